Context: an optimization exercise on an open-source flow, tuned for a short achievable clock period and few clock cycles. The choices shown serve that exercise and are no tape-out recipe. RTL that was checked went through simulation tests only; none was proved equivalent to the original. The runs stand in the order in which they began. Some may have run side by side, so a run need not build on the results above it, and the first need not be the original design. Some runs may be left out. An edit can pass the tests and still lose a function that they never use. Only the layout flow was run in runs 1 and 4; the RTL was not checked for function there. No activity file was given, so power comes from the tool's default toggle rates.

File: design/flow/config.mk
export PLATFORM = sky130hd
export DESIGN_NAME = dcache_top
export DESIGN_NICKNAME = dcache_top
export VERILOG_FILES = /design/flow/design.v
export SDC_FILE = /design/flow/constraint.sdc
export NUM_CORES = 4
export LEC_CHECK = 0
export ABC_CLOCK_PERIOD_IN_PS = 2500
export CAP_MARGIN = 20
export CORE_MARGIN = 2
export CORE_UTILIZATION = 30
export SETUP_SLACK_MARGIN = 5.0
export SLEW_MARGIN = 20
export TNS_END_PERCENT = 100
File: design/flow/constraint.sdc
create_clock -name core_clock -period 9.0 [get_ports {CLK}]
set_input_delay 1.8000 -clock core_clock [delete_from_list [all_inputs] [get_ports {CLK}]]
set_output_delay 1.8000 -clock core_clock [all_outputs]
set_load 0.01 [all_outputs]
File: design/flow/design.v
package dcache_pkg;
	typedef union packed {
		logic [32-1:0] word;  
		struct packed {
			logic [26-1:0]   tag;
			logic [3-1:0] index;  
			logic                   word_off;  
			logic [1:0]             byte_off;  
		} fields;
	} dc_addr_t;
endpackage
module dcache_top (
	input  logic                  CLK,
	input  logic                  nRST,
	input  dcache_pkg::dc_addr_t  dmem_addr,
	input  logic                  dmem_ren,
	input  logic                  dmem_wen,
	input  logic [32-1:0] dmem_store,
	input  logic                  halt,
	output logic                  dhit,
	output logic [32-1:0] dmem_load,
	output logic                  flushed,
	output logic                  mem_ren,
	output logic                  mem_wen,
	output logic [32-1:0] mem_addr,
	output logic [32-1:0] mem_store,
	input  logic [32-1:0] mem_load,
	input  logic                  mem_wait
);
	localparam int TW = 26;
	localparam int WW = 32;
	localparam int IW = 3;
	localparam int NS = 8;
	localparam int NF = 2 * NS;      
	localparam int BW = TW + IW;     
	localparam int NB = 4;  
	localparam int PW = $clog2(NB);
	typedef enum logic [3:0] {
		st_idle,    
		st_check,   
		st_rdq,     
		st_rdwait,  
		st_rddone,  
		st_scan,    
		st_drain,   
		st_hitw,    
		st_done
	} state_t;
	logic [NF-1:0][TW-1:0]      tag_q;
	logic [NF-1:0]              valid_q;
	logic [NF-1:0][1:0]         wv_q;    
	logic [NF-1:0][1:0]         wd_q;    
	logic [NF-1:0][1:0][WW-1:0] data_q;
	logic [NS-1:0]              repl_q;  
	logic [NB-1:0]              wbv_q;
	logic [NB-1:0][BW-1:0]      wba_q;
	logic [NB-1:0][1:0]         wbm_q;  
	logic [NB-1:0][1:0][WW-1:0] wbd_q;
	logic [PW-1:0]              wb_head, wb_tail;
	logic          busy_q, mwe_q;
	logic [WW-1:0] maddr_q, mstore_q;
	state_t        state;
	logic [WW-1:0] hit_count;
	logic [3:0]    fp_q;  
	logic          head_v;
	logic [1:0]    head_m;
	logic [BW-1:0] head_a;
	logic [WW-1:0] head_d;
	logic          hw_word;  
	logic [NB-1:0] at_head, at_tail;
	always_comb begin
		head_v = 1'b0;
		head_m = '0;
		head_a = '0;
		for (int e = 0; e < NB; e++) begin
			at_head[e] = (wb_head == PW'(e));
			at_tail[e] = (wb_tail == PW'(e));
			if (at_head[e]) begin
				head_v = wbv_q[e];
				head_m = wbm_q[e];
				head_a = wba_q[e];
			end
		end
		hw_word = !head_m[0];
		head_d  = '0;
		for (int e = 0; e < NB; e++)
			head_d = head_d | ({WW{at_head[e]}} & wbd_q[e][hw_word]);
	end
	logic [TW-1:0] a_tag;
	logic [IW-1:0] a_set;
	logic          a_wo;
	assign a_tag = dmem_addr.fields.tag;
	assign a_set = dmem_addr.fields.index;
	assign a_wo  = dmem_addr.fields.word_off;
	logic [NS-1:0]      a_dec;
	logic [NF-1:0]      eq, hf_n, vf_n;
	logic [1:0]         m_n, wvs_n, vs_n, vmask_n;
	logic [1:0][WW-1:0] dsel_n;
	logic               rp_n, v_n;
	logic [NB-1:0]      fsel_n;
	logic [WW-1:0]      fdat_n;
	logic               infl_n, start_write;
	always_comb begin
		for (int s = 0; s < NS; s++)
			a_dec[s] = (a_set == IW'(s));
		m_n    = '0;
		wvs_n  = '0;
		vs_n   = '0;
		dsel_n = '0;
		rp_n   = 1'b0;
		for (int f = 0; f < NF; f++) begin
			eq[f]   = valid_q[f] && (tag_q[f] == a_tag);
			hf_n[f] = eq[f] && a_dec[f/2];
			m_n[f%2]    = m_n[f%2] | hf_n[f];
			wvs_n[f%2]  = wvs_n[f%2] | (a_dec[f/2] & wv_q[f][a_wo]);
			vs_n[f%2]   = vs_n[f%2] | (a_dec[f/2] & valid_q[f]);
			dsel_n[f%2] = dsel_n[f%2] | ({WW{a_dec[f/2]}} & data_q[f][a_wo]);
		end
		for (int s = 0; s < NS; s++)
			rp_n = rp_n | (a_dec[s] & repl_q[s]);
		v_n = !vs_n[0] ? 1'b0 : !vs_n[1] ? 1'b1 : rp_n;
		vmask_n = '0;
		for (int f = 0; f < NF; f++) begin
			vf_n[f] = a_dec[f/2] && ((f%2) == int'(v_n));
			vmask_n = vmask_n | ({2{vf_n[f]}} & wd_q[f]);
		end
		fdat_n = '0;
		for (int e = 0; e < NB; e++) begin
			fsel_n[e] = wbv_q[e] && wbm_q[e][a_wo] && (wba_q[e] == {a_tag, a_set});
			fdat_n    = fdat_n | ({WW{fsel_n[e]}} & wbd_q[e][a_wo]);
		end
		infl_n = (busy_q && mwe_q && mem_wait
		          && maddr_q[WW-1:2] == {a_tag, a_set, a_wo})
		         || (start_write && |(fsel_n & at_head) && hw_word == a_wo);
	end
	logic               re_q, we_q, wo_q;
	logic [IW-1:0]      set_q;
	logic [TW-1:0]      rtag_q;
	logic [WW-1:0]      st_q;
	logic [1:0]         m_q, wvs_q, vmask_q;
	logic [NF-1:0]      hf_q, vf_q;
	logic [1:0][WW-1:0] dsel_q;
	logic [NB-1:0]      fsel_q;
	logic [WW-1:0]      fdat_q;
	logic               infl_q, v_q;
	always_ff @(posedge CLK) begin
		re_q    <= dmem_ren;
		we_q    <= dmem_wen;
		wo_q    <= a_wo;
		set_q   <= a_set;
		rtag_q  <= a_tag;
		st_q    <= dmem_store;
		m_q     <= m_n;
		wvs_q   <= wvs_n;
		hf_q    <= hf_n;
		vf_q    <= vf_n;
		v_q     <= v_n;
		vmask_q <= vmask_n;
		dsel_q  <= dsel_n;
		fsel_q  <= fsel_n;
		fdat_q  <= fdat_n;
		infl_q  <= infl_n;
	end
	logic chk, hit, wvalid, fwd, vdirty, wb_full, can_alloc, ok;
	logic alloc, wr_ok, rd_cache, rd_fwd, rd_mem, start_read, rd_done;
	logic [NF-1:0] wf;  
	assign chk       = (state == st_check);
	assign hit       = |m_q;
	assign wvalid    = |(m_q & wvs_q);
	always_comb begin
		fwd = 1'b0;
		for (int e = 0; e < NB; e++)
			fwd = fwd | (fsel_q[e] & wbm_q[e][wo_q]);
	end
	assign vdirty    = |vmask_q;
	assign wb_full   = |(wbv_q & at_tail);
	assign can_alloc = !vdirty || !wb_full;
	assign ok        = hit || can_alloc;
	assign alloc     = chk && !hit && can_alloc && !(we_q && infl_q);
	assign wf        = hit ? hf_q : vf_q;
	assign wr_ok      = chk && we_q && ok && !infl_q;
	assign rd_cache   = chk && re_q && wvalid;
	assign rd_fwd     = chk && re_q && !wvalid && fwd && ok;
	assign rd_mem     = chk && re_q && !wvalid && !fwd && ok;
	assign start_read = ((rd_mem && can_alloc) || state == st_rdq) && !busy_q;
	assign rd_done    = (state == st_rdwait) && busy_q && !mem_wait;
	logic [NF-1:0] rdf_q;  
	logic          rddone_q;
	logic [WW-1:0] load_q;
	logic          s0, s1, sf;
	assign s0 = !rddone_q && m_q[0] && wvs_q[0];
	assign s1 = !rddone_q && m_q[1] && wvs_q[1];
	assign sf = !rddone_q && !(m_q[0] && wvs_q[0]) && !(m_q[1] && wvs_q[1]);
	assign dhit      = wr_ok || rd_cache || rd_fwd || rddone_q;
	assign dmem_load = ({WW{rddone_q}} & load_q) | ({WW{s0}} & dsel_q[0])
	                 | ({WW{s1}} & dsel_q[1]) | ({WW{sf}} & fdat_q);
	assign flushed   = (state == st_done);
	logic rd_slot, start_hitw, head_empty, wr_block;
	assign rd_slot     = (chk && re_q && can_alloc) || state == st_rdq;
	assign head_empty  = head_v && !(|head_m);
	assign wr_block    = chk && we_q && ok && |(fsel_q & at_head);
	assign start_write = !busy_q && !rd_slot && !wr_block && head_v && (|head_m)
	                     && state != st_rdwait && state != st_idle;
	assign start_hitw  = (state == st_drain) && !busy_q && !(|wbv_q);
	always_comb begin
		if (busy_q) begin
			mem_ren   = !mwe_q;
			mem_wen   = mwe_q;
			mem_addr  = maddr_q;
			mem_store = mstore_q;
		end else begin
			mem_ren   = start_read;
			mem_wen   = start_write || start_hitw;
			if (rd_slot)
				mem_addr = {rtag_q, set_q, wo_q, 2'b00};
			else if (start_hitw)
				mem_addr = 32'h3100;
			else
				mem_addr = {head_a, hw_word, 2'b00};
			mem_store = start_hitw ? hit_count : head_d;
		end
	end
	logic          scan, fpush, fadv;
	logic [1:0]    fmask;
	logic [NF-1:0] fp_dec;
	always_comb begin
		fmask = '0;
		for (int f = 0; f < NF; f++) begin
			fp_dec[f] = (fp_q == 4'(f));
			fmask     = fmask | ({2{fp_dec[f]}} & wd_q[f]);
		end
	end
	assign scan  = (state == st_scan);
	assign fpush = scan && (|fmask) && !wb_full;
	assign fadv  = scan && (!(|fmask) || !wb_full);
	logic               push;
	logic [NF-1:0]      pf;  
	logic [BW-1:0]      push_a;
	logic [1:0]         push_m;
	logic [1:0][WW-1:0] push_d;
	assign push   = (alloc && vdirty) || fpush;
	assign pf     = scan ? fp_dec : vf_q;
	assign push_m = scan ? fmask : vmask_q;
	always_comb begin
		push_a = '0;
		push_d = '0;
		for (int f = 0; f < NF; f++) begin
			push_a = push_a | ({BW{pf[f]}} & {tag_q[f], IW'(f/2)});
			push_d = push_d | ({2*WW{pf[f]}} & data_q[f]);
		end
	end
	logic [NS-1:0] set_dec;
	always_comb
		for (int s = 0; s < NS; s++)
			set_dec[s] = (set_q == IW'(s));
	always_ff @(posedge CLK, negedge nRST) begin
		if (!nRST) begin
			valid_q   <= '0;
			wv_q      <= '0;
			wd_q      <= '0;
			repl_q    <= '0;
			wbv_q     <= '0;
			wbm_q     <= '0;
			wb_head   <= '0;
			wb_tail   <= '0;
			busy_q    <= 1'b0;
			mwe_q     <= 1'b0;
			state     <= st_idle;
			rddone_q  <= 1'b0;
			hit_count <= '0;
			fp_q      <= '0;
		end else begin
			for (int f = 0; f < NF; f++) begin
				if (alloc && vf_q[f]) begin
					valid_q[f] <= 1'b1;
					wv_q[f]    <= 2'b00;
					wd_q[f]    <= 2'b00;
				end
				for (int o = 0; o < 2; o++) begin
					if (wf[f] && wo_q == 1'(o)) begin
						if (wr_ok) begin
							wv_q[f][o] <= 1'b1;
							wd_q[f][o] <= 1'b1;
						end
						if (rd_fwd)
							wv_q[f][o] <= 1'b1;  
					end
					if (rd_done && rdf_q[f] && wo_q == 1'(o))
						wv_q[f][o] <= 1'b1;
				end
			end
			for (int s = 0; s < NS; s++)
				if (alloc && set_dec[s])
					repl_q[s] <= !v_q;
			for (int e = 0; e < NB; e++) begin
				if (at_head[e]) begin
					if (start_write) begin
						wbm_q[e][hw_word] <= 1'b0;
						if (!head_m[!hw_word])
							wbv_q[e] <= 1'b0;
					end else if (head_empty) begin
						wbv_q[e] <= 1'b0;
					end
				end
				if (wr_ok && fsel_q[e])
					wbm_q[e][wo_q] <= 1'b0;
				if (push && at_tail[e]) begin
					wbv_q[e] <= 1'b1;
					wbm_q[e] <= push_m;
				end
			end
			if ((start_write && !head_m[!hw_word]) || (!start_write && head_empty))
				wb_head <= wb_head + 1'b1;
			if (push)
				wb_tail <= wb_tail + 1'b1;
			if (busy_q) begin
				if (!mem_wait)
					busy_q <= 1'b0;
			end else if (start_read || start_write || start_hitw) begin
				busy_q <= 1'b1;
				mwe_q  <= !start_read;
			end
			if (chk && hit && (dhit || rd_mem))
				hit_count <= hit_count + 1'b1;
			rddone_q <= rd_done;
			case (state)
				st_idle: begin
					if (dmem_ren || dmem_wen)
						state <= st_check;
					else if (halt)
						state <= st_scan;
				end
				st_check: begin
					if (dhit)
						state <= st_idle;
					else if (rd_mem)
						state <= start_read ? st_rdwait : st_rdq;
				end
				st_rdq:    if (start_read) state <= st_rdwait;
				st_rdwait: if (rd_done) state <= st_rddone;
				st_rddone: state <= st_idle;
				st_scan: begin
					if (fadv) begin
						fp_q <= fp_q + 1'b1;
						if (&fp_q) state <= st_drain;
					end
				end
				st_drain: if (start_hitw) state <= st_hitw;
				st_hitw:  if (busy_q && !mem_wait) state <= st_done;
				st_done:  state <= st_done;
				default:  state <= st_idle;
			endcase
		end
	end
	logic [WW-1:0] wdata;
	assign wdata = (state == st_rdwait) ? mem_load : we_q ? st_q : fdat_q;
	always_ff @(posedge CLK) begin
		if (!busy_q) begin
			maddr_q  <= mem_addr;
			mstore_q <= mem_store;
		end
		if (rd_mem)
			rdf_q <= wf;
		if (rd_done)
			load_q <= mem_load;
		for (int f = 0; f < NF; f++) begin
			if (alloc && vf_q[f])
				tag_q[f] <= rtag_q;
			for (int o = 0; o < 2; o++)
				if (((wr_ok || rd_fwd) && wf[f] && wo_q == 1'(o))
				    || (rd_done && rdf_q[f] && wo_q == 1'(o)))
					data_q[f][o] <= wdata;
		end
		for (int e = 0; e < NB; e++)
			if (push && at_tail[e]) begin
				wba_q[e] <= push_a;
				wbd_q[e] <= push_d;
			end
	end
endmodule
File: design/flow/run.sh
#!/bin/bash
# synth_recipe.tcl (not shown) runs the flow's synth.tcl, then flattens the netlist and writes it again
# the make line also repeats each setting of config.mk as NAME=value (left out here)
make -C /OpenROAD-flow-scripts/flow DESIGN_CONFIG=/design/flow/config.mk WORK_HOME=/design/flow/orfs CLKGATE_MAP_FILE= SYNTH_SCRIPT=/design/flow/synth_recipe.tcl finish
==> summary.txt, run 1 <==
Post-Route WL: 427 mm
Critical path endpoint category: primary output
Switch share: 35.1%
Final Hold Viols: 0
Worst path max stage delay: 490 ps
Post-DP HPWL: 252 mm
Post-DR wirelength/cell: 36.0 um
Final instance area: 0.119 sq mm
Comb pwr share: 32.9%
Synth unique cells: 81
Clock period minus worst slack: 5620 ps
# H-tree levels: 4
EDFF count, synth: 1924
Hold Buf Count CTS: 0
Die Span Y: 578 um
Total grt overflow: 0
Critical path class: reg2out
Pin count of the biggest net entering global routing: 117
DP Area: 0.107 sq mm
I/O pin cnt: 202
Top-area cell type share of the netlist area: 58.4%
Vias/cell: 6.22
Port Buffer Count: 199
Share of cells above drive strength 1: 18.3%
Finished Core Util: 36.4%
#FFs+latches synth: 2275
WP data arrival: 3820 ps
Routed vias: 73600
Final Cycle Share: 62.5%
Post-route DRC: 0
Total CTS buffers: 222
Setup Viol. Count Final: 0
P_int: 22.9 mW
Max cap viols: 0
Antenna Nets Post-Route: 0
First-pass GRT wire length: 575 mm
Sequential area share after synthesis: 66.2%
Core Rows: 210
Min-delay worst type: reg2reg
Actual transition at the worst max-transition pin: 1220 ps
Max stage delay cell, worst path: a311o_2
DRT iter0 DRCs: 13000
Avg Cell Area, Syn: 14.2 sq um
Sequential share of power: 39.6%
Fillers: 30700
Max-slew headroom: 18.8%
Mapped Area: 0.0990 sq mm
Layout Skew: 81.6 ps
Clk network pwr share: 27.5%
Starting Density: 30.2%
Root Buffer: clkbuf_16
FFs w/ async S/R, synth: 6.46%
CP Max Fanout: 8
Run status: complete, no violations
Synth Flop Type: edfxtp_1
GRT Total Usage: 24.4%
WP data required: 7200 ps
CP cell instances: ha_4 -> buf_12 -> nand3b_1 -> a311o_2 -> clkbuf_16 -> buf_16 -> buf_4 -> mux2i_1 -> o221ai_1 -> o22ai_2 -> o21ai_2 -> buf_2
DR pass1 iterations: 9
VDD IR-drop max: 0.174 mV
Power per cell area: 296 mW/mm^2
FMAX: 178 MHz
Worst-path clk slew: 70 ps
Core footprint: 0.328 sq mm
Cell count after synthesis: 6945
NetSw: 12.4 mW
Die W: 578 um
Final slew viol count: 0
Initial antenna violation count: 29
Synth Net Count: 7060
CTS tree: built
Bufs on Longest Clock Path: 4
Leakage power: 40.4 nW
GPL Wtd Cong: 0.980
Number of global-route vias before repair: 70000
Area of the die: 0.334 sq mm
Cell taking the most area after synthesis: edfxtp_1
CP Launch Type: flop
RSZ-0062 raised after global routing: true
Layout Nets: 7414
Worst-skew pair later-pin latency: 930 ps
Clk sinks: 2275
YS warnings: 1
Synth-to-layout area growth: 20.4%
Setup tns final: 0 ps
Largest cells by area after synthesis: edfxtp_1, mux2i_1, a22o_1
cell families (layout without fill, tap and decap cells):
kind of cell	count (synthesis)	after routing	synth area share, %
compound gates	1798	1801	14.4
xor+xnor	599	599	5.30
fa+ha+maj	13	13	0.164
buf+inv	612	1148	2.48
flops	2275	2275	66.2
mux	572	572	5.97
other cells	0	19	0
simple gates	1076	1077	5.46
timing repair:
action                                  4_1_cts  5_1_grt
resized for setup                           668      191
endpoints found under the setup margin     1444      621
pin swaps                                   138       89
setup buffers                               121       84
gates cloned                                 23        8
cell usage after synthesis (9+ instances only):
master	count
edfxtp_1	1924
mux2i_1	506
a22o_1	468
a221oi_1	460
clkbuf_1	358
nand2_1	355
xnor2_1	342
xor2_1	257
dfxtp_1	204
nand4_1	194
o21ai_0	164
nor2_1	150
dfrtp_1	147
a22oi_1	143
o22ai_1	141
buf_2	108
nor4_1	89
inv_1	84
a31oi_1	67
nor3_1	65
nand3_1	64
o221ai_1	63
mux2_2	56
or3_1	53
buf_1	51
a21oi_1	50
a222oi_1	36
o22a_1	34
a21o_1	28
o31ai_1	27
nand2b_1	23
a211oi_1	20
a311oi_1	19
o2bb2ai_1	19
ha_1	13
nor2b_1	13
and3_1	12
o21ai_1	12
and2_1	11
or4_1	11
a41o_1	10
mux4_2	9
worst paths after layout:
check,from,endpoint,cells past startpoint,slack [ps]
setup / recovery,wb_head[0]$_DFFE_PN0P_,mem_store[5],12,3380
hold / removal,rtag_q[11]$_DFF_P_,tag_q[271]$_DFFE_PP_,0,430
setup reg to reg,state[3]$_DFFE_PN0P_,wbd_q[29]$_DFFE_PP_,8,4950
hold reg to reg,rtag_q[11]$_DFF_P_,tag_q[271]$_DFFE_PP_,0,430
max in group asynchronous,nRST,valid_q[10]$_DFFE_PN0P_,2,6710
min in group asynchronous,nRST,hit_count[23]$_DFFE_PN0P_,1,990
critical path: cells and delay by family (launching register included):
family,cells,cell delay [ps]
flops,1,460
fa+ha+maj,1,190
buf+inv,5,840
mux,1,110
compound gates,4,1130
simple gates,1,180
power groups by stage:
| stage | Combinational (mW) | Clock (mW) | Sequential [mW] |
|---|---|---|---|
| 5_1_grt | 11.9 | 10.1 | 14.0 |
| 2_1_floorplan | 4.89 | 0 | 13.9 |
| 6_report | 11.6 | 9.70 | 14.0 |
| 4_1_cts | 10.4 | 9.73 | 13.9 |
| 3_3_place_gp | 8.72 | 0 | 14.1 |
| 3_5_place_dp | 8.83 | 0 | 14.1 |
cells in the final DEF, fill, tap and decap left out, types with 36 or more instances in the layout:
| cell type | synthesis | layout |
|---|---|---|
| o21ai_4 | 0 | 39 |
| nand3_1 | 64 | 62 |
| dfxtp_1 | 204 | 201 |
| xnor2_1 | 342 | 342 |
| edfxtp_1 | 1924 | 1924 |
| buf_2 | 108 | 59 |
| mux2i_1 | 506 | 505 |
| a221oi_1 | 460 | 407 |
| inv_1 | 84 | 64 |
| nor2_1 | 150 | 108 |
| mux2_2 | 56 | 50 |
| nand2_1 | 355 | 333 |
| clkbuf_16 | 0 | 233 |
| clkdlybuf4s50_1 | 0 | 74 |
| nor2_4 | 0 | 40 |
| nor4_1 | 89 | 68 |
| buf_4 | 6 | 305 |
| or3_1 | 53 | 52 |
| a31oi_1 | 67 | 67 |
| o22ai_1 | 141 | 129 |
| buf_6 | 0 | 99 |
| a222oi_1 | 36 | 36 |
| a22o_1 | 468 | 467 |
| o221ai_1 | 63 | 57 |
| a22oi_1 | 143 | 141 |
| nor3_1 | 65 | 61 |
| xor2_1 | 257 | 257 |
| dfrtp_1 | 147 | 137 |
| buf_12 | 0 | 46 |
| nand4_1 | 194 | 194 |
| o21ai_0 | 164 | 110 |
area by class of cell:
type	count	area, sq um	share of cell area [%]
Antenna cell	19	47.5	0.0399
Clock buffer	266	5890	4.95
Clock inverter	144	1530	1.28
Inverter	89	349	0.293
Multi-Input combinational cell	4062	33600	28.2
Sequential cell	2275	65600	55.0
Tap cell	4346	5440	4.56
Timing Repair Buffer	648	6670	5.60
Timing Repair inverter	1	7.51	0.00630
through the flow:
stage | cells | power (mW) | worst slack, ps | hold WS [ps]
after floorplan | 6945 | 18.7 | 4190 | 443
after global placement | 11200 | 22.8 | 2780 | 414
after detailed placement | 11200 | 22.9 | 2790 | 417
after CTS | 11700 | 34.1 | 3330 | 435
after global routing | 11800 | 36.0 | 3340 | 438
final | 11900 | 35.3 | 3380 | 431
sequential cells by signal (all words and copies together) (netlist names), 64 cells and up:
signal / flops
dsel_q: 64
wbd_q: 256
tag_q: 416
wba_q: 116
data_q: 1024
layer usage:
layer | up-vias | GRT usage, % | part of all wire, %
met2 | 6528 | 36.6 | 43
met5 | - | 0 | 0.014
li1 | 28700 | - | -
met1 | 37200 | 31.6 | 36
met3 | 1167 | 8.37 | 15
met4 | 8 | 10.9 | 5.4
==> inputs of run 2 (changes only) <==
--- a/design/flow/design.v
+++ b/design/flow/design.v
@@ -34,7 +34,7 @@
 	localparam int NF = 2 * NS;      
 	localparam int BW = TW + IW;     
 	localparam int NB = 4;  
-	localparam int PW = $clog2(NB);
+	localparam int PW = 2;
 	typedef enum logic [3:0] {
 		st_idle,    
 		st_check,   
==> summary.txt, run 2 <==
RSZ-0062 raised after global routing: true (unchanged)
WP data arrival: 3820 ps (about the same)
Largest cells by area after synthesis: edfxtp_1, mux2i_1, a22o_1 (unchanged)
EDFF count, synth: 1924 (unchanged)
Final Cycle Share: 62.5% (unchanged)
Avg Cell Area, Syn: 14.2 sq um (unchanged)
Mapped Area: 0.0990 sq mm (unchanged)
Power per cell area: 296 mW/mm^2 (unchanged)
DRT iter0 DRCs: 13000 (unchanged)
Run status: complete, no violations (unchanged)
Synth Flop Type: edfxtp_1 (unchanged)
Top sig layer: met5 (unchanged)
Commonest non-fill, non-tap cells in the layout: edfxtp_1, mux2i_1, a22o_1, a221oi_1, xnor2_1 (unchanged)
Commonest non-fill, non-tap cell in the layout: edfxtp_1 (unchanged)
WP data required: 7200 ps (about the same)
Reg with most FFs: data_q (unchanged)
Clk sinks: 2275 (unchanged)
Die Span Y: 578 um (unchanged)
Critical path endpoint category: primary output (unchanged)
GRT Total Usage: 24.4% (unchanged)
Layout Skew: 81.6 ps (unchanged)
Total CTS buffers: 222 (unchanged)
Final slew viol count: 0 (unchanged)
Final Hold Viols: 0 (unchanged)
Core footprint: 0.328 sq mm (unchanged)
Critical path class: reg2out (unchanged)
Post-route DRC: 0 (unchanged)
Cells on worst reg2reg path: 8 (unchanged)
Max-slew headroom: 18.8% (unchanged)
Synth-to-layout area growth: 20.4% (unchanged)
Port Buffer Count: 199 (unchanged)
Clock period minus worst slack: 5620 ps (unchanged)
Hold-critical path depth: 0 (unchanged)
Adder-cell area share of the yosys netlist: 0.164% (unchanged)
Hold Buf Count CTS: 0 (unchanged)
Cell count after synthesis: 6945 (unchanged)
Die W: 578 um (unchanged)
Routed vias: 73600 (unchanged)
VDD IR-drop max: 0.174 mV (unchanged)
Post-DP HPWL: 252 mm (unchanged)
FMAX: 178 MHz (unchanged)
Synth Net Count: 7060 (unchanged)
Antenna Nets Post-Route: 0 (unchanged)
Worst-skew pair later-pin latency: 930 ps (about the same)
Post-Route WL: 427 mm (unchanged)
Post-synthesis xor/xnor area fraction: 5.30% (unchanged)
First-pass GRT wire length: 575 mm (unchanged)
Initial antenna violation count: 29 (unchanged)
Sequential area share after synthesis: 66.2% (unchanged)
Final cell count without fillers: 11900 (unchanged)
Number of global-route vias before repair: 70000 (unchanged)
Worst-path clk slew: 70 ps (about the same)
FFs w/ async S/R, synth: 6.46% (unchanged)
DR pass1 iterations: 9 (unchanged)
Leakage power: 40.4 nW (unchanged)
Share of cells above drive strength 1: 18.3% (unchanged)
Met2 WL post-DR: 184 mm (unchanged)
Area of the die: 0.334 sq mm (unchanged)
Area taken by multi-input logic gates: 0.0336 sq mm (unchanged)
Multiplexer share of the synthesized area: 5.97% (unchanged)
Top flop regs: data_q x1024, tag_q x416, wbd_q x256 (unchanged)
Total grt overflow: 0 (unchanged)
Actual transition at the worst max-transition pin: 1220 ps (unchanged)
Reg area: 0.0656 sq mm (unchanged)
Min-delay worst type: reg2reg (unchanged)
GPL Wtd Cong: 0.980 (unchanged)
I/O pin cnt: 202 (unchanged)
CP Launch Type: flop (unchanged)
Hold WS: 431 ps (unchanged)
Wl on met1: 154 mm (unchanged)
CTS tree: built (unchanged)
Pin count of the biggest net entering global routing: 117 (unchanged)
Starting Density: 30.2% (unchanged)
Layout Nets: 7414 (unchanged)
CP Max Fanout: 8 (unchanged)
Compound-gate portion of the synthesized area: 14.4% (unchanged)
Synth unique cells: 81 (unchanged)
Post-DR wirelength/cell: 36.0 um (unchanged)
Top-area cell type share of the netlist area: 58.4% (unchanged)
YS warnings: 1 (unchanged)
Setup tns final: 0 ps (unchanged)
Max FFs per register: 1024 (unchanged)
Synth cell count leaders: edfxtp_1, mux2i_1, a22o_1 (unchanged)
# H-tree levels: 4 (unchanged)
Max cap viols: 0 (unchanged)
Simple-gate share of the synthesized area: 5.46% (unchanged)
Cell taking the most area after synthesis: edfxtp_1 (unchanged)
Core Rows: 210 (unchanged)
Root Buffer: clkbuf_16 (unchanged)
Dpl cells: 11200 (unchanged)
Largest family of logic cells by synthesized area: compound AO/OA/AOI/OAI gates (unchanged)
Setup Viol. Count Final: 0 (unchanged)
Vias/cell: 6.22 (unchanged)
#FFs+latches synth: 2275 (unchanged)
Bufs on Longest Clock Path: 4 (unchanged)
Met3 wire len: 65.4 mm (unchanged)
Fillers: 30700 (unchanged)
Top-count cell post-synth: edfxtp_1 (unchanged)
## run 2: cell counts after synthesis
No cell type changed its count.
## run 2: worst max-delay path, cell delays in order, from the launching register on
cell and delay [ps]:
dfrtp_2 460, ha_4 190, buf_12 120, nand3b_1 180
a311o_2 490, clkbuf_16 220, buf_16 170, buf_4 150
mux2i_1 110, o221ai_1 220, o22ai_2 170, o21ai_2 250
buf_2 180
## run 2: routing by layer
metal  GRT usage (%)  vias up
met2            36.6     6528
li1                -    28700
met5               0        -
met4            10.9        8
met1            31.6    37200
met3            8.37     1167
## run 2: worst paths after layout
check / start / end / slack (ps)
worst max-delay path: wb_head[0]$_DFFE_PN0P_ / mem_store[5] / 3380
worst min-delay path: rtag_q[11]$_DFF_P_ / tag_q[271]$_DFFE_PP_ / 430
worst max register to register: state[3]$_DFFE_PN0P_ / wbd_q[29]$_DFFE_PP_ / 4950
worst min register to register: rtag_q[11]$_DFF_P_ / tag_q[271]$_DFFE_PP_ / 430
max in group asynchronous: nRST / valid_q[10]$_DFFE_PN0P_ / 6710
min in group asynchronous: nRST / hit_count[23]$_DFFE_PN0P_ / 990
## run 2: area by class of cell
cell class / instances / area share, %
Timing Repair Buffer: 648 / 5.60
Clock buffer: 266 / 4.95
Inverter: 89 / 0.293
Timing Repair inverter: 1 / 0.00630
Clock inverter: 144 / 1.28
Multi-Input combinational cell: 4062 / 28.2
Antenna cell: 19 / 0.0399
Sequential cell: 2275 / 55.0
Tap cell: 4346 / 4.56
## run 2: cell families (layout without fill, tap and decap cells)
kind of cell               Yosys count  count (layout)
DFF                               2275            2275
and+or+nand+nor                   1076            1077
other                                0              19
muxes                              572             572
buffers and inverters              612            1148
AOI/OAI and AO/OA                 1798            1801
xor gates and xnor gates           599             599
adders and majority gates           13              13
## run 2: through the flow
stage | area, sq um | setup WS (ps) | util (%) | total power [mW]
CTS | 117000 | 3330 | 35.8 | 34.1
global placement | 107000 | 2780 | 32.6 | 22.8
finish | 119000 | 3380 | 36.4 | 35.3
global route | 119000 | 3340 | 36.4 | 36.0
floorplan | 99700 | 4190 | - | 18.7
detailed placement | 107000 | 2790 | 32.7 | 22.9
## run 2: power by group
part           internal, mW  total (mW)  switching [mW]
logic                  4.23        11.6            7.38
registers              13.2        14.0           0.717
clock network          5.42        9.70            4.29
total                  22.9        35.3            12.4
## run 2: what timing repair did
item	in CTS	in global routing
cloned	23	8
pin swaps	138	89
endpoints found under the setup margin	1444	621
setup buffers	121	84
gates resized for setup	668	191
Testbench counts for the RTL of run 2, summed over its fixed seeds: cycles 12,045.
==> inputs of run 3 (changes only) <==
==> design/flow/design.v (replaced) <==
package dcache_pkg;
	typedef union packed {
		logic [32-1:0] word;  
		struct packed {
			logic [26-1:0]   tag;
			logic [3-1:0] index;  
			logic                   word_off;  
			logic [1:0]             byte_off;  
		} fields;
	} dc_addr_t;
endpackage
module dcache_top (
	input  logic                  CLK,
	input  logic                  nRST,
	input  dcache_pkg::dc_addr_t  dmem_addr,
	input  logic                  dmem_ren,
	input  logic                  dmem_wen,
	input  logic [32-1:0] dmem_store,
	input  logic                  halt,
	output logic                  dhit,
	output logic [32-1:0] dmem_load,
	output logic                  flushed,
	output logic                  mem_ren,
	output logic                  mem_wen,
	output logic [32-1:0] mem_addr,
	output logic [32-1:0] mem_store,
	input  logic [32-1:0] mem_load,
	input  logic                  mem_wait
);
	localparam int TW = 26;
	localparam int WW = 32;
	localparam int IW = 3;
	localparam int NS = 8;
	localparam int NF = 2 * NS;      
	localparam int BW = TW + IW;     
	localparam int NB = 4;  
	localparam int PW = 2;
	typedef enum logic [3:0] {
		st_idle,    
		st_ack,     
		st_rd,      
		st_rddone,  
		st_scan,    
		st_drain,   
		st_hitw,    
		st_done
	} state_t;
	logic [NF-1:0][TW-1:0]      tag_q;
	logic [NF-1:0]              valid_q;
	logic [NF-1:0][1:0]         wv_q;    
	logic [NF-1:0][1:0]         wd_q;    
	logic [NF-1:0][1:0][WW-1:0] data_q;
	logic [NS-1:0]              repl_q;  
	logic [NB-1:0]              wbv_q;
	logic [NB-1:0][BW-1:0]      wba_q;
	logic [NB-1:0][1:0]         wbm_q;  
	logic [NB-1:0][1:0][WW-1:0] wbd_q;
	logic [PW-1:0]              wb_head, wb_tail;
	logic          dhit_q, mren_q, mwen_q, flushed_q;
	logic [WW-1:0] load_q, maddr_q, mstore_q;
	state_t        state, state_n;
	logic          idle_q, rdst_q;  
	logic [WW-1:0] hit_count;
	logic [3:0]    fp_q;  
	assign dhit      = dhit_q;
	assign dmem_load = load_q;
	assign mem_ren   = mren_q;
	assign mem_wen   = mwen_q;
	assign mem_addr  = maddr_q;
	assign mem_store = mstore_q;
	assign flushed   = flushed_q;
	logic bus_next;  
	logic bus_done;  
	assign bus_next = (mren_q || mwen_q) && mem_wait;
	assign bus_done = (mren_q || mwen_q) && !mem_wait;
	logic          head_v;
	logic [1:0]    head_m;
	logic [BW-1:0] head_a;
	logic [WW-1:0] head_d;
	logic          hw_word;  
	logic [NB-1:0] at_head, at_tail;
	logic          wb_full, wb_pend;
	always_comb begin
		head_v = 1'b0;
		head_m = '0;
		head_a = '0;
		wb_pend = 1'b0;
		for (int e = 0; e < NB; e++) begin
			at_head[e] = (wb_head == PW'(e));
			at_tail[e] = (wb_tail == PW'(e));
			if (at_head[e]) begin
				head_v = wbv_q[e];
				head_m = wbm_q[e];
				head_a = wba_q[e];
			end
			wb_pend = wb_pend | (wbv_q[e] & (|wbm_q[e]));
		end
		hw_word = !head_m[0];
		head_d  = '0;
		for (int e = 0; e < NB; e++)
			head_d = head_d | ({WW{at_head[e]}} & wbd_q[e][hw_word]);
		wb_full = |(wbv_q & at_tail);
	end
	logic [TW-1:0] a_tag;
	logic [IW-1:0] a_set;
	logic          a_wo, req, idle;
	assign a_tag = dmem_addr.fields.tag;
	assign a_set = dmem_addr.fields.index;
	assign a_wo  = dmem_addr.fields.word_off;
	assign req   = dmem_ren || dmem_wen;
	assign idle  = idle_q;
	logic [NS-1:0]      vs_s, da_s;
	logic [NS-1:0][1:0] vm_s;
	always_comb begin
		for (int s = 0; s < NS; s++) begin
			vs_s[s] = !valid_q[2*s] ? 1'b0 : !valid_q[2*s+1] ? 1'b1 : repl_q[s];
			vm_s[s] = vs_s[s] ? wd_q[2*s+1] : wd_q[2*s];
			da_s[s] = !(|vm_s[s]) || !wb_full;
		end
	end
	logic [NS-1:0]      a_dec;
	logic [NF-1:0]      eq, hf, vf, wvf;
	logic [1:0]         m, vmask;
	logic [1:0][WW-1:0] dsel;
	logic               v, hit, wvalid, wv0, wv1, fwd, infl, can_alloc, ok;
	logic [NB-1:0]      fsel;
	logic               fo_any;  
	logic [WW-1:0]      fdat;
	always_comb begin
		for (int s = 0; s < NS; s++)
			a_dec[s] = (a_set == IW'(s));
		m         = '0;
		dsel      = '0;
		wv0       = 1'b0;
		wv1       = 1'b0;
		v         = 1'b0;
		vmask     = '0;
		can_alloc = 1'b0;
		for (int f = 0; f < NF; f++) begin
			eq[f]     = valid_q[f] && (tag_q[f] == a_tag);
			hf[f]     = eq[f] && a_dec[f/2];
			wvf[f]    = hf[f] && wv_q[f][a_wo];  
			vf[f]     = a_dec[f/2] && ((f%2) == int'(vs_s[f/2]));
			m[f%2]    = m[f%2] | hf[f];
			dsel[f%2] = dsel[f%2] | ({WW{a_dec[f/2]}} & data_q[f][a_wo]);
		end
		for (int s = 0; s < NS; s++) begin
			wv0       = wv0 | wvf[2*s];
			wv1       = wv1 | wvf[2*s+1];
			v         = v | (a_dec[s] & vs_s[s]);
			vmask     = vmask | ({2{a_dec[s]}} & vm_s[s]);
			can_alloc = can_alloc | (a_dec[s] & da_s[s]);
		end
		hit    = |m;
		wvalid = wv0 || wv1;
		fdat   = '0;
		fo_any = 1'b0;
		for (int e = 0; e < NB; e++) begin
			fo_any  = fo_any | (wbv_q[e] && wbm_q[e][!a_wo] && (wba_q[e] == {a_tag, a_set}));
			fsel[e] = wbv_q[e] && wbm_q[e][a_wo] && (wba_q[e] == {a_tag, a_set});
			fdat    = fdat | ({WW{fsel[e]}} & wbd_q[e][a_wo]);
		end
		fwd = |fsel;
		infl = mwen_q && mem_wait && maddr_q[WW-1:2] == {a_tag, a_set, a_wo};
		ok   = hit || can_alloc;
	end
	logic d_wr, d_rc, d_rf, d_rm, d_ack, d_any;
	assign d_wr  = idle && dmem_wen && ok && !infl;
	assign d_rc  = idle && dmem_ren && wvalid;
	assign d_rf  = idle && dmem_ren && !wvalid && fwd && ok;
	assign d_rm  = idle && dmem_ren && !wvalid && !fwd && ok;
	assign d_ack = d_wr || d_rc || d_rf;
	assign d_any = d_ack || d_rm;
	logic               upd_q, hit_q, wr_q, rf_q, v_q;
	logic [IW-1:0]      set_q;
	logic               wo_q;
	logic [TW-1:0]      rtag_q;
	logic [WW-1:0]      st_q, fdat_q;
	logic [1:0]         vmask_q;
	logic [NF-1:0]      vf_q, wf_q;
	logic [NB-1:0]      fsel_q;
	logic               fo_q;
	always_ff @(posedge CLK) begin
		hit_q   <= hit;
		wr_q    <= dmem_wen;
		rf_q    <= !dmem_wen && !wvalid;
		v_q     <= v;
		set_q   <= a_set;
		wo_q    <= a_wo;
		rtag_q  <= a_tag;
		st_q    <= dmem_store;
		fdat_q  <= fdat;
		vmask_q <= vmask;
		vf_q    <= vf;
		wf_q    <= hit ? hf : vf;
		fsel_q  <= fsel;
		fo_q    <= fo_any;
	end
	logic alloc, push, scan, fpush, fadv, rd_done;
	logic [1:0]         fmask;
	logic [NF-1:0]      fp_dec, pf;
	logic [BW-1:0]      push_a;
	logic [1:0]         push_m;
	logic [1:0][WW-1:0] push_d;
	logic [NS-1:0]      set_dec;
	logic [NF-1:0]      rdf_q;  
	logic               rd_on_q;  
	assign alloc   = upd_q && !hit_q;
	assign rd_done = rdst_q && rd_on_q && !mem_wait;
	always_comb begin
		fmask = '0;
		for (int f = 0; f < NF; f++) begin
			fp_dec[f] = (fp_q == 4'(f));
			fmask     = fmask | ({2{fp_dec[f]}} & wd_q[f]);
		end
		for (int s = 0; s < NS; s++)
			set_dec[s] = (set_q == IW'(s));
	end
	assign scan   = (state == st_scan);
	assign fpush  = scan && (|fmask) && !wb_full;
	assign fadv   = scan && (!(|fmask) || !wb_full);
	assign push   = (alloc && (|vmask_q)) || fpush;
	assign pf     = scan ? fp_dec : vf_q;
	assign push_m = scan ? fmask : vmask_q;
	always_comb begin
		push_a = '0;
		push_d = '0;
		for (int f = 0; f < NF; f++) begin
			push_a = push_a | ({BW{pf[f]}} & {tag_q[f], IW'(f/2)});
			push_d = push_d | ({2*WW{pf[f]}} & data_q[f]);
		end
	end
	logic rd_want, wslot, start_read, start_write, start_hitw, wr_block;
	logic head_pend, hitw_sel;
	assign rd_want     = d_rm || (rdst_q && !rd_on_q);
	assign wslot       = ((idle && (req || halt)) || rdst_q || scan || state == st_drain)
	                     && !rd_want;
	assign wr_block    = d_wr && |(fsel & at_head);
	assign head_pend   = head_v && (|head_m);
	assign hitw_sel    = (state == st_drain) && !wb_pend;
	assign start_read  = !bus_next && rd_want;
	assign start_write = !bus_next && wslot && head_pend && !wr_block
	                     && !(1 && pf_go);
	assign start_hitw  = !bus_next && hitw_sel && !push;
	logic pf_v_q, pfi_q, pfi_ok_q, pf_o_q, pfi_o_q, pf_go, start_pf, pf_fill;
	logic [NF-1:0] pf_f_q, pfi_f_q;
	logic [WW-1:0] pf_addr_q;
	assign pf_go    = pf_v_q && ((idle && req) || rdst_q) && !rd_want;
	assign start_pf = !bus_next && pf_go && !start_write;
	assign pf_fill  = pfi_q && pfi_ok_q && bus_done;
	logic pf_kill, pfi_kill;
	assign pf_kill  = (alloc && |(vf_q & pf_f_q))
	                  || (upd_q && |(wf_q & pf_f_q) && wo_q == pf_o_q && (wr_q || rf_q));
	assign pfi_kill = (alloc && |(vf_q & pfi_f_q))
	                  || (upd_q && |(wf_q & pfi_f_q) && wo_q == pfi_o_q && (wr_q || rf_q));
	logic [WW-1:0] maddr_n, mstore_n, maddr_k, mstore_k;
	always_comb begin
		if (start_read)
			maddr_n = {a_tag, a_set, a_wo, 2'b00};
		else if (start_pf)
			maddr_n = pf_addr_q;
		else if (hitw_sel)
			maddr_n = 32'h3100;
		else
			maddr_n = {head_a, hw_word, 2'b00};
		mstore_n = hitw_sel ? hit_count : head_d;
	end
	always_comb begin
		state_n = state;
		case (state)
			st_idle: begin
				if (d_ack)
					state_n = st_ack;
				else if (d_rm)
					state_n = st_rd;
				else if (halt && !req)
					state_n = st_scan;
			end
			st_ack:    state_n = st_idle;
			st_rd:     if (rd_done) state_n = st_rddone;
			st_rddone: state_n = st_idle;
			st_scan:   if (fadv && (&fp_q)) state_n = st_drain;
			st_drain:  if (start_hitw) state_n = st_hitw;
			st_hitw:   if (bus_done) state_n = st_done;
			st_done:   state_n = st_done;
			default:   state_n = st_idle;
		endcase
	end
	always_ff @(posedge CLK, negedge nRST) begin
		if (!nRST) begin
			valid_q   <= '0;
			wv_q      <= '0;
			wd_q      <= '0;
			repl_q    <= '0;
			wbv_q     <= '0;
			wbm_q     <= '0;
			wb_head   <= '0;
			wb_tail   <= '0;
			dhit_q    <= 1'b0;
			maddr_q   <= '0;
			mstore_q  <= '0;
			mren_q    <= 1'b0;
			mwen_q    <= 1'b0;
			flushed_q <= 1'b0;
			upd_q     <= 1'b0;
			rd_on_q   <= 1'b0;
			pf_v_q    <= 1'b0;
			pfi_q     <= 1'b0;
			pfi_ok_q  <= 1'b0;
			state     <= st_idle;
			idle_q    <= 1'b1;
			rdst_q    <= 1'b0;
			hit_count <= '0;
			fp_q      <= '0;
		end else begin
			upd_q  <= d_any;
			maddr_q  <= bus_next ? maddr_k : maddr_n;
			mstore_q <= bus_next ? mstore_k : mstore_n;
			dhit_q <= d_ack || rd_done;
			if (start_pf || pf_kill)
				pf_v_q <= 1'b0;
			if (alloc)
				pf_v_q <= !fo_q;  
			if (start_pf) begin
				pfi_q    <= 1'b1;
				pfi_ok_q <= !pf_kill;
			end else begin
				if (bus_done)
					pfi_q <= 1'b0;
				if (pfi_kill)
					pfi_ok_q <= 1'b0;
			end
			for (int f = 0; f < NF; f++) begin
				if (pf_fill && pfi_f_q[f])
					wv_q[f][pfi_o_q] <= 1'b1;
				if (alloc && vf_q[f]) begin
					valid_q[f] <= 1'b1;
					wv_q[f]    <= 2'b00;
					wd_q[f]    <= 2'b00;
				end
				for (int o = 0; o < 2; o++) begin
					if (upd_q && wf_q[f] && wo_q == 1'(o)) begin
						if (wr_q) begin
							wv_q[f][o] <= 1'b1;
							wd_q[f][o] <= 1'b1;
						end
						if (rf_q && state == st_ack)
							wv_q[f][o] <= 1'b1;  
					end
					if (rd_done && rdf_q[f] && wo_q == 1'(o))
						wv_q[f][o] <= 1'b1;
				end
			end
			for (int s = 0; s < NS; s++)
				if (alloc && set_dec[s])
					repl_q[s] <= !v_q;
			if (upd_q && hit_q)
				hit_count <= hit_count + 1'b1;
			for (int e = 0; e < NB; e++) begin
				if (at_head[e]) begin
					if (start_write) begin
						wbm_q[e][hw_word] <= 1'b0;
						if (!head_m[!hw_word])
							wbv_q[e] <= 1'b0;
					end else if (head_v && !(|head_m)) begin
						wbv_q[e] <= 1'b0;
					end
				end
				if (upd_q && wr_q && fsel_q[e])
					wbm_q[e][wo_q] <= 1'b0;
				if (push && at_tail[e]) begin
					wbv_q[e] <= 1'b1;
					wbm_q[e] <= push_m;
				end
			end
			if (start_write ? !head_m[!hw_word] : (head_v && !(|head_m)))
				wb_head <= wb_head + 1'b1;
			if (push)
				wb_tail <= wb_tail + 1'b1;
			if (!bus_next) begin
				mren_q <= start_read || start_pf;
				mwen_q <= start_write || start_hitw;
			end
			if (start_read)
				rd_on_q <= 1'b1;
			else if (rd_done)
				rd_on_q <= 1'b0;
			state   <= state_n;
			idle_q  <= (state_n == st_idle);
			rdst_q  <= (state_n == st_rd);
			if (scan && fadv)
				fp_q <= fp_q + 1'b1;
			if (state == st_hitw && bus_done)
				flushed_q <= 1'b1;
		end
	end
	always_ff @(posedge CLK) begin
		if (!bus_next) begin
			maddr_k  <= maddr_n;
			mstore_k <= mstore_n;
		end
		if (rdst_q)
			load_q <= mem_load;
		else
			load_q <= ({WW{wv0}} & dsel[0]) | ({WW{wv1}} & dsel[1])
			          | ({WW{!wvalid}} & fdat);
		if (upd_q && rdst_q)
			rdf_q <= wf_q;
		if (alloc) begin
			pf_f_q    <= vf_q;
			pf_o_q    <= !wo_q;
			pf_addr_q <= {rtag_q, set_q, !wo_q, 2'b00};
		end
		if (start_pf) begin
			pfi_f_q <= pf_f_q;
			pfi_o_q <= pf_o_q;
		end
		for (int f = 0; f < NF; f++) begin
			if (pf_fill && pfi_f_q[f])
				data_q[f][pfi_o_q] <= mem_load;
			if (alloc && vf_q[f])
				tag_q[f] <= rtag_q;
			for (int o = 0; o < 2; o++) begin
				if (upd_q && wf_q[f] && wo_q == 1'(o) && (wr_q || (rf_q && state == st_ack)))
					data_q[f][o] <= wr_q ? st_q : fdat_q;
				if (rd_done && rdf_q[f] && wo_q == 1'(o))
					data_q[f][o] <= mem_load;
			end
		end
		for (int e = 0; e < NB; e++)
			if (push && at_tail[e]) begin
				wba_q[e] <= push_a;
				wbd_q[e] <= push_d;
			end
	end
endmodule
==> design/flow/flow/run.sh (new file) <==
#!/bin/bash
# The standard layout, with two changes to how it is made:
# - the input and output ports get plain buffers (buf_4) instead of the
#   delay-cell buffers that buffer_ports picks on its own
# - timing repair aims at a larger setup margin than config.mk may set
# The make output goes to flow_make.log; each ORFS step keeps its own log
# under orfs/logs.
set -euo pipefail
bash standard.sh \
	"BUFFER_PORTS_ARGS=-buffer_cell sky130_fd_sc_hd__buf_4" \
	"SETUP_SLACK_MARGIN=6.0" \
	finish > flow_make.log 2>&1
==> design/flow/standard.sh (new file) <==
#!/bin/bash
# synth_recipe.tcl (not shown) runs the flow's synth.tcl, then flattens the netlist and writes it again
# the make line also repeats each setting of config.mk as NAME=value (left out here)
make -C /OpenROAD-flow-scripts/flow DESIGN_CONFIG=/design/flow/config.mk WORK_HOME=/design/flow/orfs CLKGATE_MAP_FILE= SYNTH_SCRIPT=/design/flow/synth_recipe.tcl "${@:-finish}"
--- a/design/flow/config.mk
+++ b/design/flow/config.mk
@@ -8,7 +8,7 @@
 export ABC_CLOCK_PERIOD_IN_PS = 2500
 export CAP_MARGIN = 20
 export CORE_MARGIN = 2
-export CORE_UTILIZATION = 30
+export CORE_UTILIZATION = 45
 export SETUP_SLACK_MARGIN = 5.0
 export SLEW_MARGIN = 20
 export TNS_END_PERCENT = 100
removed: design/flow/run.sh
==> summary.txt, run 3 <==
Bufs on Longest Clock Path: 4 (unchanged)
EDFF count, synth: 899 (was 1924)
Starting Density: 45.2% (was 30.2%)
Total grt overflow: 6
Dpl cells: 13400 (was 11200)
Post-DP HPWL: 344 mm (was 252 mm)
Top-count cell post-synth: o22ai_1 (was edfxtp_1)
#FFs+latches synth: 2343 (was 2275)
Synth cell count leaders: o22ai_1, dfxtp_1, nor2_1 (was edfxtp_1, mux2i_1, a22o_1)
GPL Wtd Cong: 1.02 (was 0.980)
Port Buffer Count: 199 (unchanged)
Run status: did not finish (was complete, no violations)
Clk sinks: 2343 (was 2275)
Root Buffer: clkbuf_16 (unchanged)
Sequential area share after synthesis: 51.9% (was 66.2%)
Synth unique cells: 84 (was 81)
Log Error: [ERROR GRT-0232] Routing congestion too high. Check the congestion heatmap in the GUI.
# H-tree levels: 5 (was 4)
YS warnings: 1 (unchanged)
Core Rows: 181 (was 210)
Top-area cell type share of the netlist area: 24.6% (was 58.4%)
Fail Step: global routing
Synth Net Count: 11100 (was 7060)
FFs w/ async S/R, synth: 9.35% (was 6.46%)
Die Span Y: 498 um (was 578 um)
Placement Setup Slack: 2330 ps (was 2790 ps)
Synth Flop Type: dfxtp_1 (was edfxtp_1)
Cell taking the most area after synthesis: edfxtp_1 (unchanged)
Mapped Area: 0.110 sq mm (was 0.0990 sq mm)
Total CTS buffers: 278 (was 222)
Cell count after synthesis: 11000 (was 6945)
Die W: 498 um (was 578 um)
Largest cells by area after synthesis: edfxtp_1, dfxtp_1, o22ai_1 (was edfxtp_1, mux2i_1, a22o_1)
GRT Total Usage: 64.4%
Pin count of the biggest net entering global routing: 122
I/O pin cnt: 202 (unchanged)
Avg Cell Area, Syn: 10.0 sq um (was 14.2 sq um)
DP Area: 0.115 sq mm (was 0.107 sq mm)
[run 3: changes by cell type after synthesis, sizes merged, moves of 72 or more]
cell	before	now
clkbuf	358	868
a21oi	50	1118
buf	165	281
mux2	57	138
edfxtp	1924	899
nand2	355	427
a221oi	460	384
nor2	151	1147
mux2i	506	626
o22ai	141	1243
dfxtp	204	1225
[run 3: logic make-up after synthesis]
kind of cell	Yosys count	synth area share (%)
AO/OA/AOI/OAI	3773	22.5
adder cells (fa/ha/maj)	13	0.148
other	1	0.00341
AND/OR/NAND/NOR	2217	8.94
buffers and inverters	1249	4.49
XOR/XNOR	600	4.82
flip-flops	2343	51.9
multiplexers	768	7.20
[run 3: per-layer routing]
metal	global-route usage, %	GRT overflow
met5	48.2	6
met2	72.7	0
met1	67.6	0
met3	55.7	0
met4	55.5	0
[run 3: power groups by stage]
stage / Combinational [mW] / Sequential [mW] / Clock (mW)
4_1_cts: 16.2 / 18.5 / 11.1
3_5_place_dp: 13.1 / 18.6 / 0
3_3_place_gp: 12.8 / 18.4 / 0
2_1_floorplan: 8.46 / 17.3 / 0
[run 3: worst min-delay path by stage]
stage | depth (start not counted) | to | slack [ps]
detailed placement | 2 | maddr_k[5]$_DFF_P_ | 440
floorplan | 0 | pf_addr_q[3]$_DFFE_PP_ | 400
CTS | 2 | maddr_k[26]$_DFF_P_ | 460
global placement | 2 | maddr_k[15]$_DFF_P_ | 440
[run 3: what timing repair did]
action / CTS
setup buffers: 458
setup endpoints to repair: 2588
pin swaps: 251
hold buffers: 0
gates cloned: 128
resized for setup: 1279
Testbench counts for the RTL of run 3, summed over its fixed seeds: cycles 11,492.
==> inputs of run 4 (changes only) <==
--- a/design/flow/design.v
+++ b/design/flow/design.v
@@ -33,8 +33,8 @@
 	localparam int NS = 8;
 	localparam int NF = 2 * NS;      
 	localparam int BW = TW + IW;     
-	localparam int NB = 4;  
-	localparam int PW = 2;
+	localparam int NB = 8;  
+	localparam int PW = 3;
 	typedef enum logic [3:0] {
 		st_idle,    
 		st_ack,     
@@ -59,7 +59,7 @@
 	logic          dhit_q, mren_q, mwen_q, flushed_q;
 	logic [WW-1:0] load_q, maddr_q, mstore_q;
 	state_t        state, state_n;
-	logic          idle_q, rdst_q;  
+	logic          idle_q, rdst_q, stall_q;  
 	logic [WW-1:0] hit_count;
 	logic [3:0]    fp_q;  
 	assign dhit      = dhit_q;
@@ -164,8 +164,9 @@
 		infl = mwen_q && mem_wait && maddr_q[WW-1:2] == {a_tag, a_set, a_wo};
 		ok   = hit || can_alloc;
 	end
+	logic start_write, wr_block;  
 	logic d_wr, d_rc, d_rf, d_rm, d_ack, d_any;
-	assign d_wr  = idle && dmem_wen && ok && !infl;
+	assign d_wr  = idle && dmem_wen && ok && !infl && !(start_write && wr_block);
 	assign d_rc  = idle && dmem_ren && wvalid;
 	assign d_rf  = idle && dmem_ren && !wvalid && fwd && ok;
 	assign d_rm  = idle && dmem_ren && !wvalid && !fwd && ok;
@@ -230,23 +231,25 @@
 			push_d = push_d | ({2*WW{pf[f]}} & data_q[f]);
 		end
 	end
-	logic rd_want, wslot, start_read, start_write, start_hitw, wr_block;
+	logic rq_slot, wslot, rd_want, start_read, start_hitw;
 	logic head_pend, hitw_sel;
-	assign rd_want     = d_rm || (rdst_q && !rd_on_q);
-	assign wslot       = ((idle && (req || halt)) || rdst_q || scan || state == st_drain)
-	                     && !rd_want;
-	assign wr_block    = d_wr && |(fsel & at_head);
+	assign rq_slot     = (idle && dmem_ren && !stall_q) || (rdst_q && !rd_on_q);
+	assign wslot       = (idle && (dmem_wen || halt || stall_q)) || (rdst_q && rd_on_q)
+	                     || scan || state == st_drain;
+	assign rd_want     = (d_rm && !stall_q) || (rdst_q && !rd_on_q);
+	assign wr_block    = |(fsel & at_head) && hw_word == a_wo;
 	assign head_pend   = head_v && (|head_m);
 	assign hitw_sel    = (state == st_drain) && !wb_pend;
 	assign start_read  = !bus_next && rd_want;
-	assign start_write = !bus_next && wslot && head_pend && !wr_block
-	                     && !(1 && pf_go);
+	assign start_write = !bus_next && wslot && head_pend && !pf_sel;
 	assign start_hitw  = !bus_next && hitw_sel && !push;
 	logic pf_v_q, pfi_q, pfi_ok_q, pf_o_q, pfi_o_q, pf_go, start_pf, pf_fill;
 	logic [NF-1:0] pf_f_q, pfi_f_q;
 	logic [WW-1:0] pf_addr_q;
-	assign pf_go    = pf_v_q && ((idle && req) || rdst_q) && !rd_want;
-	assign start_pf = !bus_next && pf_go && !start_write;
+	logic pf_sel;
+	assign pf_go    = pf_v_q && ((idle && dmem_wen) || (rdst_q && rd_on_q));
+	assign pf_sel   = pf_go && (1 || !head_pend);
+	assign start_pf = !bus_next && pf_sel;
 	assign pf_fill  = pfi_q && pfi_ok_q && bus_done;
 	logic pf_kill, pfi_kill;
 	assign pf_kill  = (alloc && |(vf_q & pf_f_q))
@@ -255,9 +258,9 @@
 	                  || (upd_q && |(wf_q & pfi_f_q) && wo_q == pfi_o_q && (wr_q || rf_q));
 	logic [WW-1:0] maddr_n, mstore_n, maddr_k, mstore_k;
 	always_comb begin
-		if (start_read)
+		if (rq_slot)
 			maddr_n = {a_tag, a_set, a_wo, 2'b00};
-		else if (start_pf)
+		else if (pf_sel)
 			maddr_n = pf_addr_q;
 		else if (hitw_sel)
 			maddr_n = 32'h3100;
@@ -310,6 +313,7 @@
 			state     <= st_idle;
 			idle_q    <= 1'b1;
 			rdst_q    <= 1'b0;
+			stall_q   <= 1'b0;
 			hit_count <= '0;
 			fp_q      <= '0;
 		end else begin
@@ -388,6 +392,7 @@
 			state   <= state_n;
 			idle_q  <= (state_n == st_idle);
 			rdst_q  <= (state_n == st_rd);
+			stall_q <= idle && req && !d_any;
 			if (scan && fadv)
 				fp_q <= fp_q + 1'b1;
 			if (state == st_hitw && bus_done)
@@ -402,8 +407,7 @@
 		if (rdst_q)
 			load_q <= mem_load;
 		else
-			load_q <= ({WW{wv0}} & dsel[0]) | ({WW{wv1}} & dsel[1])
-			          | ({WW{!wvalid}} & fdat);
+			load_q <= ({WW{wv0}} & dsel[0]) | ({WW{wv1}} & dsel[1]) | fdat;
 		if (upd_q && rdst_q)
 			rdf_q <= wf_q;
 		if (alloc) begin
@@ -411,7 +415,7 @@
 			pf_o_q    <= !wo_q;
 			pf_addr_q <= {rtag_q, set_q, !wo_q, 2'b00};
 		end
-		if (start_pf) begin
+		if (!bus_next) begin
 			pfi_f_q <= pf_f_q;
 			pfi_o_q <= pf_o_q;
 		end
==> summary.txt, run 4 <==
Cell taking the most area after synthesis: edfxtp_1 (unchanged)
Sequential area share after synthesis: 53.6% (was 51.9%)
Bufs on Longest Clock Path: 4 (unchanged)
Adder-cell area share of the yosys netlist: 0.166% (was 0.148%)
Synth Net Count: 12500 (was 11100)
Log Error: [ERROR GRT-0232] Routing congestion too high. Check the congestion heatmap in the GUI. (unchanged)
# H-tree levels: 5 (unchanged)
EDFF count, synth: 1271 (was 899)
DP Area: 0.134 sq mm (was 0.115 sq mm)
Die W: 537 um (was 498 um)
Die Span Y: 537 um (was 498 um)
Root Buffer: clkbuf_16 (unchanged)
Compound-gate portion of the synthesized area: 20.7% (was 22.5%)
Core Rows: 195 (was 181)
Largest cells by area after synthesis: edfxtp_1, dfxtp_1, o22ai_1 (unchanged)
Post-synthesis xor/xnor area fraction: 4.89% (was 4.82%)
GRT Total Usage: 59.4%
Top-count cell post-synth: o22ai_1 (unchanged)
Total grt overflow: 1
FFs w/ async S/R, synth: 8.56% (was 9.35%)
Pin count of the biggest net entering global routing: 146
Synth Flop Type: edfxtp_1 (was dfxtp_1)
Avg Cell Area, Syn: 10.4 sq um (was 10.0 sq um)
Port Buffer Count: 199 (unchanged)
Cell count after synthesis: 12300 (was 11000)
Run status: did not finish (unchanged)
Post-DP HPWL: 382 mm (was 344 mm)
Fail Step: global routing (unchanged)
Starting Density: 45.3% (was 45.2%)
Simple-gate share of the synthesized area: 8.70% (was 8.94%)
Total CTS buffers: 303 (was 278)
Largest family of logic cells by synthesized area: compound AO/OA/AOI/OAI gates (unchanged)
#FFs+latches synth: 2734 (was 2343)
GPL Wtd Cong: 1.03 (was 1.02)
Top-area cell type share of the netlist area: 29.8% (was 24.6%)
Synth unique cells: 80 (was 84)
Clk sinks: 2734 (was 2343)
I/O pin cnt: 202 (unchanged)
Synth cell count leaders: o22ai_1, edfxtp_1, dfxtp_1 (was o22ai_1, dfxtp_1, nor2_1)
YS warnings: 1 (unchanged)
Multiplexer share of the synthesized area: 7.64% (was 7.20%)
Mapped Area: 0.128 sq mm (was 0.110 sq mm)
==> run 4: cell count changes after synthesis, sizes merged, moves of 95 or more <==
| cell | before | now |
|---|---|---|
| o22ai | 1243 | 1381 |
| xor2 | 193 | 297 |
| a22oi | 145 | 50 |
| nand2 | 427 | 546 |
| edfxtp | 899 | 1271 |
| mux2i | 626 | 829 |
==> run 4: repair_timing <==
item / in CTS
setup endpoints to repair: 3317
hold endpoints to repair: 0
pin swaps: 376
resized for setup: 1651
hold buffers: 0
cloned: 169
setup buffers: 578
==> run 4: layer usage <==
metal | global-route usage [%] | overflow
met5 | 31.6 | 0
met4 | 52.6 | 0
met3 | 47.3 | 1
met2 | 70.8 | 0
met1 | 62.6 | 0
==> run 4: cells by family after synthesis <==
kind of cell,after synthesis
compound gates,4035
flops,2734
simple gates,2514
buf+inv,1364
mux,958
xor+xnor,715
fa+ha+maj,17
other cells,1
==> run 4: metrics by stage <==
step           setup WS (ps)  std cells
4_1_cts                 5270      16600
3_5_place_dp            2940      15300
3_3_place_gp            2950      15300
2_1_floorplan           5040      12300
==> run 4: worst max-delay path by stage <==
stage                  startpoint                end  slack (ps)
CTS                 dmem_addr[15]   dhit_q$_DFF_PN0_        5270
global placement     dmem_addr[4]  load_q[5]$_DFF_P_        2950
detailed placement   dmem_addr[4]  load_q[5]$_DFF_P_        2940
floorplan            dmem_addr[8]   dhit_q$_DFF_PN0_        5040
==> run 4: power by group through the flow <==
stage | Sequential, mW | Clock (mW) | Combinational [mW]
detailed placement | 20.9 | 0 | 15.4
global placement | 20.8 | 0 | 15.1
CTS | 20.7 | 12.4 | 20.1
floorplan | 19.6 | 0 | 10.0
==> inputs of run 5 (changes only) <==
--- a/design/flow/design.v
+++ b/design/flow/design.v
@@ -34,7 +34,6 @@
 	localparam int NF = 2 * NS;      
 	localparam int BW = TW + IW;     
 	localparam int NB = 8;  
-	localparam int PW = 3;
 	typedef enum logic [3:0] {
 		st_idle,    
 		st_ack,     
@@ -55,7 +54,7 @@
 	logic [NB-1:0][BW-1:0]      wba_q;
 	logic [NB-1:0][1:0]         wbm_q;  
 	logic [NB-1:0][1:0][WW-1:0] wbd_q;
-	logic [PW-1:0]              wb_head, wb_tail;
+	logic [NB-1:0]              at_head, at_tail;  
 	logic          dhit_q, mren_q, mwen_q, flushed_q;
 	logic [WW-1:0] load_q, maddr_q, mstore_q;
 	state_t        state, state_n;
@@ -78,27 +77,21 @@
 	logic [BW-1:0] head_a;
 	logic [WW-1:0] head_d;
 	logic          hw_word;  
-	logic [NB-1:0] at_head, at_tail;
 	logic          wb_full, wb_pend;
 	always_comb begin
 		head_v = 1'b0;
 		head_m = '0;
 		head_a = '0;
 		wb_pend = 1'b0;
+		head_d  = '0;
 		for (int e = 0; e < NB; e++) begin
-			at_head[e] = (wb_head == PW'(e));
-			at_tail[e] = (wb_tail == PW'(e));
-			if (at_head[e]) begin
-				head_v = wbv_q[e];
-				head_m = wbm_q[e];
-				head_a = wba_q[e];
-			end
+			head_v  = head_v | (at_head[e] & wbv_q[e]);
+			head_m  = head_m | ({2{at_head[e]}} & wbm_q[e]);
+			head_a  = head_a | ({BW{at_head[e]}} & wba_q[e]);
+			head_d  = head_d | ({WW{at_head[e]}} & (wbm_q[e][0] ? wbd_q[e][0] : wbd_q[e][1]));
 			wb_pend = wb_pend | (wbv_q[e] & (|wbm_q[e]));
 		end
 		hw_word = !head_m[0];
-		head_d  = '0;
-		for (int e = 0; e < NB; e++)
-			head_d = head_d | ({WW{at_head[e]}} & wbd_q[e][hw_word]);
 		wb_full = |(wbv_q & at_tail);
 	end
 	logic [TW-1:0] a_tag;
@@ -235,7 +228,9 @@
 	logic head_pend, hitw_sel;
 	assign rq_slot     = (idle && dmem_ren && !stall_q) || (rdst_q && !rd_on_q);
 	assign wslot       = (idle && (dmem_wen || halt || stall_q)) || (rdst_q && rd_on_q)
-	                     || scan || state == st_drain;
+	                     || scan || state == st_drain
+	                     || (((state == st_ack && !(wr_q && |(fsel_q & at_head))) || state == st_rddone)
+	                         && (wb_full || |(wbv_q & {at_tail[NB-2:0], at_tail[NB-1]})));
 	assign rd_want     = (d_rm && !stall_q) || (rdst_q && !rd_on_q);
 	assign wr_block    = |(fsel & at_head) && hw_word == a_wo;
 	assign head_pend   = head_v && (|head_m);
@@ -297,8 +292,8 @@
 			repl_q    <= '0;
 			wbv_q     <= '0;
 			wbm_q     <= '0;
-			wb_head   <= '0;
-			wb_tail   <= '0;
+			at_head   <= NB'(1);
+			at_tail   <= NB'(1);
 			dhit_q    <= 1'b0;
 			maddr_q   <= '0;
 			mstore_q  <= '0;
@@ -378,9 +373,9 @@
 				end
 			end
 			if (start_write ? !head_m[!hw_word] : (head_v && !(|head_m)))
-				wb_head <= wb_head + 1'b1;
+				at_head <= {at_head[NB-2:0], at_head[NB-1]};
 			if (push)
-				wb_tail <= wb_tail + 1'b1;
+				at_tail <= {at_tail[NB-2:0], at_tail[NB-1]};
 			if (!bus_next) begin
 				mren_q <= start_read || start_pf;
 				mwen_q <= start_write || start_hitw;
--- a/design/flow/config.mk
+++ b/design/flow/config.mk
@@ -8,7 +8,7 @@
 export ABC_CLOCK_PERIOD_IN_PS = 2500
 export CAP_MARGIN = 20
 export CORE_MARGIN = 2
-export CORE_UTILIZATION = 45
+export CORE_UTILIZATION = 30
 export SETUP_SLACK_MARGIN = 5.0
 export SLEW_MARGIN = 20
 export TNS_END_PERCENT = 100
==> summary.txt, run 5 <==
Run status: did not finish (unchanged)
Fail Step: global routing (unchanged)
Log Error: [ERROR GRT-0232] Routing congestion too high. Check the congestion heatmap in the GUI. (unchanged)
Hold Buf Count CTS: 0 (unchanged)
Synth Net Count: 12500 (about the same)
Top-area cell type share of the netlist area: 29.6% (was 29.8%)
Port Buffer Count: 199 (unchanged)
Synth unique cells: 80 (unchanged)
Cell taking the most area after synthesis: edfxtp_1 (unchanged)
Largest cells by area after synthesis: edfxtp_1, dfxtp_1, mux2i_1 (was edfxtp_1, dfxtp_1, o22ai_1)
Sequential area share after synthesis: 53.3% (was 53.6%)
EDFF count, synth: 1271 (unchanged)
Die W: 660 um (was 537 um)
Cell count after synthesis: 12400 (was 12300)
Synth cell count leaders: o22ai_1, edfxtp_1, dfxtp_1 (unchanged)
Clk sinks: 2744 (was 2734)
Mapped Area: 0.129 sq mm (was 0.128 sq mm)
Avg Cell Area, Syn: 10.4 sq um (about the same)
GRT Total Usage: 43.4%
# H-tree levels: 5 (unchanged)
Total grt overflow: 1
FFs w/ async S/R, synth: 8.89% (was 8.56%)
YS warnings: 1 (unchanged)
Synth Flop Type: edfxtp_1 (unchanged)
I/O pin cnt: 202 (unchanged)
Pin count of the biggest net entering global routing: 76
Post-DP HPWL: 412 mm (was 382 mm)
Bufs on Longest Clock Path: 4 (unchanged)
#FFs+latches synth: 2744 (was 2734)
Total CTS buffers: 292 (was 303)
Starting Density: 30.2% (was 45.3%)
Dpl cells: 17300 (was 15300)
Top-count cell post-synth: o22ai_1 (unchanged)
Core Rows: 240 (was 195)
GPL Wtd Cong: 1.05 (was 1.03)
Root Buffer: clkbuf_16 (unchanged)
Die Span Y: 660 um (was 537 um)
## run 5: repair_timing
item	in CTS
gates resized for setup	1566
pin swaps	244
setup buffers	498
endpoints found under the setup margin	2867
gates cloned	204
## run 5: worst min-delay path by stage
stage	from	to	slack, ps	cells past startpoint
after CTS	fo_q$_DFF_P_	pf_v_q$_DFFE_PN0P_	450	1
after detailed placement	fo_q$_DFF_P_	pf_v_q$_DFFE_PN0P_	420	1
after global placement	fo_q$_DFF_P_	pf_v_q$_DFFE_PN0P_	430	1
after floorplan	fo_q$_DFF_P_	pf_v_q$_DFFE_PN0P_	400	1
## run 5: stage by stage
stage	worst slack [ps]	instance area, sq um
floorplan	4990	134000
global placement	2680	137000
detailed placement	2690	137000
CTS	5220	165000
## run 5: cell families after synthesis
family,Yosys count,synth area share [%]
flip-flops,2744,53.3
other,1,0.00290
XOR/XNOR,717,4.87
AND/OR/NAND/NOR,2490,8.91
buffers and inverters,1337,4.12
AO/OA/AOI/OAI,3949,19.9
multiplexers,1122,8.81
adder cells (fa/ha/maj),5,0.0484
## run 5: power groups by stage
stage               logic (mW)  registers (mW)  clock network, mW
CTS                       13.1            20.2               12.6
detailed placement        10.8            20.3                  0
global placement          10.6            20.2                  0
floorplan                 6.95            19.0                  0
## run 5: per-layer routing
| metal | track usage, % | GRT overflow |
|---|---|---|
| met5 | 24.9 | 0 |
| met4 | 40.6 | 0 |
| met3 | 34.8 | 1 |
| met2 | 53.2 | 0 |
| met1 | 43.2 | 0 |
Testbench counts for the RTL of run 5, summed over its fixed seeds: cycles 11,308.
==> inputs of run 6 (changes only) <==
==> design/flow/flow/run.sh (replaced) <==
#!/bin/bash
# The standard layout, with one change to how it is made: the input
# and output ports get plain buffers (buf_4) instead of the delay-cell
# buffers that buffer_ports picks on its own.
# The make output goes to flow_make.log; each ORFS step keeps its own log
# under orfs/logs.
set -euo pipefail
bash standard.sh \
	"BUFFER_PORTS_ARGS=-buffer_cell sky130_fd_sc_hd__buf_4" \
	finish > flow_make.log 2>&1
--- a/design/flow/config.mk
+++ b/design/flow/config.mk
@@ -8,7 +8,7 @@
 export ABC_CLOCK_PERIOD_IN_PS = 2500
 export CAP_MARGIN = 20
 export CORE_MARGIN = 2
-export CORE_UTILIZATION = 30
+export CORE_UTILIZATION = 25
 export SETUP_SLACK_MARGIN = 5.0
 export SLEW_MARGIN = 20
 export TNS_END_PERCENT = 100
==> summary.txt, run 6 <==
Initial antenna violation count: 83
Area of the die: 0.522 sq mm
Synth-to-layout area growth: 17.8%
Critical path class: reg2reg
Leakage power: 54.3 nW
Synth unique cells: 80 (unchanged)
RR Startpoint: state[1]$_DFF_PN0_
Post-route DRC: 0
EDFF count, synth: 1271 (unchanged)
Actual transition at the worst max-transition pin: 1330 ps
Mapped Area: 0.129 sq mm (unchanged)
Port Buffer Count: 199 (unchanged)
Run status: complete, no violations (was did not finish)
Cells on worst reg2reg path: 11
Worst-path clk slew: 60 ps
Hold-critical path depth: 2
Starting Density: 25.1% (was 30.2%)
Die W: 723 um (was 660 um)
Pin count of the biggest net entering global routing: 154
Synth Flop Type: edfxtp_1 (unchanged)
Clk sinks: 2744 (unchanged)
Core footprint: 0.514 sq mm
Post-DR wirelength/cell: 37.9 um
WP data required: 9410 ps
Routed vias: 125000
CP Max Fanout: 44
Bufs on Longest Clock Path: 4 (unchanged)
Min-delay worst type: reg2reg
Worst-skew pair later-pin latency: 1030 ps
Power per cell area: 298 mW/mm^2
Share of cells above drive strength 1: 13.7%
Post-Route WL: 733 mm
Sequential area share after synthesis: 53.3% (unchanged)
CP cell instances: nor2_1 -> nand2_1 -> or2_2 -> buf_6 -> nand2_1 -> o21ai_4 -> buf_4 -> buf_4 -> a22o_1 -> a221oi_1 -> nand4_1
Cell taking the most area after synthesis: edfxtp_1 (unchanged)
Commonest non-fill, non-tap cells in the layout: o22ai_1, edfxtp_1, dfxtp_1, nor2_1, a21oi_1
Die Span Y: 723 um (was 660 um)
Setup tns final: 0 ps
Placement Setup Slack: 2530 ps (was 2690 ps)
Top-area cell type share of the netlist area: 29.6% (unchanged)
Worst setup margin: 4310 ps
FMAX: 213 MHz
Core Rows: 263 (was 240)
DRT iter0 DRCs: 24800
Synth Net Count: 12500 (unchanged)
Final Cycle Share: 52.1%
I/O pin cnt: 202 (unchanged)
GRT Total Usage: 26.4%
# H-tree levels: 5 (unchanged)
Post-DP HPWL: 417 mm (was 412 mm)
Max cap viols: 0
Layout Nets: 12200
#FFs+latches synth: 2744 (unchanged)
GPL Wtd Cong: 1.02 (was 1.05)
Avg Cell Area, Syn: 10.4 sq um (unchanged)
CP Launch Type: flop
Hold Startpoint: maddr_k[26]$_DFF_P_
Vias/cell: 6.44
First-pass GRT wire length: 962 mm
YS warnings: 1 (unchanged)
R2R Setup Slk: 4310 ps
DR pass1 iterations: 11
FFs w/ async S/R, synth: 8.89% (unchanged)
Max-slew headroom: 11.6%
Clock period minus worst slack: 4690 ps
WP data arrival: 5100 ps
Hold worst-path end: maddr_k[26]$_DFF_P_
Total grt overflow: 0
Layout Skew: 96.0 ps
Setup Viol. Count Final: 0
RSZ-0062 raised after global routing: true
Worst r2r dst: wbd_q[433]$_DFFE_PP_
Top flop regs: data_q x992, wbd_q x512, tag_q x416
Worst path max stage delay: 840 ps
VDD IR-drop max: 0.200 mV
Root Buffer: clkbuf_16 (unchanged)
Final Hold Viols: 0
Total CTS buffers: 290 (was 292)
Top-count cell post-synth: o22ai_1 (unchanged)
Largest cells by area after synthesis: edfxtp_1, dfxtp_1, mux2i_1 (unchanged)
Number of global-route vias before repair: 112000
Max stage delay cell, worst path: nand4_1
Cell count after synthesis: 12400 (unchanged)
Max FFs per register: 992
CTS tree: built
Commonest non-fill, non-tap cell in the layout: o22ai_1
Hold Buf Count CTS: 0 (unchanged)
Final slew viol count: 0
Reg with most FFs: data_q
Synth cell count leaders: o22ai_1, edfxtp_1, dfxtp_1 (unchanged)
Critical path endpoint category: flop
Antenna Nets Post-Route: 0
==> run 6: cell counts after synthesis <==
No cell type changed its count.
==> run 6: where the power goes <==
group	switching (mW)	internal (mW)
Sequential	3.08	17.1
Clock	5.64	7.09
Combinational	7.92	4.48
Total	16.6	28.6
==> run 6: final cells by class <==
| cell class | instances | area, sq um |
|---|---|---|
| sequential | 2744 | 68900 |
| clock buffer | 396 | 8270 |
| antenna | 105 | 263 |
| fill | 52700 | 362000 |
| tap | 6890 | 8620 |
| multi-input combinational | 8291 | 57500 |
| timing repair inverter | 9 | 76.3 |
| clock inverter | 136 | 1450 |
| inverter | 120 | 505 |
| timing repair buffer | 680 | 6560 |
==> run 6: through the flow <==
stage	hold WS, ps	util [%]	instances	power, mW	cell area, sq um
detailed placement	436	26.9	18600	31.0	138000
floorplan	403	-	12400	25.7	130000
finish	460	29.6	19400	45.3	152000
global route	490	29.6	19300	46.1	152000
CTS	463	29.2	19200	43.6	150000
global placement	429	26.9	18600	30.8	138000
==> run 6: kinds of logic (layout without fill, tap and decap cells) <==
kind of cell / count (synthesis) / in the layout / share of synthesized area, %
AO/OA/AOI/OAI: 3949 / 3953 / 19.9
XOR/XNOR: 717 / 717 / 4.87
adder cells (fa/ha/maj): 5 / 5 / 0.0484
buffers and inverters: 1337 / 1341 / 4.12
flip-flops: 2744 / 2744 / 53.3
multiplexers: 1122 / 1122 / 8.81
other: 1 / 106 / 0.00290
AND/OR/NAND/NOR: 2490 / 2493 / 8.91
==> run 6: per-layer routing <==
layer | GRT usage (%) | part of all wire, % | up-vias
met3 | 13.5 | 16 | 4437
met5 | 1.90 | 0.23 | -
met1 | 31.0 | 34 | 60200
li1 | - | - | 47000
met4 | 21.0 | 11 | 48
met2 | 35.7 | 39 | 13000
==> run 6: how the worst max path moves through the flow <==
| stage | from | slack, ps | cells after the start | endpoint |
|---|---|---|---|---|
| after detailed placement | dmem_addr[7] | 2530 | 11 | load_q[15]$_DFF_P_ |
| final | state[1]$_DFF_PN0_ | 4310 | 11 | wbd_q[433]$_DFFE_PP_ |
| after global routing | state[1]$_DFF_PN0_ | 4520 | 10 | wbd_q[241]$_DFFE_PP_ |
| after floorplan | dmem_addr[27] | 4970 | 11 | rdst_q$_DFF_PN0_ |
| after global placement | dmem_addr[7] | 2540 | 11 | load_q[15]$_DFF_P_ |
| after CTS | state[1]$_DFF_PN0_ | 4320 | 9 | wbd_q[226]$_DFFE_PP_ |
==> run 6: what timing repair did <==
action / CTS / global route
endpoints found under the setup margin: 1985 / 1624
pin swaps: 32 / 63
cloned: 17 / 8
gates resized for setup: 258 / 133
setup buffers: 62 / 94
==> run 6: critical path: cells and delay by family (launching register included) <==
kind                   cells  cell delay [ps]
DFF                        1              420
and+or+nand+nor            5             1780
AOI/OAI and AO/OA          3              570
buffers and inverters      3             1140

==> what the ideal ports hide <==
Ports are ideal in the flow. The routed layouts listed here were re-timed in OpenROAD.
Step 1, drivers: a clkbuf_16 drives CLK and a buf_2 each remaining input, both assumed.
Step 2, shift: input delay + t, output delay - t, t = (earliest + latest rising clock arrival at the registers) / 2. This alone moves slack from input paths to output paths.
Three values: ideal ports, drivers, drivers and shift; two values: the first two.
run	shift t [ns]	setup WS [ns]	slew at the worst register clock pin (ns)	worst data-port slew with drivers (ns)	pins driven straight from the clock port
run 1	0.998	3.379 / 3.270 / 3.807	0.08 / 0.08	0.23	1
run 2	0.998	3.379 / 3.270 / 3.807	0.08 / 0.08	0.23	1
run 6	1.091	4.310 / 4.310 / 3.639	0.07 / 0.07	0.43	1
After both steps setup and hold are still met in every run listed. The setup slack of run 6, which loses most, moves by 0.000 ns with the drivers and by -0.671 ns with both steps.
